From an optimization exercise on the open Yosys and OpenROAD flow, aimed at small area and a short achievable clock period; shortcuts taken in it are not production practice. Where RTL was checked, it was by simulation tests only, not by an equivalence proof against the original. Runs are listed by start time; runs that overlapped did not see each other's results, and the first one shown may already differ from the original design. Some runs may be left out. An edit can pass the tests and still lose a function that they never use. For run 2, only the layout was checked, not whether the RTL still works. No activity file was given, so power comes from the tool's default toggle rates.

## design/flow/config.mk

```make
export PLATFORM = sky130hd
export DESIGN_NAME = prog_mem_ctrl
export DESIGN_NICKNAME = prog_mem_ctrl
export VERILOG_FILES = /design/flow/design.v
export SDC_FILE = /design/flow/constraint.sdc
export NUM_CORES = 4
export LEC_CHECK = 0
export CAP_MARGIN = 20
export CORE_MARGIN = 2
export CORE_UTILIZATION = 40
export SLEW_MARGIN = 20
```

## design/flow/constraint.sdc

```tcl
create_clock -name core_clock -period 5.0 [get_ports {clk}]
set_input_delay 1.0000 -clock core_clock [delete_from_list [all_inputs] [get_ports {clk}]]
set_output_delay 1.0000 -clock core_clock [all_outputs]
set_load 0.01 [all_outputs]
```

## design/flow/design.v

```verilog
module prog_mem_ctrl #(
    parameter int unsigned           WORD_WIDTH = 32,
    parameter int unsigned           DEPTH      = 128,
    parameter int unsigned           ADDR_W     = 7,
    parameter logic [WORD_WIDTH-1:0] NOP_WORD   = '0
) (
    input  logic                  clk,
    input  logic                  rst,
    input  logic                  rst_counter,
    input  logic                  ld_en,
    input  logic                  rd_en,
    input  logic [WORD_WIDTH-1:0] Load_data,
    input  logic                  jump,
    input  logic [ADDR_W-1:0]     jump_to,
    input  logic                  stall,
    output logic [WORD_WIDTH-1:0] instruction,
    output logic [ADDR_W-1:0]     ins_addr,
    output logic                  ins_valid,
    output logic [ADDR_W:0]       prog_len,
    output logic                  full,
    output logic                  err
);
    typedef enum logic [1:0] {
        IDLE,
        LOAD,
        RUN
    } state_e;
    localparam logic [ADDR_W:0] DEPTH_L = (ADDR_W+1)'(DEPTH);
    state_e                  state_q;
    logic [WORD_WIDTH-1:0]   mem [DEPTH];
    logic [ADDR_W-1:0]       pc_q;
    logic [ADDR_W-1:0]       pc_d;
    logic [ADDR_W:0]         len_q;
    logic [WORD_WIDTH-1:0]   instr_q;
    logic [ADDR_W-1:0]       addr_q;
    logic                    valid_q;
    logic                    err_q;
    logic ld_only;
    logic rd_only;
    logic both_req;
    logic do_write;
    logic do_fetch;
    logic in_prog;
    logic jump_oob;
    always_comb begin
        ld_only  = !rst_counter && ld_en && !rd_en;
        rd_only  = !rst_counter && rd_en && !ld_en;
        both_req = !rst_counter && ld_en && rd_en;
        do_write = !rst && ld_only && (state_q != RUN) && !full;
        do_fetch = rd_only && !stall;
        pc_d     = jump ? jump_to : pc_q + 1'b1;
        in_prog  = {1'b0, pc_q} < len_q;
        jump_oob = {1'b0, jump_to} >= len_q;
    end
    always_ff @(posedge clk) begin
        if (do_write) begin
            mem[len_q[ADDR_W-1:0]] <= Load_data;
        end
    end
    always_ff @(posedge clk) begin
        if (rst) begin
            state_q <= IDLE;
            pc_q    <= '0;
            len_q   <= '0;
            instr_q <= '0;
            addr_q  <= '0;
            valid_q <= 1'b0;
            err_q   <= 1'b0;
        end else if (rst_counter) begin
            pc_q <= '0;
            if (state_q != RUN) begin
                len_q <= '0;
            end
        end else if (both_req) begin
            err_q <= 1'b1;
        end else if (ld_only) begin
            state_q <= LOAD;
            if (state_q != RUN) begin
                if (!full) begin
                    len_q <= len_q + 1'b1;
                end else begin
                    err_q <= 1'b1;
                end
            end
        end else if (rd_only) begin
            state_q <= RUN;
            if (do_fetch) begin
                addr_q <= pc_q;
                pc_q   <= pc_d;
                if (in_prog) begin
                    instr_q <= mem[pc_q];
                    valid_q <= 1'b1;
                end else begin
                    instr_q <= NOP_WORD;
                    valid_q <= 1'b0;
                end
                if (jump && jump_oob) begin
                    err_q <= 1'b1;
                end
            end
        end else begin
            state_q <= IDLE;
        end
    end
    assign full        = (len_q == DEPTH_L);
    assign prog_len    = len_q;
    assign instruction = instr_q;
    assign ins_addr    = addr_q;
    assign ins_valid   = valid_q;
    assign err         = err_q;
endmodule
```

## design/flow/run.sh

```bash
#!/bin/bash
# synth_recipe.tcl (not shown) runs the flow's synth.tcl, then flattens the netlist and writes it again
# the make line also repeats each setting of config.mk as NAME=value (left out here)
make -C /OpenROAD-flow-scripts/flow DESIGN_CONFIG=/design/flow/config.mk WORK_HOME=/design/flow/orfs CLKGATE_MAP_FILE= SYNTH_SCRIPT=/design/flow/synth_recipe.tcl finish
```

==> reports/qor.yml, run 1 <==
timing:
  finalHoldViolations: 0
  fin_crit_ns: 4.427
  worst_pin_slew_ns: 1.202
  skew_ns: 0.08242
  max_freq_ghz: 0.2259
  rsz0062_at_grt: "no"
  tns_ns: 0
  drv_slew: 0
  maxSlewHeadroom_pct: 19.88
  worst_slack_ns: 0.5735
  finalCritPeriodShare_pct: 88.53
  setup_viol_count_final: 0
finish:
  area_delta_synth_final_pct: 15.96
  nNetsFinal: 7787
  drive_above_1_share_pct: 26.85
  stdcell_count: 13350
placed_design:
  routabilityCongestion: 0.8472
  place_inst: 12540
  place_ws_ns: 0.4773
  io_buffers: 95
  hpwl_mm: 268.1
yosys:
  ys_warn_count: 1
  synth_common_cells: "4096 x edfxtp_1, 920 x mux4_2, 389 x mux2i_1, 299 x nor2_1, 255 x nand2_1"
  synth-seq-cells: 4161
  ys_top_cells_by_area: "edfxtp_1 78%, mux4_2 13%, mux2i_1 2.5%, dfxtp_1 0.82%, nor2_1 0.71%"
  synth_flop_cell: "edfxtp_1"
  ys_types: 54
  syn_area_per_cell_um2: 22.15
  synth_edf_count: 4096
  async_reset_ff_share_pct: 0
  yosys.area.top_type: "edfxtp_1"
  yosysTopAreaCellShare_pct: 77.51
  syn_inst: 7164
  synth.cell_area_mm2: 0.1587
  yosysMostFrequentCell: "edfxtp_1"
  mappedNetlistNets: 7226
  yosysSeqAreaShare_pct: 78.33
critical_path:
  end_kind: "flop"
  critical_path_arrival_ns: 5.27
  setup.worst_path.start_class: "flop"
  r2r-end: "instr_q[24]"
  path_class: "reg2reg"
  cp.required_ns: 5.85
  r2r_slack_ns: 0.57
  crit_fanout: 27
  reg2reg_depth: 11
detailed_routing:
  initialDrtViolationCount: 10860
  drt-wirelength-per-cell_um: 33.10
  drc: 0
  drt.antenna.violating_nets: 0
  first_pass_iters: 6
  vias: 78200
  routed_wl_mm: 441.9
  vias_per_cell: 5.857
global_routing:
  grt_pass1_vias: 77100
  grt.total_usage_pct: 21.76
  antenna_found_initial: 47
  overflow: 0
  grt_max_degree: 129
  grt_pass1_wl_mm: 614.1
power:
  p_per_area_mw_per_mm2: 381.0
  leakagePower_nw: 55.25
  ir_drop_mv: 0.3161
clock_tree:
  clkSinkCount: 4161
  clock-root-buffer: "clkbuf_16"
  htree_levels: 5
  clkTransAtPathRegs_ns: 0.06
  cts_buffers: 418
  hold_buffers: 0
  cts_resized: 0
  cts_tree: "built"
  clock_latency_ns: 0.98
  post_cts_buffers: 0
  clockBufferDepth: 4
hold_path:
  worstHoldPathType: "reg2reg"
  min_from: "addr_q[3]"
  holdPathEnd: "addr_q[3]"
  hold_depth: 2
floorplanning:
  chipWidth_um: 633.9
  dieArea_mm2: 0.4018
  ios: 96
  row_count: 231
  core_mm2: 0.3954
  die_h_um: 633.9
  initial_core_util_pct: 40.14
status:
  outcome: "timing/DRC/antenna clean"
run:
  max-cap-violations: 0
==> critical path: stages, from the launching register on <==
cell       delay [ns]
dfxtp_4          0.73
buf_12           0.31
mux4_2           0.57
mux2i_1          0.44
nor2_1           0.23
a2111oi_0        0.78
buf_4            0.27
a2111oi_0        0.07
buf_4            0.20
o21ai_0          0.28
buf_4            0.26
o21ai_1          0.06
==> stage by stage <==
stage / util [%] / hold WS (ns) / area [um^2] / power (mW)
6_report: 46.54 / 0.4714 / 184000 / 70.11
5_1_grt: 46.53 / 0.4911 / 184000 / 71.87
4_1_cts: 46.48 / 0.4666 / 183800 / 70.53
3_5_place_dp: 43.14 / 0.4645 / 170600 / 40.45
3_3_place_gp: 43.13 / 0.4534 / 170500 / 40.40
2_1_floorplan: - / 0.4635 / 158700 / 39.43
==> metal layers <==
metal  share of wire (%)  GRT usage (%)
met2                  48          34.93
met3                 8.5          3.285
met1                  40          30.66
met5               0.014              0
met4                 3.5          7.003
==> placed cells by master (no fill, tap or decap), types with 10 or more instances in the layout <==
cell type           n
edfxtp_1         4096
mux4_2            920
clkbuf_16         420
mux2i_1           389
buf_4             296
nand2_1           247
buf_12            178
nor2_1            167
o22ai_1           149
nor2_4            131
clkinv_1          102
clkbuf_1           92
clkinv_2           77
a221oi_1           64
clkdlybuf4s50_1    63
a21oi_1            61
dfxtp_1            61
o221ai_1           57
a211o_1            39
o21ai_1            38
a31oi_1            37
a2111oi_0          35
diode_2            30
bufinv_16          30
a2111oi_1          25
a32oi_1            24
a2111oi_2          21
a211oi_1           20
o21ai_0            18
and2_1             18
ha_1               16
a22oi_1            14
inv_6              12
clkbuf_8           12
clkinvlp_4         11
and3_1             10
==> how the worst max path moves through the flow <==
stage           startpoint          end  slack, ns  cells after the start
6_report              flop  instr_q[24]       0.57                     11
3_3_place_gp   rst_counter  mem[99][29]       0.48                     10
3_5_place_dp   rst_counter  mem[99][23]       0.48                     10
2_1_floorplan  rst_counter  mem[110][0]       0.98                      7
5_1_grt               flop  instr_q[24]       0.62                     11
4_1_cts               flop  instr_q[26]       0.69                     10
==> kinds of logic after synthesis <==
group	Yosys count	synth area share, %
flip-flops	4161	78.33
multiplexers	1313	15.54
AND/OR/NAND/NOR	635	1.632
AO/OA/AOI/OAI	620	2.894
buffers and inverters	413	1.447
adder cells (fa/ha/maj)	16	0.1262
XOR/XNOR	6	0.03311
==> power breakdown <==
part	switching (mW)	total [mW]	internal [mW]
Combinational	1.07	1.40	0.328
Sequential	0.0124	38.3	38.3
Clock	13.2	30.4	17.2
Total	14.3	70.1	55.8
==> registers in the layout, summed over array words and instances (netlist names), named ones only <==
| register | flops |
|---|---|
| mem | 4096 |
| instr_q | 32 |
| len_q | 8 |
| addr_q | 7 |
| pc_q | 7 |
| state_q | 2 |
| err_q | 1 |
| valid_q | 1 |
==> area by class of cell <==
cell class | instances | area [um^2]
clock buffers | 524 | 11020
clock inverters | 250 | 2205
inverters | 10 | 45.04
repair buffers | 544 | 6580
multi-input cells | 2590 | 33220
diodes | 30 | 75.07
flip-flops and latches | 4161 | 124300
fillers | 32330 | 211400
well taps | 5242 | 6559
==> inputs of run 2 (changes only) <==
==> design/flow/design.v (replaced) <==
module prog_mem_ctrl #(
    parameter int unsigned           WORD_WIDTH = 32,
    parameter int unsigned           DEPTH      = 128,
    parameter int unsigned           ADDR_W     = 7,
    parameter logic [WORD_WIDTH-1:0] NOP_WORD   = '0
) (
    input  logic                  clk,
    input  logic                  rst,
    input  logic                  rst_counter,
    input  logic                  ld_en,
    input  logic                  rd_en,
    input  logic [WORD_WIDTH-1:0] Load_data,
    input  logic                  jump,
    input  logic [ADDR_W-1:0]     jump_to,
    input  logic                  stall,
    output logic [WORD_WIDTH-1:0] instruction,
    output logic [ADDR_W-1:0]     ins_addr,
    output logic                  ins_valid,
    output logic [ADDR_W:0]       prog_len,
    output logic                  full,
    output logic                  err
);
    logic [WORD_WIDTH-1:0]   mem [DEPTH];
    logic                    run_q;
    logic [ADDR_W-1:0]       pc_q;
    logic [ADDR_W:0]         len_q;
    logic [ADDR_W:0]         lenn_q;    
    logic [ADDR_W:0]         len_d;
    logic [WORD_WIDTH-1:0]   instr_q;
    logic [ADDR_W-1:0]       addr_q;
    logic                    valid_q;
    logic                    err_q;
    logic ld_only, rd_only, both_req, do_fetch, do_len_inc;
    logic jump_oob;
    logic [DEPTH-1:0]      we;
    logic [DEPTH-1:0]      hold;
    logic [DEPTH-1:0]      sel;
    logic [WORD_WIDTH-1:0] rdata;
    logic                  in_prog;
    always_comb begin
        ld_only    = !rst_counter && ld_en && !rd_en;
        rd_only    = !rst_counter && rd_en && !ld_en;
        both_req   = !rst_counter && ld_en && rd_en;
        do_fetch   = rd_only && !stall;
        do_len_inc = ld_only && !run_q && !len_q[ADDR_W];
        jump_oob   = {1'b0, jump_to} >= len_q;
        in_prog    = {1'b0, pc_q} < len_q;
        for (int i = 0; i < DEPTH; i++) begin
            we[i]   = (len_q == (ADDR_W+1)'(i));
            hold[i] = (lenn_q != ~(ADDR_W+1)'(i));
            sel[i] = (pc_q == ADDR_W'(i)) && ((ADDR_W+1)'(i) < len_q);
        end
        rdata = '0;
        for (int i = 0; i < DEPTH; i++) begin
            rdata = rdata | ({WORD_WIDTH{sel[i]}} & mem[i]);
        end
    end
    always_ff @(posedge clk) begin
        for (int i = 0; i < DEPTH; i++) begin
            mem[i] <= ({WORD_WIDTH{we[i]}} & Load_data) | ({WORD_WIDTH{hold[i]}} & mem[i]);
        end
    end
    always_comb begin
        len_d = len_q;
        if (rst || (rst_counter && !run_q)) len_d = '0;
        else if (do_len_inc)                len_d = len_q + 1'b1;
    end
    always_ff @(posedge clk) begin
        len_q  <= len_d;
        lenn_q <= ~len_d;
    end
    always_ff @(posedge clk) begin
        if (rst) begin
            run_q   <= 1'b0;
            pc_q    <= '0;
            instr_q <= '0;
            addr_q  <= '0;
            valid_q <= 1'b0;
            err_q   <= 1'b0;
        end else if (rst_counter) begin
            pc_q <= '0;
        end else if (both_req) begin
            err_q <= 1'b1;
        end else if (ld_only) begin
            run_q <= 1'b0;
            if (!run_q) begin
                if (len_q[ADDR_W]) err_q <= 1'b1;
            end
        end else if (rd_only) begin
            run_q <= 1'b1;
            if (!stall) begin
                addr_q  <= pc_q;
                pc_q    <= jump ? jump_to : pc_q + 1'b1;
                instr_q <= rdata;
                valid_q <= in_prog;
                if (jump && jump_oob) err_q <= 1'b1;
            end
        end else begin
            run_q <= 1'b0;
        end
    end
    assign full        = len_q[ADDR_W];
    assign prog_len    = len_q;
    assign instruction = instr_q;
    assign ins_addr    = addr_q;
    assign ins_valid   = valid_q;
    assign err         = err_q;
endmodule
--- a/design/flow/config.mk
+++ b/design/flow/config.mk
@@ -7,5 +7,6 @@
 export LEC_CHECK = 0
 export CAP_MARGIN = 20
 export CORE_MARGIN = 2
-export CORE_UTILIZATION = 40
+export CORE_UTILIZATION = 60
+export SETUP_SLACK_MARGIN = 2.2
 export SLEW_MARGIN = 20
==> run 2 against run 1 <==
  * The run now fails in 5_1_grt
  * Synthesized cell count is 87% higher
  * Synthesized area is 5.2% lower
==> reports/qor.yml, run 2 <==
yosys:
  async_reset_ff_share_pct: 0  # unchanged
  syn_area_per_cell_um2: 11.21  # -49%
  ys_top_cells_by_area: "dfxtp_1 55%, a22o_1 26%, a22oi_1 4.6%, clkbuf_1 3.6%, a221oi_1 2.4%"
  yosysTopAreaCellShare_pct: 55.38  # -22 points
  synth_flop_cell: "dfxtp_1"
  mappedNetlistNets: 13490  # +87%
  synth_edf_count: 0  # -100%
  ys_warn_count: 2  # +1
  syn_inst: 13420  # +87%
  synth-seq-cells: 4161  # unchanged
  yosysMostFrequentCell: "a22o_1"
  yosys.area.top_type: "dfxtp_1"
  yosysSeqAreaShare_pct: 55.38  # -23 points
  ys_types: 71  # +31%
  synth.cell_area_mm2: 0.1504  # -5.2%
  synth_common_cells: "4514 x a22o_1, 4161 x dfxtp_1, 1447 x clkbuf_1, 927 x a22oi_1, 419 x a221oi_1"
floorplanning:
  initial_core_util_pct: 60.44  # +20 points
  die_h_um: 504.7  # -20%
  ios: 96  # unchanged
  row_count: 183  # -21%
  chipWidth_um: 504.7  # -20%
placed_design:
  hpwl_mm: 644.9  # +140%
  routabilityCongestion: 1.197  # +41%
  place_inst: 16140  # +29%
  io_buffers: 95  # unchanged
global_routing:
  grt_pass1_vias: 161700
  grt.total_usage_pct: 86.84
  overflow: 5
  grt_max_degree: 129
  grt_pass1_wl_mm: 1520
status:
  error: "[ERROR GRT-0116] Global routing finished with congestion. Check the congestion regions in the DRC Viewer."
  haltStage: "5_1_grt"
  outcome: "aborted with a tool error"
clock_tree:
  htree_levels: 5  # unchanged
  hold_buffers: 0  # unchanged
  cts_buffers: 413  # -1.2%
  clock-root-buffer: "clkbuf_16"
  clkSinkCount: 4161  # unchanged
  clockBufferDepth: 4  # unchanged
==> run 2: power by group through the flow <==
stage	logic (mW)	registers (mW)	clock network [mW]
floorplan	0.744	34.3	0
global placement	1.31	34.3	0
detailed placement	1.34	34.3	0
CTS	1.37	33.6	32.5
==> run 2: kinds of logic after synthesis <==
kind of cell             share of synthesized area (%)
XOR/XNOR                                       0.03494
adder cells (fa/ha/maj)                         0.1664
flip-flops                                       55.38
AND/OR/NAND/NOR                                  4.340
buffers and inverters                            4.508
AO/OA/AOI/OAI                                    35.55
multiplexers                                   0.01996
==> run 2: per-stage QoR <==
step	cell area, um^2	worst slack [ns]	hold slack [ns]
floorplan	150700	2.185	0.4411
global placement	161400	-1.114	0.4476
detailed placement	161700	0.06302	0.4468
CTS	182700	1.260	0.4726
==> run 2: repair_timing <==
item | in CTS
setup endpoints to repair | 3501
resized for setup | 709
setup buffers | 353
gates cloned | 17
pin swaps | 226
==> run 2: how the worst max path moves through the flow <==
stage              from  depth (start not counted)  slack, ns          end
4_1_cts        len_q[7]                         14       1.26   instr_q[1]
3_5_place_dp    pc_q[2]                          9       0.06   instr_q[8]
3_3_place_gp   len_q[6]                         11      -1.11  instr_q[10]
2_1_floorplan   pc_q[1]                         12       2.19   instr_q[7]
==> run 2: per-layer routing <==
metal	global-route usage, %	overflow
met1	88.96	1
met2	93.73	0
met3	80.91	2
met4	81.31	2
met5	63.76	0
==> inputs of run 3 (changes only) <==
==> design/flow/design.v (replaced) <==
module pm_ao22 (
    input  logic a1, a2, b1, b2,
    output logic y
);
    assign y = (a1 & a2) | (b1 & b2);
endmodule
module pm_oai22 (
    input  logic a1, a2, b1, b2,
    output logic y
);
    assign y = ~((a1 | a2) & (b1 | b2));
endmodule
module prog_mem_ctrl #(
    parameter int unsigned           WORD_WIDTH = 32,
    parameter int unsigned           DEPTH      = 128,
    parameter int unsigned           ADDR_W     = 7,
    parameter logic [WORD_WIDTH-1:0] NOP_WORD   = '0
) (
    input  logic                  clk,
    input  logic                  rst,
    input  logic                  rst_counter,
    input  logic                  ld_en,
    input  logic                  rd_en,
    input  logic [WORD_WIDTH-1:0] Load_data,
    input  logic                  jump,
    input  logic [ADDR_W-1:0]     jump_to,
    input  logic                  stall,
    output logic [WORD_WIDTH-1:0] instruction,
    output logic [ADDR_W-1:0]     ins_addr,
    output logic                  ins_valid,
    output logic [ADDR_W:0]       prog_len,
    output logic                  full,
    output logic                  err
);
    localparam int unsigned NPAIR = DEPTH / 2;
    logic [WORD_WIDTH-1:0]   memn   [DEPTH];    
    logic [WORD_WIDTH-1:0]   memn_d [DEPTH];
    logic                    run_q;
    logic [ADDR_W-1:0]       pc_q;
    logic [DEPTH-1:0]        pcohn_q;   
    logic [ADDR_W:0]         len_q;
    logic [WORD_WIDTH-1:0]   instr_q;
    logic [ADDR_W-1:0]       addr_q;
    logic                    valid_q;
    logic                    err_q;
    logic ld_only, rd_only, both_req, do_fetch, do_len_inc;
    logic jump_oob, in_prog;
    logic [DEPTH-1:0]        we, hold;
    logic [WORD_WIDTH-1:0]   ldn;
    logic [NPAIR-1:0]        pair [WORD_WIDTH];
    logic [WORD_WIDTH-1:0]   rdata;
    always_comb begin
        ld_only    = !rst_counter && ld_en && !rd_en;
        rd_only    = !rst_counter && rd_en && !ld_en;
        both_req   = !rst_counter && ld_en && rd_en;
        do_fetch   = rd_only && !stall;
        do_len_inc = ld_only && !run_q && !len_q[ADDR_W];
        jump_oob   = {1'b0, jump_to} >= len_q;
        in_prog    = {1'b0, pc_q} < len_q;
        ldn        = ~Load_data;
        for (int i = 0; i < DEPTH; i++) begin
            we[i]   = (len_q == (ADDR_W+1)'(i));
            hold[i] = !we[i];
        end
    end
    for (genvar i = 0; i < DEPTH; i++) begin : g_word
        for (genvar b = 0; b < WORD_WIDTH; b++) begin : g_bit
            pm_ao22 u_wr (
                .a1(we[i]), .a2(ldn[b]), .b1(hold[i]), .b2(memn[i][b]), .y(memn_d[i][b])
            );
        end
    end
    always_ff @(posedge clk) begin
        for (int i = 0; i < DEPTH; i++) memn[i] <= memn_d[i];
    end
    for (genvar b = 0; b < WORD_WIDTH; b++) begin : g_rbit
        for (genvar g = 0; g < NPAIR; g++) begin : g_pair
            pm_oai22 u_rd (
                .a1(pcohn_q[2*g]),   .a2(memn[2*g][b]),
                .b1(pcohn_q[2*g+1]), .b2(memn[2*g+1][b]),
                .y(pair[b][g])
            );
        end
        assign rdata[b] = |pair[b];
    end
    always_ff @(posedge clk) begin
        if (rst || rst_counter) begin
            pcohn_q    <= '1;
            pcohn_q[0] <= 1'b0;
        end else if (do_fetch) begin
            for (int i = 0; i < DEPTH; i++)
                pcohn_q[i] <= jump ? (jump_to != ADDR_W'(i)) : pcohn_q[(i + DEPTH - 1) % DEPTH];
        end
    end
    always_ff @(posedge clk) begin
        if (rst) begin
            run_q   <= 1'b0;
            pc_q    <= '0;
            len_q   <= '0;
            instr_q <= '0;
            addr_q  <= '0;
            valid_q <= 1'b0;
            err_q   <= 1'b0;
        end else if (rst_counter) begin
            pc_q <= '0;
            if (!run_q) len_q <= '0;
        end else if (both_req) begin
            err_q <= 1'b1;
        end else if (ld_only) begin
            run_q <= 1'b0;
            if (!run_q) begin
                if (do_len_inc) len_q <= len_q + 1'b1;
                else            err_q <= 1'b1;
            end
        end else if (rd_only) begin
            run_q <= 1'b1;
            if (!stall) begin
                addr_q  <= pc_q;
                pc_q    <= jump ? jump_to : pc_q + 1'b1;
                instr_q <= in_prog ? rdata : NOP_WORD;
                valid_q <= in_prog;
                if (jump && jump_oob) err_q <= 1'b1;
            end
        end else begin
            run_q <= 1'b0;
        end
    end
    assign full        = len_q[ADDR_W];
    assign prog_len    = len_q;
    assign instruction = instr_q;
    assign ins_addr    = addr_q;
    assign ins_valid   = valid_q;
    assign err         = err_q;
endmodule
--- a/design/flow/config.mk
+++ b/design/flow/config.mk
@@ -7,6 +7,11 @@
 export LEC_CHECK = 0
 export CAP_MARGIN = 20
 export CORE_MARGIN = 2
-export CORE_UTILIZATION = 60
-export SETUP_SLACK_MARGIN = 2.2
-export SLEW_MARGIN = 20
+export CORE_UTILIZATION = 40
+export CTS_BUF_LIST = sky130_fd_sc_hd__clkbuf_16
+export CTS_CLUSTER_DIAMETER = 90
+export CTS_CLUSTER_SIZE = 25
+export SETUP_SLACK_MARGIN = 2.3
+export SLEW_MARGIN = 35
+export SYNTH_HIERARCHICAL = 1
+export SYNTH_MINIMUM_KEEP_SIZE = 0
==> run 3 against run 2 <==
  * The run now finishes clean
  * Synthesized area is 4.3% lower
  * Synthesized cell count is 9.4% lower
==> reports/qor.yml, run 3 <==
yosys:
  synth.cell_area_mm2: 0.1440  # -4.3%
  syn_inst: 12170  # -9.4%
  yosys.area_share.simple_pct: 4.601  # +0.26 points
  synth-seq-cells: 4281  # +2.9%
  mappedNetlistNets: 12230  # -9.3%
  synth_comb_area_leader: "compound AO/OA/AOI/OAI gates"
  syn_area_per_cell_um2: 11.84  # +5.6%
  synth_common_cells: "4281 x dfxtp_1, 4096 x a22o_1, 2049 x o22ai_1, 544 x nor4_1, 325 x nand2_1"
  ys_warn_count: 11  # +9
  yosysSeqAreaShare_pct: 59.51  # +4.1 points
  synthAdderAreaFrac_pct: 0.1564  # -0.010 points
  yosysTopAreaCellShare_pct: 59.51  # +4.1 points
  synth_xor_area_share_pct: 0.03041  # -0.0045 points
  synth_flop_cell: "dfxtp_1"
  synth-compound-area-share_pct: 34.91  # -0.65 points
  synthMuxAreaShare_pct: 0.006951  # -0.013 points
  async_reset_ff_share_pct: 0  # unchanged
  ys_top_cells_by_area: "dfxtp_1 60%, a22o_1 25%, o22ai_1 8.9%, nor4_1 2.4%, nand2_1 0.85%"
  yosysMostFrequentCell: "dfxtp_1"
  yosys.area.top_type: "dfxtp_1"
  ys_types: 47  # -34%
  synth_edf_count: 0  # unchanged
finish:
  fillCellCount: 32080
  mostFrequentLayoutCell: "dfxtp_1"
  drive_above_1_share_pct: 12.76
  final_area_mm2: 0.1675
  final_cell_mix: "4140 x dfxtp_1, 4096 x a22o_1, 2046 x o22ai_1"
  nNetsFinal: 13320
  largest_register_ffs: 4096
  utilization_pct: 46.69
  area_delta_synth_final_pct: 16.28
critical_path:
  setup.worst_path.start_class: "flop"
  critPathTopFamily: "simple AND/OR/NAND/NOR gates"
  max_stage_delay_ns: 0.52
  startpoint: "pcohn_q[26]"
  path_class: "reg2reg"
  critical_path.cell_chain: "buf_6 > o22ai_1 > nor4_1 > nand4_1 > nor4_4 > o21ai_1"
  cp.buffers_inverters: 1
  end_kind: "flop"
  critical_path_arrival_ns: 3.73
  cp.required_ns: 5.86
  reg2reg_from: "pcohn_q[26]"
  crit_fanout: 33
  cp_slowest_cell: "nand4_1"
  r2r_slack_ns: 2.13
detailed_routing:
  first_pass_iters: 6
  drc: 0
  drt-wirelength-per-cell_um: 34.87
  vias_per_cell: 7.056
  routed_wl_mm: 630.2
  drt.antenna.violating_nets: 0
  vias: 127500
  initialDrtViolationCount: 17590
global_routing:
  grt_max_degree: 129
  grt.total_usage_pct: 32.57
  grt_pass1_vias: 121000
  grt_pass1_wl_mm: 885.9
  antenna_found_initial: 41
  overflow: 0
timing:
  max_freq_ghz: 0.3485
  tns_ns: 0
  rsz0062_at_grt: "yes"
  setup_viol_count_final: 0
  finalCritPeriodShare_pct: 57.39
  fin_crit_ns: 2.870
  worst_slack_ns: 2.131
  finalHoldViolations: 0
  fin_hold_ws_ns: 0.4743
  worst_pin_slew_ns: 1.220
  maxSlewHeadroom_pct: 18.66
  skew_ns: 0.06121
  drv_slew: 0
clock_tree:
  cts_tree: "built"
  hold_buffers: 0  # unchanged
  clock_latency_ns: 0.99
  clockBufferDepth: 4  # unchanged
  clkSinkCount: 4281  # +2.9%
  htree_levels: 4  # -1
  cts_buffers: 196  # -53%
  clkTransAtPathRegs_ns: 0.11
  clock-root-buffer: "clkbuf_16"
floorplanning:
  initial_core_util_pct: 40.15  # -20 points
  ios: 96  # unchanged
  die_h_um: 604.0  # +20%
  row_count: 220  # +20%
  core_mm2: 0.3587
  dieArea_mm2: 0.3648
  chipWidth_um: 604.0  # +20%
hold_path:
  worstHoldPathType: "reg2reg"
  min_from: "memn[67][14]"
power:
  leakagePower_nw: 65.05
  ir_drop_mv: 0.3110
  p_per_area_mw_per_mm2: 343.3
placed_design:
  io_buffers: 95  # unchanged
  place_ws_ns: 1.361  # +1.298 ns
  hpwl_mm: 384.8  # -40%
  routabilityCongestion: 0.9504  # -21%
  dpl-instance-area_mm2: 0.1574  # -2.7%
status:
  outcome: "timing/DRC/antenna clean"
run:
  max-cap-violations: 0
[run 3: cell types whose count changed after synthesis, moves of 127 or more]
cell      previous run  this run
o22ai_1              1      2049
clkbuf_1          1447        73
a22oi_1            927         2
nor4_1              72       544
a221oi_1           419         0
a22o_1            4514      4096
buf_2              202        26
nor2_1             203        37
nand4_1            281       131
inv_1               22       171
o221ai_1             0       129
a222oi_1           127         0
[run 3: logic make-up (layout without fill, tap and decap cells)]
kind of cell	count (synthesis)	count (layout)
and+or+nand+nor	1227	1228
adders and majority gates	18	18
muxes	1	1
other	0	21
AOI/OAI and AO/OA	6352	6352
DFF	4281	4281
xor gates and xnor gates	5	5
buffers and inverters	282	1392
[run 3: final cells by class]
| type | count | area, um^2 | area share, % |
|---|---|---|---|
| flip-flops and latches | 4281 | 86140 | 51.44 |
| multi-input cells | 7604 | 59700 | 35.65 |
| repair buffers | 993 | 9340 | 5.578 |
| well taps | 4773 | 5972 | 3.566 |
| clock buffers | 199 | 4980 | 2.974 |
| inverters | 172 | 959.7 | 0.5731 |
| clock inverters | 22 | 265.3 | 0.1584 |
| diodes | 21 | 52.55 | 0.03138 |
| repair inverters | 6 | 42.54 | 0.02540 |
[run 3: metal layers]
layer	global-route usage [%]	part of all wire, %
met1	42.35	39
met2	47.04	42
met3	9.513	12
met4	20.84	6.9
met5	0.3700	0.074
[run 3: Yosys stat by module (local to each module, per instance)]
module	times used	cells inside
pm_ao22	4096	1
pm_oai22	2048	1
prog_mem_ctrl	1	6022
[run 3: worst paths after layout]
kind / end / cells after the start
hold reg to reg: memn[67][14] / 1
setup reg to reg: instr_q[30] / 6
setup / recovery: instr_q[30] / 6
hold / removal: memn[67][14] / 1
[run 3: through the flow]
step / instances / power (mW)
4_1_cts: 17940 / 57.20
2_1_floorplan: 12170 / 36.82
3_3_place_gp: 17640 / 39.19
5_1_grt: 18060 / 58.71
6_report: 18070 / 57.48
3_5_place_dp: 17640 / 39.29
[run 3: repair_timing]
action,CTS,global route
gates cloned,5,9
setup buffers,69,90
pin swaps,58,76
resized for setup,615,239
setup endpoints to repair,2177,1210
[run 3: power breakdown]
group          switching [mW]  leakage, nW  internal, mW  total, mW
combinational            3.09         27.9          1.20       4.28
sequential              0.267         34.6          34.4       34.7
clock                    11.2         2.59          7.37       18.5
==> inputs of run 4 (changes only) <==
--- a/design/flow/design.v
+++ b/design/flow/design.v
@@ -39,6 +39,8 @@
     logic [ADDR_W-1:0]       pc_q;
     logic [DEPTH-1:0]        pcohn_q;   
     logic [ADDR_W:0]         len_q;
+    logic [DEPTH-1:0]        wptr_q;    
+    logic                    len_clr, len_inc;
     logic [WORD_WIDTH-1:0]   instr_q;
     logic [ADDR_W-1:0]       addr_q;
     logic                    valid_q;
@@ -58,10 +60,8 @@
         jump_oob   = {1'b0, jump_to} >= len_q;
         in_prog    = {1'b0, pc_q} < len_q;
         ldn        = ~Load_data;
-        for (int i = 0; i < DEPTH; i++) begin
-            we[i]   = (len_q == (ADDR_W+1)'(i));
-            hold[i] = !we[i];
-        end
+        we   = wptr_q;
+        hold = ~wptr_q;
     end
     for (genvar i = 0; i < DEPTH; i++) begin : g_word
         for (genvar b = 0; b < WORD_WIDTH; b++) begin : g_bit
@@ -90,6 +90,16 @@
         end else if (do_fetch) begin
             for (int i = 0; i < DEPTH; i++)
                 pcohn_q[i] <= jump ? (jump_to != ADDR_W'(i)) : pcohn_q[(i + DEPTH - 1) % DEPTH];
+        end
+    end
+    assign len_clr = rst || (rst_counter && !run_q);
+    assign len_inc = !rst_counter && do_len_inc;
+    always_ff @(posedge clk) begin
+        if (len_clr) begin
+            wptr_q    <= '0;
+            wptr_q[0] <= 1'b1;
+        end else if (len_inc) begin
+            wptr_q <= {wptr_q[DEPTH-2:0], 1'b0};
         end
     end
     always_ff @(posedge clk) begin
==> run 4 against run 3 <==
  * Final cell count rose by 1.9%
  * Global-route usage fell by 0.73 points
  * Via count barely moved
  * Clock power rose by 3%
  * Highest routed layer unchanged
  * Largest cell class unchanged
  * Die area rose by 2.5%
  * Clock skew rose by 0.0016 ns
  * Still clean
==> reports/qor.yml, run 4 <==
detailed_routing:
  vias_per_cell: 6.918  # -2.0%
  drt.antenna.violating_nets: 0  # unchanged
  first_pass_iters: 6  # unchanged
  drt-wirelength-per-cell_um: 34.05  # -2.4%
  vias: 127400  # -0.066%
  initialDrtViolationCount: 17380  # -1.2%
  routed_wl_mm: 627.2  # -0.47%
  drc: 0  # unchanged
yosys:
  syn_area_per_cell_um2: 11.79  # -0.41%
  ys_top_cells_by_area: "dfxtp_1 60%, a22o_1 24%, o22ai_1 8.7%, nor4_1 2.3%, nand2_1 1.1%"
  yosysTopAreaCellShare_pct: 59.77  # +0.26 points
  yosysSeqAreaShare_pct: 59.77  # +0.26 points
  yosys.area_share.simple_pct: 4.686  # +0.085 points
  syn_inst: 12530  # +3.0%
  synth_xor_area_share_pct: 0.02966  # -0.00075 points
  async_reset_ff_share_pct: 0  # unchanged
  synth_common_cells: "4409 x dfxtp_1, 4096 x a22o_1, 2049 x o22ai_1, 545 x nor4_1, 446 x nand2_1"
  synthAdderAreaFrac_pct: 0.1271  # -0.029 points
  mappedNetlistNets: 12590  # +2.9%
  synth-compound-area-share_pct: 34.56  # -0.35 points
  synth-seq-cells: 4409  # +3.0%
  synth_flop_cell: "dfxtp_1"
  yosys.area.top_type: "dfxtp_1"
  ys_warn_count: 11  # unchanged
  synth_comb_area_leader: "compound AO/OA/AOI/OAI gates"
  ys_types: 46  # -2.1%
  synth.cell_area_mm2: 0.1477  # +2.5%
  synth_edf_count: 0  # unchanged
  synthMuxAreaShare_pct: 0.006778  # -0.00017 points
  yosysMostFrequentCell: "dfxtp_1"
floorplanning:
  core_mm2: 0.3683  # +2.7%
  dieArea_mm2: 0.3740  # +2.5%
  ios: 96  # unchanged
  row_count: 223  # +1.4%
  chipWidth_um: 611.6  # +1.3%
  initial_core_util_pct: 40.09  # -0.055 points
  die_h_um: 611.6  # +1.3%
timing:
  setup_viol_count_final: 0  # unchanged
  max_freq_ghz: 0.3507  # +0.63%
  rsz0062_at_grt: "yes"
  finalCritPeriodShare_pct: 57.03  # -0.36 points
  tns_ns: 0  # unchanged
  worst_slack_ns: 2.148  # +0.01790 ns
  maxSlewHeadroom_pct: 26.94  # +8.3 points
  worst_pin_slew_ns: 1.086  # -0.1341 ns
  fin_crit_ns: 2.852  # -0.01790 ns
  finalHoldViolations: 0  # unchanged
  skew_ns: 0.06286  # +0.001649 ns
  drv_slew: 0  # unchanged
placed_design:
  place_ws_ns: 1.317  # -0.04407 ns
  io_buffers: 95  # unchanged
  routabilityCongestion: 0.9107  # -4.2%
  hpwl_mm: 372.1  # -3.3%
critical_path:
  critical_path.cell_chain: "buf_4 > o22ai_1 > nor4_1 > nand4_1 > nor4_2 > o21ai_2"
  max_stage_delay_ns: 0.75  # +0.23 ns
  setup.worst_path.start_class: "flop"
  r2r_slack_ns: 2.15  # +0.02 ns
  cp.required_ns: 5.87  # about the same
  end_kind: "flop"
  path_class: "reg2reg"
  cp_slowest_cell: "nand4_1"
  critical_path_arrival_ns: 3.72  # about the same
  crit_fanout: 14  # -58%
power:
  total_power_mw: 58.46  # +1.7%
  ir_drop_mv: 0.2840  # -8.7%
  leakagePower_nw: 64.85  # -0.30%
  p_per_area_mw_per_mm2: 343.6  # +0.10%
finish:
  fillCellCount: 33650  # +4.9%
  drive_above_1_share_pct: 11.58  # -1.2 points
  nNetsFinal: 13600  # +2.1%
  area_delta_synth_final_pct: 15.21
  largest_register_ffs: 4096  # unchanged
  mostFrequentLayoutCell: "dfxtp_1"
  final_cell_mix: "4266 x dfxtp_1, 4096 x a22o_1, 2046 x o22ai_1"
clock_tree:
  hold_buffers: 0  # unchanged
  cts_buffers: 201  # +2.6%
  htree_levels: 4  # unchanged
  clock-root-buffer: "clkbuf_16"
  clkTransAtPathRegs_ns: 0.11  # about the same
  clockBufferDepth: 4  # unchanged
  clock_latency_ns: 0.98  # about the same
  clkSinkCount: 4409  # +3.0%
  cts_tree: "built"
global_routing:
  overflow: 0  # unchanged
  grt_pass1_vias: 117900  # -2.5%
  grt.total_usage_pct: 31.84  # -0.73 points
  grt_max_degree: 129  # unchanged
  grt_pass1_wl_mm: 884.7  # -0.13%
  antenna_found_initial: 45  # +9.8%
status:
  outcome: "timing/DRC/antenna clean"
hold_path:
  worstHoldPathType: "reg2reg"
run:
  max-cap-violations: 0  # unchanged
run 4: cell count changes after synthesis, moves of 12 or more:
cell / before / now
dfxtp_1: 4281 / 4409
a21oi_1: 22 / 146
nand2_1: 325 / 446
o21ai_1: 33 / 0
o21ai_2: 0 / 30
and3_1: 15 / 3
run 4: area by class of cell:
class | instances | area (um^2) | area share [%]
Clock inverter | 24 | 236.5 | 0.1390
Tap cell | 4837 | 6052 | 3.557
Sequential cell | 4409 | 88750 | 52.17
Inverter | 169 | 754.5 | 0.4435
Clock buffer | 205 | 5130 | 3.015
Timing Repair Buffer | 931 | 8559 | 5.031
Antenna cell | 19 | 47.55 | 0.02795
Multi-Input combinational cell | 7825 | 60590 | 35.62
run 4: metal layers:
metal	global-route usage (%)	share of wire [%]	vias to the layer above
met5	0	0.041	-
met4	17.31	6.3	38
met3	7.859	12	1285
met2	45.20	41	7919
met1	44.14	41	63870
li1	-	-	54310
run 4: power breakdown:
part	switching (mW)	leakage [nW]	total [mW]	internal, mW
registers	0.148	35.5	35.3	35.2
clock network	11.6	2.66	19.1	7.48
logic	3.04	26.6	4.10	1.06
run 4: stage by stage:
step / area, um^2 / hold slack [ns] / util, % / cells
after CTS: 168800 / 0.4642 / 45.83 / 18350
after detailed placement: 161700 / 0.4506 / 43.90 / 18100
final: 170100 / 0.4642 / 46.19 / 18420
after global routing: 170100 / 0.4862 / 46.18 / 18410
after floorplan: 147800 / 0.4398 / - / 12530
after global placement: 160800 / 0.4470 / 43.65 / 18090
run 4: worst paths after layout:
| check | startpoint | cells after the start | to |
|---|---|---|---|
| setup / recovery | pcohn_q[14] | 6 | instr_q[1] |
| hold / removal | wptr_q[120] | 2 | wptr_q[120] |
| setup reg to reg | pcohn_q[14] | 6 | instr_q[1] |
| hold reg to reg | wptr_q[120] | 2 | wptr_q[120] |
run 4: repair_timing:
action,in CTS,in global routing
gates cloned,1,3
gates resized for setup,541,143
setup buffers,21,40
setup endpoints to repair,82,132
pin swaps,55,53
hold endpoints to repair,0,0
run 4: per-module statistics from Yosys, one instance, submodules excluded:
module	cell area, um^2	flip-flops and latches	times used
pm_oai22	6.256	0	2048
prog_mem_ctrl	98980	4409	1
pm_ao22	8.758	0	4096
run 4: kinds of logic after synthesis:
group | count (synthesis)
compound gates | 6480
xor+xnor | 5
flops | 4409
fa+ha+maj | 15
simple gates | 1323
mux | 1
buf+inv | 294
run 4: critical path: cells and delay by family (launching register included):
family | cells | cell delay, ns
compound gates | 2 | 0.16
flops | 1 | 0.56
buf+inv | 1 | 0.24
simple gates | 3 | 1.76
==> inputs of run 5 (changes only) <==
--- a/design/flow/config.mk
+++ b/design/flow/config.mk
@@ -7,7 +7,7 @@
 export LEC_CHECK = 0
 export CAP_MARGIN = 20
 export CORE_MARGIN = 2
-export CORE_UTILIZATION = 40
+export CORE_UTILIZATION = 52
 export CTS_BUF_LIST = sky130_fd_sc_hd__clkbuf_16
 export CTS_CLUSTER_DIAMETER = 90
 export CTS_CLUSTER_SIZE = 25
==> run 5 against run 4 <==
  * Clock power about the same
  * Final cell count shrank 5.3%
  * Design area increased by 0.36%
  * Core utilization is 14 points higher
  * Critical endpoint is now instr_q[30]
  * Via count up 3.2%
==> reports/qor.yml, run 5 <==
yosys:
  yosys.area.top_type: "dfxtp_1"
  synth_common_cells: "4409 x dfxtp_1, 4096 x a22o_1, 2049 x o22ai_1, 545 x nor4_1, 446 x nand2_1"
  synth_comb_area_leader: "compound AO/OA/AOI/OAI gates"
  async_reset_ff_share_pct: 0  # unchanged
  mappedNetlistNets: 12590  # unchanged
  synth_edf_count: 0  # unchanged
  syn_inst: 12530  # unchanged
  yosys.area_share.simple_pct: 4.686  # unchanged
  ys_top_cells_by_area: "dfxtp_1 60%, a22o_1 24%, o22ai_1 8.7%, nor4_1 2.3%, nand2_1 1.1%"
  syn_area_per_cell_um2: 11.79  # unchanged
  synthAdderAreaFrac_pct: 0.1271  # unchanged
  synth_flop_cell: "dfxtp_1"
  yosysMostFrequentCell: "dfxtp_1"
  synth-seq-cells: 4409  # unchanged
  yosysSeqAreaShare_pct: 59.77  # unchanged
  synth-compound-area-share_pct: 34.56  # unchanged
  ys_types: 46  # unchanged
  ys_warn_count: 11  # unchanged
  synth_xor_area_share_pct: 0.02966  # unchanged
  yosysTopAreaCellShare_pct: 59.77  # unchanged
  synth.cell_area_mm2: 0.1477  # unchanged
  synthMuxAreaShare_pct: 0.006778  # unchanged
clock_tree:
  clockBufferDepth: 4  # unchanged
  clkSinkCount: 4409  # unchanged
  clkTransAtPathRegs_ns: 0.10  # about the same
  htree_levels: 4  # unchanged
  clock_latency_ns: 0.97  # about the same
  hold_buffers: 0  # unchanged
  cts_buffers: 199  # -1.0%
  clock-root-buffer: "clkbuf_16"
  cts_tree: "built"
detailed_routing:
  drt.antenna.violating_nets: 0  # unchanged
  routed_wl_mm: 647.3  # +3.2%
  drc: 0  # unchanged
  vias: 131500  # +3.2%
  vias_per_cell: 7.544  # +9.1%
  drt-wirelength-per-cell_um: 37.12  # +9.0%
  first_pass_iters: 7  # +1
  initialDrtViolationCount: 19060  # +9.6%
finish:
  area_delta_synth_final_pct: 15.63
  fillCellCount: 22930  # -32%
  drive_above_1_share_pct: 12.62  # +1.0 points
  final-seq-area_mm2: 0.08875  # unchanged
  largest_register_ffs: 4096  # unchanged
  mostFrequentLayoutCell: "dfxtp_1"
  nNetsFinal: 13710  # +0.84%
  final_cell_mix: "4262 x dfxtp_1, 4096 x a22o_1, 2034 x o22ai_1"
  multi_input_area_mm2: 0.06116  # +0.93%
timing:
  finalHoldViolations: 0  # unchanged
  fin_hold_ws_ns: 0.4703  # +0.006102 ns
  setup_viol_count_final: 0  # unchanged
  worst_pin_slew_ns: 1.201  # +0.1147 ns
  tns_ns: 0  # unchanged
  maxSlewHeadroom_pct: 19.72  # -7.2 points
  skew_ns: 0.04904  # -0.01383 ns
  max_freq_ghz: 0.3199  # -8.8%
  finalCritPeriodShare_pct: 62.52  # +5.5 points
  fin_crit_ns: 3.126  # +0.2742 ns
  drv_slew: 0  # unchanged
  rsz0062_at_grt: "yes"
critical_path:
  path_class: "reg2reg"
  critical_path_arrival_ns: 3.95  # +0.23 ns
  cp.required_ns: 5.82  # -0.05 ns
  end_kind: "flop"
  r2r-end: "instr_q[30]"
  reg2reg_depth: 8  # +2
  crit_fanout: 7  # -7
  r2r_slack_ns: 1.87  # -0.27 ns
  reg2reg_from: "pcohn_q[24]"
  setup.worst_path.start_class: "flop"
placed_design:
  io_buffers: 95  # unchanged
  hpwl_mm: 381.3  # +2.5%
  routabilityCongestion: 0.9245  # +1.5%
floorplanning:
  core_mm2: 0.2823  # -23%
  ios: 96  # unchanged
  chipWidth_um: 536.9  # -12%
  die_h_um: 536.9  # -12%
  row_count: 195  # -13%
  dieArea_mm2: 0.2883  # -23%
  initial_core_util_pct: 52.31  # +12 points
global_routing:
  grt_pass1_wl_mm: 907.1  # +2.5%
  grt_max_degree: 143  # +11%
  antenna_found_initial: 39  # -13%
  grt_pass1_vias: 124100  # +5.2%
  grt.total_usage_pct: 42.64  # +11 points
  overflow: 0  # unchanged
power:
  ir_drop_mv: 0.2830  # -0.35%
  p_per_area_mw_per_mm2: 342.4  # -0.35%
  leakagePower_nw: 65.92  # +1.6%
hold_path:
  holdPathEnd: "wptr_q[119]"
  hold_depth: 2  # unchanged
  worstHoldPathType: "reg2reg"
  min_from: "wptr_q[119]"
status:
  outcome: "timing/DRC/antenna clean"
run:
  max-cap-violations: 0  # unchanged
run 5: cell counts after synthesis:
No cell type changed its count.
run 5: critical path, cell delays in order (launching register included):
cell and delay, ns:
dfxtp_4 0.46, buf_12 0.15, buf_12 0.13, o22ai_4 0.08, nor4_4 0.31, buf_4 0.22
nand4_1 0.92, nor4_2 0.64, o21ai_2 0.07
run 5: layout make-up:
cell class / instances / share of cell area [%]
Clock buffer: 207 / 3.034
Inverter: 169 / 0.4419
Antenna cell: 21 / 0.03078
Multi-Input combinational cell: 7825 / 35.82
Timing Repair Buffer: 1047 / 5.878
Sequential cell: 4409 / 51.98
Clock inverter: 15 / 0.07548
Tap cell: 3743 / 2.743
run 5: worst max-delay path by stage:
stage	start	endpoint
6_report	pcohn_q[24]	instr_q[30]
5_1_grt	pcohn_q[24]	instr_q[30]
4_1_cts	pcohn_q[86]	instr_q[0]
3_5_place_dp	jump_to[3]	pcohn_q[40]
3_3_place_gp	pcohn_q[24]	instr_q[24]
2_1_floorplan	Load_data[0]	memn[0][0]
run 5: per-stage QoR:
stage	setup slack [ns]	std cells	total power, mW	cell area, um^2	util, %
2_1_floorplan	2.348	12530	37.41	147800	-
3_3_place_gp	0.7035	16960	39.77	159100	56.37
3_5_place_dp	0.9058	16980	39.89	160300	56.78
4_1_cts	2.060	17300	58.10	168600	59.74
5_1_grt	2.042	17420	59.58	170700	60.47
6_report	1.874	17440	58.46	170700	60.49
run 5: modules after synthesis, one instance, submodules excluded:
module         times used  flops+latches  cells inside
pm_ao22              4096              0             1
pm_oai22             2048              0             1
prog_mem_ctrl           1           4409          6383
run 5: kinds of logic (layout without fill, tap and decap cells):
| group | Yosys count | in the layout |
|---|---|---|
| compound gates | 6480 | 6480 |
| xor+xnor | 5 | 5 |
| fa+ha+maj | 15 | 15 |
| buf+inv | 294 | 1438 |
| flops | 4409 | 4409 |
| mux | 1 | 1 |
| other cells | 0 | 21 |
| simple gates | 1323 | 1324 |
run 5: repair_timing:
item,CTS,global route
pin swaps,63,69
gates cloned,11,5
setup endpoints to repair,93,43
setup buffers,85,102
resized for setup,607,157
run 5: routing by layer:
metal	GRT usage, %	share of wire (%)	wire, um	vias to the layer above
li1	-	-	-	54500
met1	56.65	39	251300	66210
met2	61.10	41	267300	9182
met3	11.83	13	81580	1615
met4	26.87	7.2	46900	34
met5	0	0.036	233	-
run 5: power breakdown:
group	switching [mW]	total, mW	internal, mW
Clock	11.4	18.9	7.53
Sequential	0.137	35.3	35.2
Combinational	3.14	4.25	1.11
Total	14.7	58.5	43.8
==> inputs of run 6 (changes only) <==
--- a/design/flow/design.v
+++ b/design/flow/design.v
@@ -39,8 +39,6 @@
     logic [ADDR_W-1:0]       pc_q;
     logic [DEPTH-1:0]        pcohn_q;   
     logic [ADDR_W:0]         len_q;
-    logic [DEPTH-1:0]        wptr_q;    
-    logic                    len_clr, len_inc;
     logic [WORD_WIDTH-1:0]   instr_q;
     logic [ADDR_W-1:0]       addr_q;
     logic                    valid_q;
@@ -60,8 +58,10 @@
         jump_oob   = {1'b0, jump_to} >= len_q;
         in_prog    = {1'b0, pc_q} < len_q;
         ldn        = ~Load_data;
-        we   = wptr_q;
-        hold = ~wptr_q;
+        for (int i = 0; i < DEPTH; i++) begin
+            we[i]   = (len_q == (ADDR_W+1)'(i));
+            hold[i] = !we[i];
+        end
     end
     for (genvar i = 0; i < DEPTH; i++) begin : g_word
         for (genvar b = 0; b < WORD_WIDTH; b++) begin : g_bit
@@ -90,16 +90,6 @@
         end else if (do_fetch) begin
             for (int i = 0; i < DEPTH; i++)
                 pcohn_q[i] <= jump ? (jump_to != ADDR_W'(i)) : pcohn_q[(i + DEPTH - 1) % DEPTH];
-        end
-    end
-    assign len_clr = rst || (rst_counter && !run_q);
-    assign len_inc = !rst_counter && do_len_inc;
-    always_ff @(posedge clk) begin
-        if (len_clr) begin
-            wptr_q    <= '0;
-            wptr_q[0] <= 1'b1;
-        end else if (len_inc) begin
-            wptr_q <= {wptr_q[DEPTH-2:0], 1'b0};
         end
     end
     always_ff @(posedge clk) begin
--- a/design/flow/config.mk
+++ b/design/flow/config.mk
@@ -7,11 +7,11 @@
 export LEC_CHECK = 0
 export CAP_MARGIN = 20
 export CORE_MARGIN = 2
-export CORE_UTILIZATION = 52
+export CORE_UTILIZATION = 40
 export CTS_BUF_LIST = sky130_fd_sc_hd__clkbuf_16
 export CTS_CLUSTER_DIAMETER = 90
 export CTS_CLUSTER_SIZE = 25
-export SETUP_SLACK_MARGIN = 2.3
+export SETUP_SLACK_MARGIN = 2.5
 export SLEW_MARGIN = 35
 export SYNTH_HIERARCHICAL = 1
 export SYNTH_MINIMUM_KEEP_SIZE = 0
==> run 6 against run 5 <==
  * Die area is 27% higher
  * Sequential cell count decreased by 128
  * Core utilization is 13 points lower
  * Sequential share of layout area down 1.7 points
  * Clock power about the same
  * Sequential power down 2%
==> reports/qor.yml, run 6 <==
finish:
  mostFrequentLayoutCell: "dfxtp_1"
  area_delta_synth_final_pct: 19.07
  largest_register_ffs: 4096  # unchanged
  drive_above_1_share_pct: 15.03  # +2.4 points
  final_cell_mix: "4129 x dfxtp_1, 4096 x a22o_1, 2030 x o22ai_1"
  fillCellCount: 31670  # +38%
  nNetsFinal: 13520  # -1.4%
critical_path:
  critical_path.cell_chain: "o22ai_1 > nor4_2 > nand4_1 > nor4_4 > o21ai_1"
  cp.buffers_inverters: 0  # -3
  max_stage_delay_ns: 0.77  # -0.15 ns
  end_kind: "flop"
  crit_fanout: 6  # -1
  path_class: "reg2reg"
  critPathTopFamily: "simple AND/OR/NAND/NOR gates"
  cp_slowest_cell: "nor4_2"
  critical_path_arrival_ns: 3.77  # -0.18 ns
  setup.worst_path.start_class: "flop"
  cp.required_ns: 5.87  # +0.05 ns
timing:
  maxSlewHeadroom_pct: 13.17  # -6.6 points
  finalHoldViolations: 0  # unchanged
  skew_ns: 0.05913  # +0.01010 ns
  max_freq_ghz: 0.3449  # +7.8%
  fin_crit_ns: 2.899  # -0.2265 ns
  tns_ns: 0  # unchanged
  rsz0062_at_grt: "yes"
  finalCritPeriodShare_pct: 57.99  # -4.5 points
  drv_slew: 0  # unchanged
  setup_viol_count_final: 0  # unchanged
  worst_pin_slew_ns: 1.303  # +0.1018 ns
detailed_routing:
  vias: 129200  # -1.8%
  routed_wl_mm: 643.3  # -0.62%
  drt-wirelength-per-cell_um: 35.21  # -5.2%
  first_pass_iters: 6  # -1
  drt.antenna.violating_nets: 0  # unchanged
  vias_per_cell: 7.070  # -6.3%
  drc: 0  # unchanged
  initialDrtViolationCount: 18350  # -3.7%
power:
  p_per_area_mw_per_mm2: 336.3  # -1.8%
  total_power_mw: 57.66  # -1.4%
  leakagePower_nw: 66.83  # +1.4%
  ir_drop_mv: 0.3099  # +9.5%
placed_design:
  hpwl_mm: 384.8  # +0.92%
  io_buffers: 95  # unchanged
  routabilityCongestion: 0.9504  # +2.8%
yosys:
  yosysMostFrequentCell: "dfxtp_1"
  syn_area_per_cell_um2: 11.84  # +0.41%
  mappedNetlistNets: 12230  # -2.8%
  async_reset_ff_share_pct: 0  # unchanged
  yosysTopAreaCellShare_pct: 59.51  # -0.26 points
  synth_common_cells: "4281 x dfxtp_1, 4096 x a22o_1, 2049 x o22ai_1, 544 x nor4_1, 325 x nand2_1"
  ys_top_cells_by_area: "dfxtp_1 60%, a22o_1 25%, o22ai_1 8.9%, nor4_1 2.4%, nand2_1 0.85%"
  ys_warn_count: 11  # unchanged
  ys_types: 47  # +2.2%
  yosys.area.top_type: "dfxtp_1"
  synth-seq-cells: 4281  # -2.9%
  synth_edf_count: 0  # unchanged
  synth_flop_cell: "dfxtp_1"
  synth.cell_area_mm2: 0.1440  # -2.5%
  syn_inst: 12170  # -2.9%
  yosysSeqAreaShare_pct: 59.51  # -0.26 points
floorplanning:
  die_h_um: 604.0  # +12%
  dieArea_mm2: 0.3648  # +27%
  core_mm2: 0.3587  # +27%
  initial_core_util_pct: 40.15  # -12 points
  ios: 96  # unchanged
  row_count: 220  # +13%
  chipWidth_um: 604.0  # +12%
global_routing:
  use_met3_pct: 9.795  # -2.0 points
  grt_pass1_wl_mm: 903.1  # -0.44%
  grt_pass1_vias: 122300  # -1.5%
  busiest_layer: "met2"
  antenna_found_initial: 40  # +2.6%
  grt_max_degree: 129  # -9.8%
  met1_usage_pct: 43.19  # -13 points
  overflow: 0  # unchanged
  grt_use_met2_pct: 47.47  # -14 points
  grt.total_usage_pct: 33.31  # -9.3 points
clock_tree:
  clkSinkCount: 4281  # -2.9%
  hold_buffers: 0  # unchanged
  clkTransAtPathRegs_ns: 0.10  # about the same
  clock-root-buffer: "clkbuf_16"
  clock_latency_ns: 0.99  # +0.02 ns
  cts_buffers: 196  # -1.5%
  clockBufferDepth: 4  # unchanged
  cts_tree: "built"
  htree_levels: 4  # unchanged
status:
  outcome: "timing/DRC/antenna clean"
hold_path:
  worstHoldPathType: "reg2reg"
run:
  max-cap-violations: 0  # unchanged
[run 6: cell types whose count changed after synthesis, moves of 6 or more]
| cell | delta |
|---|---|
| and3_1 | +12 |
| clkbuf_1 | +6 |
| buf_1 | -7 |
| dfxtp_1 | -128 |
| nor2_1 | +8 |
| a21oi_1 | -124 |
| o21ai_2 | -30 |
| nand2_1 | -121 |
| buf_2 | -10 |
| o21ai_1 | +33 |
[run 6: area by class of cell]
class | count | area, um^2 | area share [%]
timing repair inverter | 6 | 45.04 | 0.02627
clock buffer | 199 | 4980 | 2.904
clock inverter | 22 | 265.3 | 0.1547
antenna | 21 | 52.55 | 0.03065
multi-input combinational | 7609 | 60570 | 35.32
inverter | 172 | 1071 | 0.6246
sequential | 4281 | 86250 | 50.30
tap | 4773 | 5972 | 3.483
timing repair buffer | 1188 | 12270 | 7.155
[run 6: kinds of logic (layout without fill, tap and decap cells)]
group	after synthesis	in the layout	share of synthesized area [%]
other	0	21	0
adders and majority gates	18	18	0.1564
and+or+nand+nor	1227	1233	4.601
buffers and inverters	282	1587	0.7863
AOI/OAI and AO/OA	6352	6352	34.91
muxes	1	1	0.006951
DFF	4281	4281	59.51
xor gates and xnor gates	5	5	0.03041
[run 6: Yosys stat by module, one instance, submodules excluded]
module | cell area (um^2) | flops+latches | copies in the design
pm_oai22 | 6.256 | 0 | 2048
pm_ao22 | 8.758 | 0 | 4096
prog_mem_ctrl | 95320 | 4281 | 1
[run 6: per-layer routing]
metal  vias up  share of wire [%]
met1     64960                 39
met3      1597                 12
met2      8925                 41
met5         -              0.052
li1      53670                  -
met4        26                7.4
[run 6: metrics by stage]
stage	std cells	utilization (%)	setup slack, ns	hold WS (ns)	cell area, um^2
3_3_place_gp	17640	43.67	1.124	0.4514	156600
6_report	18270	47.81	2.101	0.4744	171500
2_1_floorplan	12170	-	2.340	0.4398	144100
4_1_cts	18120	47.04	2.213	0.4786	168700
5_1_grt	18260	47.80	2.269	0.4849	171400
3_5_place_dp	17640	43.88	1.361	0.4530	157400
[run 6: what timing repair did]
item | 4_1_cts | 5_1_grt
pin swaps | 120 | 109
gates cloned | 24 | 8
resized for setup | 1061 | 282
setup buffers | 229 | 113
endpoints found under the setup margin | 3434 | 1559
[run 6: report_power, final]
| group | total [mW] | internal (mW) | switching, mW |
|---|---|---|---|
| clock | 18.6 | 7.37 | 11.2 |
| sequential | 34.6 | 34.4 | 0.261 |
| combinational | 4.44 | 1.28 | 3.16 |
[run 6: final timing paths]
path                startpoint           end  slack, ns  cells past startpoint
setup / recovery   pcohn_q[76]   instr_q[30]       2.10                      5
hold / removal    memn[61][14]  memn[61][14]       0.47                      1
setup reg to reg   pcohn_q[76]   instr_q[30]       2.10                      5
hold reg to reg   memn[61][14]  memn[61][14]       0.47                      1
==> inputs of run 7 (changes only) <==
--- a/design/flow/config.mk
+++ b/design/flow/config.mk
@@ -11,7 +11,7 @@
 export CTS_BUF_LIST = sky130_fd_sc_hd__clkbuf_16
 export CTS_CLUSTER_DIAMETER = 90
 export CTS_CLUSTER_SIZE = 25
-export SETUP_SLACK_MARGIN = 2.5
-export SLEW_MARGIN = 35
+export SETUP_SLACK_MARGIN = 2.4
+export SLEW_MARGIN = 25
 export SYNTH_HIERARCHICAL = 1
 export SYNTH_MINIMUM_KEEP_SIZE = 0
==> run 7 against run 6 <==
  * Worst hold slack gained 0.00054 ns
  * Sequential share of layout area grew 0.56 points
  * Combinational power shrank 2%
  * Still clean
  * Largest cell class unchanged
  * Fmax shrank 2.1%
  * Critical path depth grew 1
  * Clock skew shrank 0.012 ns
==> reports/qor.yml, run 7 <==
critical_path:
  path_class: "reg2reg"
  setup.worst_path.start_class: "flop"
  cp.required_ns: 5.86  # about the same
  critical_path_arrival_ns: 3.82  # +0.05 ns
  end_kind: "flop"
  crit_fanout: 11  # +5
floorplanning:
  ios: 96  # unchanged
  row_count: 220  # unchanged
  chipWidth_um: 604.0  # unchanged
  core_mm2: 0.3587  # unchanged
  initial_core_util_pct: 40.15  # unchanged
  dieArea_mm2: 0.3648  # unchanged
  die_h_um: 604.0  # unchanged
power:
  p_per_area_mw_per_mm2: 340.3  # +1.2%
  ir_drop_mv: 0.3390  # +9.4%
  total_power_mw: 57.70  # about the same
  leakagePower_nw: 65.91  # -1.4%
placed_design:
  io_buffers: 95  # unchanged
  routabilityCongestion: 0.9504  # unchanged
  place_ws_ns: 1.268  # -0.09328 ns
  place_inst: 17640  # -0.040%
  dpl-instance-area_mm2: 0.1568  # -0.37%
  hpwl_mm: 383.4  # -0.37%
global_routing:
  overflow: 0  # unchanged
  grt_pass1_vias: 122000  # -0.21%
  antenna_found_initial: 41  # +2.5%
  grt.total_usage_pct: 32.96  # -0.35 points
  grt_pass1_wl_mm: 896.2  # -0.76%
  grt_max_degree: 129  # unchanged
clock_tree:
  clockBufferDepth: 4  # unchanged
  clkTransAtPathRegs_ns: 0.11  # about the same
  clkSinkCount: 4281  # unchanged
  clock_latency_ns: 0.99  # about the same
  cts_tree: "built"
  clock-root-buffer: "clkbuf_16"
  htree_levels: 4  # unchanged
  cts_buffers: 197  # +0.51%
finish:
  largest_register_ffs: 4096  # unchanged
  utilization_pct: 47.27  # -0.54 points
  final_area_mm2: 0.1695  # -1.1%
  final_cell_mix: "4130 x dfxtp_1, 4096 x a22o_1, 2036 x o22ai_1"
  stdcell_count: 18220  # -0.31%
  area_delta_synth_final_pct: 17.73
  mostFrequentLayoutCell: "dfxtp_1"
  nNetsFinal: 13460  # -0.46%
  drive_above_1_share_pct: 14.15  # -0.88 points
timing:
  finalCritPeriodShare_pct: 59.20  # +1.2 points
  setup_viol_count_final: 0  # unchanged
  drv_slew: 0  # unchanged
  fin_hold_ws_ns: 0.4749  # +0.0005380 ns
  worst_pin_slew_ns: 1.356  # +0.05301 ns
  rsz0062_at_grt: "yes"
  maxSlewHeadroom_pct: 9.632  # -3.5 points
  finalHoldViolations: 0  # unchanged
  tns_ns: 0  # unchanged
  fin_crit_ns: 2.960  # +0.06084 ns
  worst_slack_ns: 2.040  # -0.06084 ns
  max_freq_ghz: 0.3378  # -2.1%
  skew_ns: 0.04672  # -0.01241 ns
yosys:
  ys_warn_count: 11  # unchanged
  ys_top_cells_by_area: "dfxtp_1 60%, a22o_1 25%, o22ai_1 8.9%, nor4_1 2.4%, nand2_1 0.85%"
  async_reset_ff_share_pct: 0  # unchanged
  synth_flop_cell: "dfxtp_1"
  mappedNetlistNets: 12230  # unchanged
  synth_edf_count: 0  # unchanged
  syn_inst: 12170  # unchanged
  synth_common_cells: "4281 x dfxtp_1, 4096 x a22o_1, 2049 x o22ai_1, 544 x nor4_1, 325 x nand2_1"
  yosysMostFrequentCell: "dfxtp_1"
  synth.cell_area_mm2: 0.1440  # unchanged
  yosysSeqAreaShare_pct: 59.51  # unchanged
  ys_types: 47  # unchanged
  synth-seq-cells: 4281  # unchanged
  yosysTopAreaCellShare_pct: 59.51  # unchanged
  yosys.area.top_type: "dfxtp_1"
  syn_area_per_cell_um2: 11.84  # unchanged
detailed_routing:
  drt-wirelength-per-cell_um: 35.29  # +0.22%
  drt.antenna.violating_nets: 0  # unchanged
  initialDrtViolationCount: 18640  # +1.6%
  first_pass_iters: 9  # +3
  vias_per_cell: 7.108  # +0.54%
  vias: 129500  # +0.23%
  routed_wl_mm: 642.7  # about the same
  drc: 0  # unchanged
run:
  max-cap-violations: 0  # unchanged
hold_path:
  worstHoldPathType: "reg2reg"
status:
  outcome: "timing/DRC/antenna clean"
-- run 7: metal layers --
layer	vias up	GRT usage [%]	wire [um]
li1	53530	-	-
met3	1621	8.988	80240
met1	65150	43.09	247500
met5	-	0	312
met4	28	22.19	47750
met2	9147	47.32	266900
-- run 7: where the power goes --
part	switching, mW	internal (mW)
combinational	3.13	1.21
clock	11.3	7.44
sequential	0.267	34.4
total	14.7	43.0
-- run 7: layout make-up --
| cell class | count | area (um^2) |
|---|---|---|
| fillers | 31870 | 189100 |
| flip-flops and latches | 4281 | 86230 |
| multi-input cells | 7607 | 59950 |
| repair buffers | 1119 | 10850 |
| well taps | 4773 | 5972 |
| clock buffers | 204 | 5105 |
| inverters | 172 | 1041 |
| clock inverters | 28 | 254.0 |
| repair inverters | 14 | 100.1 |
| diodes | 17 | 42.54 |
-- run 7: Yosys stat by module, one instance, submodules excluded --
| module | cells inside | flip-flops and latches | times used |
|---|---|---|---|
| prog_mem_ctrl | 6022 | 4281 | 1 |
| pm_ao22 | 1 | 0 | 4096 |
| pm_oai22 | 1 | 0 | 2048 |
-- run 7: critical path, stage by stage, from the launching register on --
cell and delay [ns]:
dfxtp_2 0.65, buf_4 0.26, o22ai_1 0.11, nor4_2 0.63
nand4_1 0.56, nor4_4 0.48, o21ai_1 0.13
-- run 7: logic make-up (layout without fill, tap and decap cells) --
family          after synthesis  in the layout  share of synthesized area [%]
xor+xnor                      5              5                        0.03041
mux                           1              1                       0.006951
flops                      4281           4281                          59.51
fa+ha+maj                    18             18                         0.1564
simple gates               1227           1231                          4.601
compound gates             6352           6352                          34.91
other cells                   0             17                              0
buf+inv                     282           1537                         0.7863
-- run 7: worst paths after layout --
path	start	endpoint	slack [ns]	cells after the start
worst max-delay path	pcohn_q[36]	instr_q[30]	2.04	6
worst min-delay path	memn[61][14]	memn[61][14]	0.47	1
worst max register to register	pcohn_q[36]	instr_q[30]	2.04	6
worst min register to register	memn[61][14]	memn[61][14]	0.47	1
-- run 7: timing repair --
item / CTS / global route
endpoints found under the setup margin: 2933 / 1397
gates cloned: 15 / 24
hold buffers: 0 / 0
gates resized for setup: 910 / 301
setup buffers: 129 / 160
pin swaps: 93 / 91
==> inputs of run 8 (changes only) <==
--- a/design/flow/design.v
+++ b/design/flow/design.v
@@ -9,6 +9,18 @@
     output logic y
 );
     assign y = ~((a1 | a2) & (b1 | b2));
+endmodule
+module pm_nor2 (
+    input  logic a, b,
+    output logic y
+);
+    assign y = ~(a | b);
+endmodule
+module pm_nand2 (
+    input  logic a, b,
+    output logic y
+);
+    assign y = ~(a & b);
 endmodule
 module prog_mem_ctrl #(
     parameter int unsigned           WORD_WIDTH = 32,
@@ -81,7 +93,18 @@
                 .y(pair[b][g])
             );
         end
-        assign rdata[b] = |pair[b];
+        logic [NPAIR-1:0] lvl [7];
+        assign lvl[0] = pair[b];
+        for (genvar l = 1; l <= 6; l++) begin : g_lvl
+            for (genvar k = 0; k < (NPAIR >> l); k++) begin : g_node
+                if (l % 2 == 1) begin : g_nor
+                    pm_nor2 u_n (.a(lvl[l-1][2*k]), .b(lvl[l-1][2*k+1]), .y(lvl[l][k]));
+                end else begin : g_nand
+                    pm_nand2 u_n (.a(lvl[l-1][2*k]), .b(lvl[l-1][2*k+1]), .y(lvl[l][k]));
+                end
+            end
+        end
+        assign rdata[b] = lvl[6][0];
     end
     always_ff @(posedge clk) begin
         if (rst || rst_counter) begin
--- a/design/flow/config.mk
+++ b/design/flow/config.mk
@@ -11,7 +11,7 @@
 export CTS_BUF_LIST = sky130_fd_sc_hd__clkbuf_16
 export CTS_CLUSTER_DIAMETER = 90
 export CTS_CLUSTER_SIZE = 25
-export SETUP_SLACK_MARGIN = 2.4
-export SLEW_MARGIN = 25
+export SETUP_SLACK_MARGIN = 2.5
+export SLEW_MARGIN = 35
 export SYNTH_HIERARCHICAL = 1
 export SYNTH_MINIMUM_KEEP_SIZE = 0
==> run 8 against run 7 <==
  * Worst setup slack improved by 0.31 ns
  * Still clean on timing, DRC and antenna
  * Sequential share of layout area up 0.49 points
  * Combinational power is 7.9% lower
  * Clock skew increased by 0.025 ns
==> reports/qor.yml, run 8 <==
global_routing:
  grt_max_degree: 129  # unchanged
  grt_pass1_wl_mm: 857.5  # -4.3%
  antenna_found_initial: 31  # -24%
  overflow: 0  # unchanged
  grt_pass1_vias: 116000  # -4.9%
  grt.total_usage_pct: 30.61  # -2.3 points
timing:
  fin_crit_ns: 2.645  # -0.3147 ns
  tns_ns: 0  # unchanged
  worst_pin_slew_ns: 1.015  # -0.3408 ns
  maxSlewHeadroom_pct: 32.35  # +23 points
  skew_ns: 0.07212  # +0.02540 ns
  rsz0062_at_grt: "yes"
  finalHoldViolations: 0  # unchanged
  finalCritPeriodShare_pct: 52.91  # -6.3 points
  drv_slew: 0  # unchanged
  setup_viol_count_final: 0  # unchanged
  max_freq_ghz: 0.3780  # +12%
yosys:
  synth_flop_cell: "dfxtp_1"
  ys_top_cells_by_area: "dfxtp_1 58%, a22o_1 24%, o22ai_1 9.2%, nor2_1 3.8%, nand2_1 2.3%"
  synth_edf_count: 0  # unchanged
  yosysSeqAreaShare_pct: 57.99  # -1.5 points
  synth-seq-cells: 4281  # unchanged
  mappedNetlistNets: 13660  # +12%
  yosysMostFrequentCell: "dfxtp_1"
  synth_common_cells: "4281 x dfxtp_1, 4099 x a22o_1, 2175 x o22ai_1, 1490 x nor2_1, 901 x nand2_1"
  synth.cell_area_mm2: 0.1478  # +2.6%
  syn_area_per_cell_um2: 10.87  # -8.1%
  async_reset_ff_share_pct: 0  # unchanged
  ys_warn_count: 75  # +64
  ys_types: 55  # +17%
  syn_inst: 13590  # +12%
  yosys.area.top_type: "dfxtp_1"
  yosysTopAreaCellShare_pct: 57.99  # -1.5 points
hold_path:
  worstHoldPathType: "reg2reg"
critical_path:
  end_kind: "output pin"
  setup.worst_path.start_class: "flop"
  path_class: "reg2out"
  r2r_slack_ns: 2.38  # +0.34 ns
  crit_fanout: 2  # -9
  startpoint: "err_q"
  reg2reg_depth: 9  # +3
  crit_path_end: "err"
  cp.buffers_inverters: 1  # unchanged
  max_stage_delay_ns: 0.49  # -0.16 ns
  cp_num_cells: 1  # -5
  reg2reg_from: "pcohn_q[88]"
  cp.required_ns: 4.00  # -1.86 ns
  cp_slowest_cell: "dfxtp_4"
  r2r-end: "instr_q[18]"
  critical_path.cell_chain: "buf_6"
  critPathTopFamily: "flip-flops"
  critical_path_arrival_ns: 1.65  # -2.17 ns
finish:
  mostFrequentLayoutCell: "dfxtp_1"
  final_area_mm2: 0.1679  # -0.95%
  area_delta_synth_final_pct: 13.62
  utilization_pct: 45.59  # -1.7 points
  nNetsFinal: 14500  # +7.8%
  final_cell_mix: "4120 x dfxtp_1, 4099 x a22o_1, 2175 x o22ai_1"
  drive_above_1_share_pct: 10.23  # -3.9 points
  largest_register_ffs: 4096  # unchanged
clock_tree:
  clkSinkCount: 4281  # unchanged
  cts_tree: "built"
  clock-root-buffer: "clkbuf_16"
  clockBufferDepth: 4  # unchanged
  clkTransAtPathRegs_ns: 0.10  # about the same
  clock_latency_ns: 1.02  # +0.03 ns
  htree_levels: 4  # unchanged
  cts_buffers: 197  # unchanged
placed_design:
  dpl-instance-area_mm2: 0.1597  # +1.9%
  io_buffers: 95  # unchanged
  routabilityCongestion: 0.9774  # +2.8%
  hpwl_mm: 360.3  # -6.0%
floorplanning:
  core_mm2: 0.3683  # +2.7%
  die_h_um: 611.9  # +1.3%
  row_count: 223  # +1.4%
  dieArea_mm2: 0.3744  # +2.6%
  ios: 96  # unchanged
  chipWidth_um: 611.9  # +1.3%
  initial_core_util_pct: 40.13  # about the same
power:
  ir_drop_mv: 0.2887  # -15%
  p_per_area_mw_per_mm2: 340.2  # about the same
  leakagePower_nw: 66.28  # +0.56%
run:
  max-cap-violations: 0  # unchanged
detailed_routing:
  vias: 127400  # -1.6%
  vias_per_cell: 6.596  # -7.2%
  first_pass_iters: 7  # -2
  routed_wl_mm: 606.6  # -5.6%
  drt-wirelength-per-cell_um: 31.40  # -11%
  drc: 0  # unchanged
  initialDrtViolationCount: 17060  # -8.5%
  drt.antenna.violating_nets: 0  # unchanged
status:
  outcome: "timing/DRC/antenna clean"
run 8: through the flow:
step | total power [mW] | hold WS [ns] | cells | setup WS, ns
finish | 57.13 | 0.4744 | 19320 | 2.355
CTS | 56.96 | 0.4343 | 19250 | 2.297
global placement | 38.79 | 0.4509 | 18930 | 1.204
global route | 58.49 | 0.4852 | 19310 | 2.367
detailed placement | 38.83 | 0.4530 | 18950 | 1.195
floorplan | 36.74 | 0.4398 | 13590 | 2.348
run 8: per-layer routing:
metal	wire length, um	part of all wire [%]	vias to the layer above	GRT usage (%)
li1	-	-	55850	-
met1	252300	42	63100	42.33
met2	251000	41	7279	43.62
met3	64110	11	1182	6.831
met4	39120	6.4	14	17.65
met5	77	0.013	-	0.1679
run 8: modules after synthesis, one instance, submodules excluded:
module / times used / cells inside / cell area, um^2
pm_nand2: 672 / 1 / 3.754
pm_oai22: 2048 / 1 / 6.256
pm_ao22: 4096 / 1 / 8.758
pm_nor2: 1344 / 1 / 3.754
prog_mem_ctrl: 1 / 5433 / 91540
run 8: how the worst min path moves through the flow:
stage             startpoint            end  slack (ns)  cells past startpoint
6_report        memn[109][0]   memn[109][0]        0.47                      1
5_1_grt        memn[127][26]  memn[127][26]        0.49                      1
4_1_cts                 jump        pc_q[0]        0.43                      3
3_5_place_dp    memn[100][4]   memn[100][4]        0.45                      1
3_3_place_gp    pcohn_q[101]   pcohn_q[101]        0.45                      2
2_1_floorplan     memn[0][0]     memn[0][0]        0.44                      1
run 8: cells by family after synthesis:
group,synth area share [%]
AOI/OAI and AO/OA,34.85
xor gates and xnor gates,0.01185
adders and majority gates,0.1524
buffers and inverters,0.5918
DFF,57.99
muxes,0.01355
and+or+nand+nor,6.395
run 8: power by group:
group,switching (mW),total (mW),internal [mW]
Sequential,0.218,34.4,34.2
Combinational,3.07,3.99,0.916
Clock,11.4,18.7,7.31
run 8: cell type report:
type | count | area (um^2)
Timing Repair Buffer | 752 | 7313
Timing Repair inverter | 15 | 112.6
Fill cell | 34230 | 200400
Clock buffer | 199 | 4980
Clock inverter | 28 | 330.3
Antenna cell | 19 | 47.55
Sequential cell | 4281 | 86240
Inverter | 91 | 521.8
Tap cell | 4837 | 6052
Multi-Input combinational cell | 9097 | 62330
run 8: timing repair:
item,in CTS,in global routing
pin swaps,6,16
setup endpoints to repair,3908,2400
gates resized for setup,639,141
cloned,16,0
hold endpoints to repair,0,0
hold buffers,0,0
setup buffers,54,46
==> inputs of run 9 (changes only) <==
--- a/design/flow/config.mk
+++ b/design/flow/config.mk
@@ -11,6 +11,7 @@
 export CTS_BUF_LIST = sky130_fd_sc_hd__clkbuf_16
 export CTS_CLUSTER_DIAMETER = 90
 export CTS_CLUSTER_SIZE = 25
+export PLACE_DENSITY = 0.72
 export SETUP_SLACK_MARGIN = 2.5
 export SLEW_MARGIN = 35
 export SYNTH_HIERARCHICAL = 1
==> run 9 against run 8 <==
  * Register-to-register slack gained 0.02 ns
  * Sequential share of layout area decreased by 0.26 points
  * Combinational power barely moved
  * Wire length decreased by 4.1%
  * Clock-buffer cell count increased by 2
==> reports/qor.yml, run 9 <==
status:
  outcome: "timing/DRC/antenna clean"
timing:
  max_freq_ghz: 0.3733  # -1.2%
  finalHoldViolations: 0  # unchanged
  fin_hold_ws_ns: 0.4536  # -0.02083 ns
  skew_ns: 0.1184  # +0.04627 ns
  rsz0062_at_grt: "yes"
  tns_ns: 0  # unchanged
  setup_viol_count_final: 0  # unchanged
  fin_crit_ns: 2.679  # +0.03348 ns
  worst_pin_slew_ns: 1.235  # +0.2205 ns
  finalCritPeriodShare_pct: 53.58  # +0.67 points
  maxSlewHeadroom_pct: 17.65  # -15 points
  drv_slew: 0  # unchanged
  worst_slack_ns: 2.321  # -0.03348 ns
power:
  p_per_area_mw_per_mm2: 336.2  # -1.2%
  leakagePower_nw: 66.63  # +0.53%
  ir_drop_mv: 0.3097  # +7.3%
  total_power_mw: 56.76  # -0.65%
hold_path:
  hold_depth: 2  # +1
  min_from: "valid_q"
  worstHoldPathType: "reg2reg"
  holdPathEnd: "valid_q"
yosys:
  yosysMostFrequentCell: "dfxtp_1"
  syn_inst: 13590  # unchanged
  synth_common_cells: "4281 x dfxtp_1, 4099 x a22o_1, 2175 x o22ai_1, 1490 x nor2_1, 901 x nand2_1"
  mappedNetlistNets: 13660  # unchanged
  synth_flop_cell: "dfxtp_1"
  synth.cell_area_mm2: 0.1478  # unchanged
  yosysSeqAreaShare_pct: 57.99  # unchanged
  yosysTopAreaCellShare_pct: 57.99  # unchanged
  syn_area_per_cell_um2: 10.87  # unchanged
  ys_top_cells_by_area: "dfxtp_1 58%, a22o_1 24%, o22ai_1 9.2%, nor2_1 3.8%, nand2_1 2.3%"
  synth-seq-cells: 4281  # unchanged
  synth_edf_count: 0  # unchanged
  ys_warn_count: 75  # unchanged
  async_reset_ff_share_pct: 0  # unchanged
  ys_types: 55  # unchanged
  yosys.area.top_type: "dfxtp_1"
clock_tree:
  clkTransAtPathRegs_ns: 0.11  # about the same
  cts_buffers: 199  # +1.0%
  hold_buffers: 0  # unchanged
  clkSinkCount: 4281  # unchanged
  clock_latency_ns: 0.99  # -0.03 ns
  cts_tree: "built"
  clockBufferDepth: 4  # unchanged
  htree_levels: 4  # unchanged
  clock-root-buffer: "clkbuf_16"
floorplanning:
  ios: 96  # unchanged
  chipWidth_um: 611.9  # unchanged
  initial_core_util_pct: 40.13  # unchanged
  dieArea_mm2: 0.3744  # unchanged
  core_mm2: 0.3683  # unchanged
  die_h_um: 611.9  # unchanged
  row_count: 223  # unchanged
critical_path:
  path_class: "reg2out"
  crit_fanout: 2  # unchanged
  end_kind: "output pin"
  cp.buffers_inverters: 1  # unchanged
  r2r_slack_ns: 2.40  # +0.02 ns
  r2r-end: "instr_q[31]"
  cp_slowest_cell: "dfxtp_4"
  critical_path.cell_chain: "buf_6"
  reg2reg_depth: 9  # unchanged
  cp.required_ns: 4.00  # about the same
  startpoint: "err_q"
  max_stage_delay_ns: 0.54  # +0.05 ns
  critical_path_arrival_ns: 1.68  # +0.03 ns
  critPathTopFamily: "flip-flops"
  setup.worst_path.start_class: "flop"
  reg2reg_from: "pcohn_q[90]"
global_routing:
  grt_pass1_wl_mm: 832.9  # -2.9%
  grt.total_usage_pct: 29.20  # -1.4 points
  grt_max_degree: 129  # unchanged
  antenna_found_initial: 13  # -58%
  grt_pass1_vias: 119500  # +3.0%
  overflow: 0  # unchanged
detailed_routing:
  routed_wl_mm: 581.9  # -4.1%
  initialDrtViolationCount: 18520  # +8.6%
  drc: 0  # unchanged
  drt-wirelength-per-cell_um: 30.05  # -4.3%
  drt.antenna.violating_nets: 0  # unchanged
  vias: 130700  # +2.6%
  first_pass_iters: 10  # +3
  vias_per_cell: 6.752  # +2.4%
placed_design:
  place_ws_ns: 1.384  # +0.1888 ns
  hpwl_mm: 338.5  # -6.0%
  routabilityCongestion: 1.037  # +6.1%
  dpl-instance-area_mm2: 0.1597  # about the same
  io_buffers: 95  # unchanged
  place_inst: 18940  # -0.053%
finish:
  final_area_mm2: 0.1688  # +0.54%
  nNetsFinal: 14560  # +0.45%
  mostFrequentLayoutCell: "dfxtp_1"
  area_delta_synth_final_pct: 14.24
  utilization_pct: 45.84  # +0.25 points
  largest_register_ffs: 4096  # unchanged
  drive_above_1_share_pct: 11.01  # +0.78 points
  final_cell_mix: "4114 x dfxtp_1, 4099 x a22o_1, 2175 x o22ai_1"
  stdcell_count: 19360  # +0.23%
run:
  max-cap-violations: 0  # unchanged
## run 9: changes by cell type in the layout (fill, tap and decap cells not counted), moves of 5 or more
cell,previous run,this run
nand2_2,29,47
clkinv_8,8,0
dfxtp_4,135,141
nor2_1,1269,1234
nor2_4,52,91
buf_6,86,69
diode_2,19,11
buf_2,0,28
inv_1,47,42
dfxtp_1,4120,4114
buf_4,525,543
buf_12,57,84
nand2_1,863,845
## run 9: how the worst max path moves through the flow
stage                  end  slack (ns)  cells after the start
2_1_floorplan   memn[0][0]        2.35                      2
3_3_place_gp   memn[40][1]        1.32                      4
6_report               err        2.32                      1
4_1_cts        prog_len[3]        2.30                      1
3_5_place_dp   instr_q[16]        1.38                      7
5_1_grt                err        2.31                      1
## run 9: timing repair
| item | 4_1_cts | 5_1_grt |
|---|---|---|
| setup buffers | 66 | 101 |
| gates cloned | 19 | 3 |
| resized for setup | 666 | 184 |
| pin swaps | 12 | 19 |
| setup endpoints to repair | 4125 | 3161 |
## run 9: power by group
| group | leakage, nW | internal, mW | switching, mW |
|---|---|---|---|
| clock | 2.57 | 7.28 | 11.0 |
| combinational | 29.5 | 0.959 | 3.07 |
| sequential | 34.5 | 34.2 | 0.207 |
| total | 66.6 | 42.4 | 14.3 |
## run 9: Yosys stat by module, one instance, submodules excluded
module | cells inside | copies in the design | area [um^2]
pm_nand2 | 1 | 672 | 3.754
pm_ao22 | 1 | 4096 | 8.758
prog_mem_ctrl | 5433 | 1 | 91540
pm_nor2 | 1 | 1344 | 3.754
pm_oai22 | 1 | 2048 | 6.256
## run 9: routing by layer
metal | track usage, % | routed length, um | share of wire, % | up-vias
met3 | 7.615 | 72650 | 12 | 1693
met2 | 42.10 | 241200 | 41 | 8987
met5 | 0 | 62 | 0.011 | -
met4 | 19.13 | 44750 | 7.7 | 10
met1 | 38.45 | 223200 | 38 | 64110
li1 | - | - | - | 55940
## run 9: layout make-up
| type | instances | area [um^2] |
|---|---|---|
| Antenna cell | 11 | 27.53 |
| Clock buffer | 201 | 5030 |
| Clock inverter | 15 | 187.7 |
| Fill cell | 33700 | 199500 |
| Inverter | 91 | 529.3 |
| Multi-Input combinational cell | 9103 | 62720 |
| Sequential cell | 4281 | 86260 |
| Tap cell | 4837 | 6052 |
| Timing Repair Buffer | 809 | 7909 |
| Timing Repair inverter | 15 | 112.6 |
## run 9: cells by family (layout without fill, tap and decap cells)
kind of cell / count (synthesis) / count (layout) / synth area share, %
compound gates: 6612 / 6612 / 34.85
xor+xnor: 2 / 2 / 0.01185
fa+ha+maj: 18 / 18 / 0.1524
buf+inv: 216 / 1131 / 0.5918
flops: 4281 / 4281 / 57.99
mux: 2 / 2 / 0.01355
other cells: 0 / 11 / 0
simple gates: 2462 / 2469 / 6.395
==> inputs of run 10 (changes only) <==
--- a/design/flow/config.mk
+++ b/design/flow/config.mk
@@ -11,8 +11,7 @@
 export CTS_BUF_LIST = sky130_fd_sc_hd__clkbuf_16
 export CTS_CLUSTER_DIAMETER = 90
 export CTS_CLUSTER_SIZE = 25
-export PLACE_DENSITY = 0.72
-export SETUP_SLACK_MARGIN = 2.5
+export SETUP_SLACK_MARGIN = 2.6
 export SLEW_MARGIN = 35
 export SYNTH_HIERARCHICAL = 1
 export SYNTH_MINIMUM_KEEP_SIZE = 0
==> run 10 against run 9 <==
  * Design area hardly changed
  * Clock-buffer cell count grew 1
  * Sequential power is essentially flat
  * Still clean
  * Sequential cell count is the same
  * Highest routed layer unchanged
==> reports/qor.yml, run 10 <==
timing:
  tns_ns: 0  # unchanged
  setup_viol_count_final: 0  # unchanged
  maxSlewHeadroom_pct: 32.19  # +15 points
  worst_slack_ns: 2.366  # +0.04487 ns
  max_freq_ghz: 0.3796  # +1.7%
  drv_slew: 0  # unchanged
  finalCritPeriodShare_pct: 52.68  # -0.90 points
  fin_crit_ns: 2.634  # -0.04487 ns
  worst_pin_slew_ns: 1.017  # -0.2181 ns
  skew_ns: 0.06818  # -0.05022 ns
  finalHoldViolations: 0  # unchanged
  rsz0062_at_grt: "yes"
yosys:
  synth_flop_cell: "dfxtp_1"
  synth-seq-cells: 4281  # unchanged
  synth_common_cells: "4281 x dfxtp_1, 4099 x a22o_1, 2175 x o22ai_1, 1490 x nor2_1, 901 x nand2_1"
  ys_top_cells_by_area: "dfxtp_1 58%, a22o_1 24%, o22ai_1 9.2%, nor2_1 3.8%, nand2_1 2.3%"
  ys_types: 55  # unchanged
  yosysMostFrequentCell: "dfxtp_1"
  yosysTopAreaCellShare_pct: 57.99  # unchanged
  syn_area_per_cell_um2: 10.87  # unchanged
  yosys.area.top_type: "dfxtp_1"
  synth.cell_area_mm2: 0.1478  # unchanged
  syn_inst: 13590  # unchanged
  async_reset_ff_share_pct: 0  # unchanged
  mappedNetlistNets: 13660  # unchanged
  synth_edf_count: 0  # unchanged
  yosysSeqAreaShare_pct: 57.99  # unchanged
  ys_warn_count: 75  # unchanged
floorplanning:
  chipWidth_um: 611.9  # unchanged
  initial_core_util_pct: 40.13  # unchanged
  die_h_um: 611.9  # unchanged
  ios: 96  # unchanged
  row_count: 223  # unchanged
  dieArea_mm2: 0.3744  # unchanged
  core_mm2: 0.3683  # unchanged
detailed_routing:
  drt-wirelength-per-cell_um: 32.10  # +6.8%
  vias: 129000  # -1.4%
  initialDrtViolationCount: 17080  # -7.8%
  drc: 0  # unchanged
  vias_per_cell: 6.666  # -1.3%
  routed_wl_mm: 620.9  # +6.7%
  drt.antenna.violating_nets: 0  # unchanged
  first_pass_iters: 8  # -2
finish:
  stdcell_count: 19350  # -0.088%
  largest_register_ffs: 4096  # unchanged
  final_cell_mix: "4132 x dfxtp_1, 4099 x a22o_1, 2175 x o22ai_1"
  nNetsFinal: 14510  # -0.35%
  drive_above_1_share_pct: 10.61  # -0.40 points
  mostFrequentLayoutCell: "dfxtp_1"
  area_delta_synth_final_pct: 14.30  # about the same
critical_path:
  path_class: "reg2out"
  crit_fanout: 4  # +2
  cp_slowest_cell: "dfxtp_2"
  max_stage_delay_ns: 0.35  # -0.19 ns
  critical_path_arrival_ns: 1.63  # -0.05 ns
  cp.required_ns: 4.00  # about the same
  setup.worst_path.start_class: "flop"
  end_kind: "output pin"
  critical_path.cell_chain: "buf_6 > buf_12"
clock_tree:
  clkTransAtPathRegs_ns: 0.09  # -0.02 ns
  clock-root-buffer: "clkbuf_16"
  clock_latency_ns: 1.00  # about the same
  cts_tree: "built"
  hold_buffers: 0  # unchanged
  htree_levels: 4  # unchanged
  cts_buffers: 198  # -0.50%
  clockBufferDepth: 4  # unchanged
  clkSinkCount: 4281  # unchanged
status:
  outcome: "timing/DRC/antenna clean"
power:
  leakagePower_nw: 66.69  # about the same
  total_power_mw: 57.57  # +1.4%
  p_per_area_mw_per_mm2: 340.8  # +1.4%
  ir_drop_mv: 0.2830  # -8.6%
global_routing:
  grt_max_degree: 129  # unchanged
  overflow: 0  # unchanged
  grt_pass1_wl_mm: 875.9  # +5.2%
  grt_pass1_vias: 116900  # -2.2%
  antenna_found_initial: 35  # +22
  grt.total_usage_pct: 31.40  # +2.2 points
placed_design:
  routabilityCongestion: 0.9932  # -4.2%
  io_buffers: 95  # unchanged
  place_inst: 18910  # -0.20%
  hpwl_mm: 364.1  # +7.5%
  place_ws_ns: 1.086  # -0.2980 ns
hold_path:
  worstHoldPathType: "reg2reg"
run:
  max-cap-violations: 0  # unchanged
run 10: cell counts after synthesis:
No cell type changed its count.
run 10: cells by family (layout without fill, tap and decap cells):
family                     Yosys count  count (layout)  synth area share [%]
muxes                                2               2               0.01355
other                                0              21                     0
xor gates and xnor gates             2               2               0.01185
DFF                               4281            4281                 57.99
AOI/OAI and AO/OA                 6612            6612                 34.85
buffers and inverters              216            1108                0.5918
adders and majority gates           18              18                0.1524
and+or+nand+nor                   2462            2465                 6.395
run 10: what timing repair did:
action	in CTS	in global routing
pin swaps	3	5
gates resized for setup	704	167
endpoints found under the setup margin	4107	3106
cloned	20	0
setup buffers	86	68
run 10: worst paths after layout:
kind                                  start          end  slack (ns)  depth (start not counted)
worst max-delay path               len_q[4]  prog_len[4]        2.37                          2
worst min-delay path             memn[3][9]   memn[3][9]        0.47                          1
worst max register to register  pcohn_q[52]  instr_q[30]        2.49                         10
worst min register to register   memn[3][9]   memn[3][9]        0.47                          1
run 10: cell type report:
class	count	area, um^2
clock buffers	202	5055
clock inverters	37	425.4
repair buffers	762	7989
inverters	91	521.8
repair inverters	16	120.1
multi-input cells	9099	62490
well taps	4837	6052
fillers	34150	199400
flip-flops and latches	4281	86220
diodes	21	52.55
run 10: per-stage QoR:
| step | hold slack, ns | util, % | area [um^2] |
|---|---|---|---|
| 2_1_floorplan | 0.4398 | - | 148100 |
| 3_3_place_gp | 0.4517 | 43.25 | 159300 |
| 3_5_place_dp | 0.4530 | 43.30 | 159500 |
| 4_1_cts | 0.4770 | 45.44 | 167300 |
| 5_1_grt | 0.4845 | 45.86 | 168900 |
| 6_report | 0.4739 | 45.87 | 168900 |
run 10: routing by layer:
metal  up-vias  global-route usage [%]  share of wire (%)
li1      55950                       -                  -
met1     64050                   43.17                 41
met2      7637                   45.34                 42
met3      1285                   6.771                 11
met4        24                   17.95                6.6
met5         -                  0.2325              0.040
run 10: report_power, final:
group | total, mW | switching [mW] | internal (mW)
clock network | 19.0 | 11.5 | 7.53
logic | 4.13 | 3.20 | 0.933
registers | 34.4 | 0.211 | 34.2
run 10: modules after synthesis (local to each module, per instance):
module | cells inside | copies in the design | flip-flops and latches
pm_oai22 | 1 | 2048 | 0
pm_nand2 | 1 | 672 | 0
prog_mem_ctrl | 5433 | 1 | 4281
pm_nor2 | 1 | 1344 | 0
pm_ao22 | 1 | 4096 | 0
run 10: worst max-delay path: cells and delay by family, from the launching register on:
family,cells,cell delay (ns)
DFF,1,0.35
buffers and inverters,2,0.29
==> inputs of run 11 (changes only) <==
==> design/flow/config.mk (replaced) <==
export PLATFORM = sky130hd
export DESIGN_NAME = prog_mem_ctrl
export DESIGN_NICKNAME = prog_mem_ctrl
export VERILOG_FILES = /design/flow/design.v
export SDC_FILE = /design/flow/constraint.sdc
export NUM_CORES = 4
export LEC_CHECK = 0
export CAP_MARGIN = 10
export CORE_MARGIN = 2
export CORE_UTILIZATION = 40
export CTS_BUF_LIST = sky130_fd_sc_hd__clkbuf_16
export CTS_CLUSTER_DIAMETER = 90
export CTS_CLUSTER_SIZE = 25
export SETUP_SLACK_MARGIN = 2.5
export SLEW_MARGIN = 30
export SYNTH_HIERARCHICAL = 1
export SYNTH_MINIMUM_KEEP_SIZE = 0
==> run 11 against run 10 <==
  * Die area stayed put
  * Worst setup slack better by 0.010 ns
  * Wire length is 2.7% lower
  * First-iteration DRC count is 4.4% lower
  * Highest routed layer unchanged
  * Worst hold slack worse by 0.0018 ns
  * Critical endpoint is now full
  * Clock-buffer cell count is 4 lower
  * Sequential share of layout area is 0.46 points higher
  * Critical path depth stayed put
  * Register-to-register slack worse by 0.10 ns
  * Clock power hardly changed
==> reports/qor.yml, run 11 <==
yosys:
  ys_types: 55  # unchanged
  mappedNetlistNets: 13660  # unchanged
  ys_warn_count: 75  # unchanged
  async_reset_ff_share_pct: 0  # unchanged
  synth_edf_count: 0  # unchanged
  synth-seq-cells: 4281  # unchanged
  syn_area_per_cell_um2: 10.87  # unchanged
  ys_top_cells_by_area: "dfxtp_1 58%, a22o_1 24%, o22ai_1 9.2%, nor2_1 3.8%, nand2_1 2.3%"
  yosysMostFrequentCell: "dfxtp_1"
  synth.cell_area_mm2: 0.1478  # unchanged
  synth_common_cells: "4281 x dfxtp_1, 4099 x a22o_1, 2175 x o22ai_1, 1490 x nor2_1, 901 x nand2_1"
  synth_flop_cell: "dfxtp_1"
  yosys.area.top_type: "dfxtp_1"
  yosysSeqAreaShare_pct: 57.99  # unchanged
  syn_inst: 13590  # unchanged
  yosysTopAreaCellShare_pct: 57.99  # unchanged
floorplanning:
  row_count: 223  # unchanged
  core_mm2: 0.3683  # unchanged
  ios: 96  # unchanged
  die_h_um: 611.9  # unchanged
  initial_core_util_pct: 40.13  # unchanged
  chipWidth_um: 611.9  # unchanged
  dieArea_mm2: 0.3744  # unchanged
power:
  ir_drop_mv: 0.3791  # +34%
  p_per_area_mw_per_mm2: 340.8  # about the same
  total_power_mw: 57.08  # -0.87%
  leakagePower_nw: 66.04  # -0.97%
finish:
  fillCellCount: 34210  # +0.17%
  final_cell_mix: "4120 x dfxtp_1, 4099 x a22o_1, 2175 x o22ai_1"
  drive_above_1_share_pct: 10.06  # -0.55 points
  nNetsFinal: 14470  # -0.30%
  mostFrequentLayoutCell: "dfxtp_1"
  utilization_pct: 45.47  # -0.40 points
  largest_register_ffs: 4096  # unchanged
  area_delta_synth_final_pct: 13.31
global_routing:
  antenna_found_initial: 27  # -23%
  grt_use_met2_pct: 43.85  # -1.5 points
  use_met3_pct: 6.719  # -0.051 points
  grt_pass1_vias: 116000  # -0.73%
  grt_pass1_wl_mm: 856.2  # -2.2%
  busiest_layer: "met2"
  overflow: 0  # unchanged
  grt.total_usage_pct: 30.55  # -0.86 points
  grt_max_degree: 129  # unchanged
  met1_usage_pct: 42.37  # -0.80 points
detailed_routing:
  drt-wirelength-per-cell_um: 31.33  # -2.4%
  drt.antenna.violating_nets: 0  # unchanged
  initialDrtViolationCount: 16330  # -4.4%
  routed_wl_mm: 604.1  # -2.7%
  vias: 127200  # -1.4%
  vias_per_cell: 6.598  # -1.0%
  first_pass_iters: 6  # -2
  drc: 0  # unchanged
clock_tree:
  clock_latency_ns: 1.00  # about the same
  clock-root-buffer: "clkbuf_16"
  cts_tree: "built"
  clkTransAtPathRegs_ns: 0.10  # about the same
  clockBufferDepth: 4  # unchanged
  cts_buffers: 197  # -0.51%
  clkSinkCount: 4281  # unchanged
  htree_levels: 4  # unchanged
timing:
  skew_ns: 0.09271  # +0.02453 ns
  max_freq_ghz: 0.3811  # +0.39%
  finalCritPeriodShare_pct: 52.48  # -0.21 points
  rsz0062_at_grt: "yes"
  finalHoldViolations: 0  # unchanged
  fin_crit_ns: 2.624  # -0.01026 ns
  fin_hold_ws_ns: 0.4721  # -0.001830 ns
  drv_slew: 0  # unchanged
  maxSlewHeadroom_pct: 26.38  # -5.8 points
  worst_pin_slew_ns: 1.104  # +0.08707 ns
  tns_ns: 0  # unchanged
  worst_slack_ns: 2.376  # +0.01026 ns
  setup_viol_count_final: 0  # unchanged
status:
  outcome: "timing/DRC/antenna clean"
hold_path:
  worstHoldPathType: "reg2reg"
  hold_depth: 1  # unchanged
critical_path:
  reg2reg_depth: 10  # unchanged
  critical_path_arrival_ns: 1.62  # about the same
  setup.worst_path.start_class: "flop"
  crit_fanout: 3  # -1
  cp.required_ns: 4.00  # about the same
  end_kind: "output pin"
  path_class: "reg2out"
run:
  max-cap-violations: 0  # unchanged
placed_design:
  io_buffers: 95  # unchanged
  hpwl_mm: 357.6  # -1.8%
  place_ws_ns: 1.206  # +0.1201 ns
  routabilityCongestion: 0.9774  # -1.6%
## run 11: per-layer routing
layer / up-vias / wire, um
met5: - / 88
met4: 12 / 37260
met3: 1154 / 64050
met2: 7377 / 252000
met1: 62880 / 250700
li1: 55790 / -
## run 11: path summary, 6_finish.rpt
path	startpoint	endpoint	slack, ns
max	len_q[7]	full	2.38
min	memn[17][1]	memn[17][1]	0.47
max reg2reg	pcohn_q[119]	instr_q[29]	2.39
min reg2reg	memn[17][1]	memn[17][1]	0.47
## run 11: what timing repair did
item                        CTS  global route
pin swaps                     6            12
hold buffers                  0             0
setup buffers                47            33
gates cloned                 15             2
setup endpoints to repair  3858          2424
resized for setup           611           187
## run 11: power breakdown
part	leakage [nW]	internal, mW	switching [mW]
Sequential	34.5	34.2	0.222
Clock	2.62	7.30	11.4
Combinational	28.9	0.895	3.05
Total	66.0	42.4	14.7
## run 11: modules after synthesis, one instance, submodules excluded
module	times used	flops+latches	cells inside	cell area [um^2]
prog_mem_ctrl	1	4281	5433	91540
pm_oai22	2048	0	1	6.256
pm_nand2	672	0	1	3.754
pm_ao22	4096	0	1	8.758
pm_nor2	1344	0	1	3.754
## run 11: critical path: stages (launching register included)
cell and delay (ns):
dfxtp_2 0.36, buf_12 0.15, buf_6 0.11
## run 11: cells by family (layout without fill, tap and decap cells)
family | count (synthesis) | count (layout) | share of synthesized area [%]
AO/OA/AOI/OAI | 6612 | 6612 | 34.85
flip-flops | 4281 | 4281 | 57.99
AND/OR/NAND/NOR | 2462 | 2464 | 6.395
buffers and inverters | 216 | 1053 | 0.5918
adder cells (fa/ha/maj) | 18 | 18 | 0.1524
XOR/XNOR | 2 | 2 | 0.01185
multiplexers | 2 | 2 | 0.01355
other | 0 | 12 | 0
## run 11: layout make-up
cell class	instances	area, um^2	area share [%]
Sequential cell	4281	86240	51.50
Multi-Input combinational cell	9098	62360	37.24
Inverter	91	521.8	0.3116
Antenna cell	12	30.03	0.01793
Timing Repair Buffer	721	6815	4.070
Tap cell	4837	6052	3.614
Timing Repair inverter	15	112.6	0.06724
Clock buffer	198	4955	2.959
Clock inverter	28	381.6	0.2279
## run 11: through the flow
stage / instance area, um^2 / cells
floorplan: 148100 / 13590
global placement: 159300 / 18930
detailed placement: 159500 / 18940
CTS: 166300 / 19230
global route: 167500 / 19280
finish: 167500 / 19280
==> inputs of run 12 (changes only) <==
==> design/flow/config.mk (replaced) <==
export PLATFORM = sky130hd
export DESIGN_NAME = prog_mem_ctrl
export DESIGN_NICKNAME = prog_mem_ctrl
export VERILOG_FILES = /design/flow/design.v
export SDC_FILE = /design/flow/constraint.sdc
export NUM_CORES = 4
export LEC_CHECK = 0
export CAP_MARGIN = 20
export CORE_MARGIN = 2
export CORE_UTILIZATION = 40
export CTS_BUF_LIST = sky130_fd_sc_hd__clkbuf_16
export CTS_CLUSTER_DIAMETER = 90
export CTS_CLUSTER_SIZE = 25
export SETUP_SLACK_MARGIN = 2.7
export SLEW_MARGIN = 35
export SYNTH_HIERARCHICAL = 1
export SYNTH_MINIMUM_KEEP_SIZE = 0
==> run 12 against run 11 <==
  * Combinational power is 9.6% higher
  * Design area grew 2.5%
  * Sequential cell count unchanged
  * Largest power group unchanged
==> reports/qor.yml, run 12 <==
finish:
  nNetsFinal: 14700  # +1.6%
  stdcell_count: 19510  # +1.2%
  drive_above_1_share_pct: 12.67  # +2.6 points
  mostFrequentLayoutCell: "dfxtp_1"
  area_delta_synth_final_pct: 16.19
  largest_register_ffs: 4096  # unchanged
  final_cell_mix: "4150 x dfxtp_1, 4099 x a22o_1, 2175 x o22ai_1"
critical_path:
  critical_path_arrival_ns: 1.67  # +0.05 ns
  cp.required_ns: 4.00  # about the same
  max_stage_delay_ns: 0.52  # +0.16 ns
  cp.buffers_inverters: 1  # -1
  setup.worst_path.start_class: "flop"
  path_class: "reg2out"
  critical_path.cell_chain: "buf_6"
  critPathTopFamily: "flip-flops"
  cp_slowest_cell: "dfxtp_4"
  crit_fanout: 2  # -1
  end_kind: "output pin"
placed_design:
  hpwl_mm: 363.2  # +1.6%
  routabilityCongestion: 0.9478  # -3.0%
  io_buffers: 95  # unchanged
  place_inst: 18970  # +0.14%
detailed_routing:
  routed_wl_mm: 625.1  # +3.5%
  vias: 129800  # +2.0%
  vias_per_cell: 6.652  # +0.83%
  initialDrtViolationCount: 17570  # +7.6%
  drt-wirelength-per-cell_um: 32.04  # +2.3%
  drc: 0  # unchanged
  first_pass_iters: 6  # unchanged
  drt.antenna.violating_nets: 0  # unchanged
global_routing:
  overflow: 0  # unchanged
  grt_pass1_wl_mm: 885.2  # +3.4%
  grt_max_degree: 145  # +12%
  grt.total_usage_pct: 31.67  # +1.1 points
  grt_pass1_vias: 119900  # +3.3%
  antenna_found_initial: 18  # -33%
clock_tree:
  clockBufferDepth: 4  # unchanged
  clkTransAtPathRegs_ns: 0.11  # about the same
  cts_tree: "built"
  cts_buffers: 197  # unchanged
  htree_levels: 4  # unchanged
  clkSinkCount: 4281  # unchanged
  clock_latency_ns: 1.00  # about the same
  clock-root-buffer: "clkbuf_16"
timing:
  rsz0062_at_grt: "yes"
  finalCritPeriodShare_pct: 53.32  # +0.84 points
  max_freq_ghz: 0.3751  # -1.6%
  tns_ns: 0  # unchanged
  skew_ns: 0.07188  # -0.02083 ns
  fin_crit_ns: 2.666  # +0.04212 ns
  maxSlewHeadroom_pct: 27.62  # +1.2 points
  drv_slew: 0  # unchanged
  finalHoldViolations: 0  # unchanged
  worst_pin_slew_ns: 1.086  # -0.01857 ns
  setup_viol_count_final: 0  # unchanged
status:
  outcome: "timing/DRC/antenna clean"
yosys:
  async_reset_ff_share_pct: 0  # unchanged
  ys_types: 55  # unchanged
  synth_edf_count: 0  # unchanged
  yosysSeqAreaShare_pct: 57.99  # unchanged
  synth.cell_area_mm2: 0.1478  # unchanged
  mappedNetlistNets: 13660  # unchanged
  syn_inst: 13590  # unchanged
  syn_area_per_cell_um2: 10.87  # unchanged
  yosysTopAreaCellShare_pct: 57.99  # unchanged
  yosys.area.top_type: "dfxtp_1"
  yosysMostFrequentCell: "dfxtp_1"
  synth-seq-cells: 4281  # unchanged
  ys_warn_count: 75  # unchanged
  synth_common_cells: "4281 x dfxtp_1, 4099 x a22o_1, 2175 x o22ai_1, 1490 x nor2_1, 901 x nand2_1"
  synth_flop_cell: "dfxtp_1"
  ys_top_cells_by_area: "dfxtp_1 58%, a22o_1 24%, o22ai_1 9.2%, nor2_1 3.8%, nand2_1 2.3%"
power:
  ir_drop_mv: 0.2867  # -24%
  p_per_area_mw_per_mm2: 335.3  # -1.6%
  leakagePower_nw: 67.82  # +2.7%
floorplanning:
  row_count: 223  # unchanged
  chipWidth_um: 611.9  # unchanged
  initial_core_util_pct: 40.13  # unchanged
  dieArea_mm2: 0.3744  # unchanged
  core_mm2: 0.3683  # unchanged
  ios: 96  # unchanged
  die_h_um: 611.9  # unchanged
hold_path:
  worstHoldPathType: "reg2reg"
run:
  max-cap-violations: 0  # unchanged
-- run 12: cell count changes in the layout (fill, tap and decap cells not counted), sizes merged, moves of 2 or more --
cell,delta
inv,+5
clkbuf,+7
or4b,+3
clkdlybuf4s50,-3
clkinvlp,+4
buf,+216
dlygate4sd2,+3
bufinv,+2
clkinv,-8
-- run 12: power by group --
group          total [mW]  switching [mW]  internal (mW)
Sequential           34.4           0.172           34.2
Clock                18.8            11.4           7.40
Combinational        4.33            3.28           1.04
Total                57.6            14.9           42.7
-- run 12: cell type report --
type / count / area (um^2)
repair inverters: 17 / 127.6
multi-input cells: 9102 / 63360
clock inverters: 29 / 387.9
well taps: 4837 / 6052
diodes: 13 / 32.53
clock buffers: 198 / 4955
repair buffers: 943 / 10140
inverters: 91 / 529.3
flip-flops and latches: 4281 / 86150
fillers: 34030 / 196600
-- run 12: Yosys stat by module, one instance, submodules excluded --
module | cells | flip-flops and latches | cell area [um^2] | times used
prog_mem_ctrl | 5433 | 4281 | 91540 | 1
pm_ao22 | 1 | 0 | 8.758 | 4096
pm_oai22 | 1 | 0 | 6.256 | 2048
pm_nand2 | 1 | 0 | 3.754 | 672
pm_nor2 | 1 | 0 | 3.754 | 1344
-- run 12: final timing paths --
| kind | start | endpoint | slack, ns | cells past startpoint |
|---|---|---|---|---|
| min reg2reg | memn[87][6] | memn[87][6] | 0.47 | 1 |
| max reg2reg | pcohn_q[62] | instr_q[16] | 2.56 | 10 |
| max | instr_q[14] | instruction[14] | 2.33 | 1 |
| min | memn[87][6] | memn[87][6] | 0.47 | 1 |
-- run 12: repair_timing --
| action | 4_1_cts | 5_1_grt |
|---|---|---|
| setup buffers | 209 | 64 |
| hold buffers | 0 | 0 |
| endpoints found under the setup margin | 4181 | 2501 |
| pin swaps | 26 | 36 |
| resized for setup | 875 | 271 |
| cloned | 22 | 4 |
-- run 12: worst reg2reg max path, stage by stage, from the launching register on --
cell	delay, ns
dfxtp_4	0.53
buf_4	0.26
o22ai_1	0.12
nor2_1	0.29
nand2_1	0.11
nor2_1	0.26
nand2_1	0.25
nor2_1	0.29
nand2_1	0.09
inv_1	0.07
o31ai_2	0.06
-- run 12: logic make-up after synthesis --
logic type                 synth area share, %
AOI/OAI and AO/OA                        34.85
xor gates and xnor gates               0.01185
adders and majority gates               0.1524
and+or+nand+nor                          6.395
muxes                                  0.01355
DFF                                      57.99
buffers and inverters                   0.5918
-- run 12: per-layer routing --
metal	up-vias	global-route usage [%]	share of wire [%]
met5	-	0	0.0074
met4	6	18.90	6.9
met3	1321	6.668	10
met2	7617	45.82	42
met1	64610	43.25	41
li1	56240	-	-
-- run 12: metrics by stage --
stage | power (mW) | cell area, um^2 | util, % | worst slack (ns) | hold WS [ns]
2_1_floorplan | 36.76 | 148400 | - | 2.348 | 0.4398
3_5_place_dp | 38.94 | 160300 | 43.53 | 1.436 | 0.4530
4_1_cts | 57.26 | 169800 | 46.12 | 2.365 | 0.4725
3_3_place_gp | 38.93 | 159900 | 43.40 | 1.362 | 0.4518
6_report | 57.57 | 171700 | 46.63 | 2.334 | 0.4731
5_1_grt | 58.80 | 171700 | 46.62 | 2.325 | 0.4850
==> inputs of run 13 (changes only) <==
--- a/design/flow/config.mk
+++ b/design/flow/config.mk
@@ -11,7 +11,8 @@
 export CTS_BUF_LIST = sky130_fd_sc_hd__clkbuf_16
 export CTS_CLUSTER_DIAMETER = 90
 export CTS_CLUSTER_SIZE = 25
-export SETUP_SLACK_MARGIN = 2.7
+export PLACE_DENSITY = 0.66
+export SETUP_SLACK_MARGIN = 2.6
 export SLEW_MARGIN = 35
 export SYNTH_HIERARCHICAL = 1
 export SYNTH_MINIMUM_KEEP_SIZE = 0
==> run 13 against run 12 <==
  * Die area stayed put
  * Via count down 1.1%
  * Critical path depth up 1
  * Clock-buffer cell count is 2 higher
  * Final cell count fell by 1.1%
  * Combinational power down 6.9%
  * Critical endpoint is now prog_len[7]
==> reports/qor.yml, run 13 <==
clock_tree:
  clkSinkCount: 4281  # unchanged
  hold_buffers: 0  # unchanged
  cts_tree: "built"
  cts_buffers: 198  # +0.51%
  clock-root-buffer: "clkbuf_16"
  htree_levels: 4  # unchanged
  clkTransAtPathRegs_ns: 0.11  # about the same
  clock_latency_ns: 0.99  # about the same
  clockBufferDepth: 4  # unchanged
floorplanning:
  initial_core_util_pct: 40.13  # unchanged
  chipWidth_um: 611.9  # unchanged
  die_h_um: 611.9  # unchanged
  dieArea_mm2: 0.3744  # unchanged
  ios: 96  # unchanged
  row_count: 223  # unchanged
  core_mm2: 0.3683  # unchanged
power:
  sequentialPowerShare_pct: 60.3  # +0.5 points
  p_per_area_mw_per_mm2: 338.8  # +1.1%
  power_frac_comb_pct: 7.1  # -0.4 points
  p_int_mw: 42.54  # -0.30%
  total_power_mw: 57.09  # -0.83%
  ir_drop_mv: 0.2815  # -1.8%
  p_clk_share_pct: 32.7  # about the same
  leakagePower_nw: 66.50  # -2.0%
  swShare_pct: 25.49  # -0.40 points
  power.switching_mw: 14.55  # -2.3%
yosys:
  mappedNetlistNets: 13660  # unchanged
  synth_edf_count: 0  # unchanged
  ys_top_cells_by_area: "dfxtp_1 58%, a22o_1 24%, o22ai_1 9.2%, nor2_1 3.8%, nand2_1 2.3%"
  ys_warn_count: 75  # unchanged
  yosys.area.top_type: "dfxtp_1"
  synth_common_cells: "4281 x dfxtp_1, 4099 x a22o_1, 2175 x o22ai_1, 1490 x nor2_1, 901 x nand2_1"
  ys_types: 55  # unchanged
  synth.cell_area_mm2: 0.1478  # unchanged
  syn_area_per_cell_um2: 10.87  # unchanged
  yosysMostFrequentCell: "dfxtp_1"
  yosysSeqAreaShare_pct: 57.99  # unchanged
  synth-seq-cells: 4281  # unchanged
  synth_flop_cell: "dfxtp_1"
  async_reset_ff_share_pct: 0  # unchanged
  yosysTopAreaCellShare_pct: 57.99  # unchanged
  syn_inst: 13590  # unchanged
detailed_routing:
  vias: 128400  # -1.1%
  routed_wl_mm: 586.2  # -6.2%
  drt-wirelength-per-cell_um: 30.38  # -5.2%
  drt.antenna.violating_nets: 0  # unchanged
  first_pass_iters: 9  # +3
  vias_per_cell: 6.655  # about the same
  drc: 0  # unchanged
  initialDrtViolationCount: 17910  # +1.9%
global_routing:
  grt_pass1_vias: 116900  # -2.5%
  antenna_found_initial: 12  # -6
  grt.total_usage_pct: 29.34  # -2.3 points
  overflow: 0  # unchanged
  grt_pass1_wl_mm: 832.6  # -5.9%
  grt_max_degree: 137  # -5.5%
timing:
  worst_pin_slew_ns: 1.196  # +0.1105 ns
  skew_ns: 0.09325  # +0.02137 ns
  max_freq_ghz: 0.3794  # +1.1%
  finalCritPeriodShare_pct: 52.72  # -0.60 points
  drv_slew: 0  # unchanged
  tns_ns: 0  # unchanged
  rsz0062_at_grt: "yes"
  maxSlewHeadroom_pct: 20.25  # -7.4 points
  fin_crit_ns: 2.636  # -0.02991 ns
  setup_viol_count_final: 0  # unchanged
  finalHoldViolations: 0  # unchanged
critical_path:
  cp_slowest_cell: "dfxtp_2"
  end_kind: "output pin"
  reg2reg_from: "len_q[1]"
  cp.required_ns: 4.00  # about the same
  r2r-end: "memn[111][1]"
  setup.worst_path.start_class: "flop"
  critical_path.cell_chain: "buf_12 > buf_8"
  path_class: "reg2out"
  r2r_slack_ns: 2.45  # -0.11 ns
  reg2reg_depth: 7  # -3
  crit_fanout: 6  # +4
  max_stage_delay_ns: 0.37  # -0.15 ns
  critical_path_arrival_ns: 1.64  # -0.03 ns
hold_path:
  hold_depth: 2  # +1
  min_from: "instr_q[8]"
  holdPathEnd: "instr_q[8]"
  worstHoldPathType: "reg2reg"
finish:
  fillCellCount: 34070  # +0.12%
  drive_above_1_share_pct: 10.42  # -2.2 points
  mostFrequentLayoutCell: "dfxtp_1"
  area_delta_synth_final_pct: 14.01
  nNetsFinal: 14490  # -1.4%
  largest_register_ffs: 4096  # unchanged
  final_cell_mix: "4143 x dfxtp_1, 4099 x a22o_1, 2175 x o22ai_1"
placed_design:
  io_buffers: 95  # unchanged
  hpwl_mm: 339.5  # -6.5%
  routabilityCongestion: 0.9811  # +3.5%
status:
  outcome: "timing/DRC/antenna clean"
run:
  max-cap-violations: 0  # unchanged
-- run 13: logic make-up (layout without fill, tap and decap cells) --
logic type      after synthesis  count (layout)  synth area share (%)
fa+ha+maj                    18              18                0.1524
simple gates               2462            2468                 6.395
xor+xnor                      2               2               0.01185
flops                      4281            4281                 57.99
compound gates             6612            6612                 34.85
mux                           2               2               0.01355
buf+inv                     216            1073                0.5918
other cells                   0               4                     0
-- run 13: worst max path at each step --
| stage | startpoint | endpoint | depth (start not counted) |
|---|---|---|---|
| 3_3_place_gp | jump_to[0] | err_q | 7 |
| 4_1_cts | len_q[7] | prog_len[7] | 2 |
| 5_1_grt | len_q[7] | full | 2 |
| 6_report | len_q[7] | prog_len[7] | 2 |
| 2_1_floorplan | Load_data[0] | memn[0][0] | 2 |
| 3_5_place_dp | jump_to[0] | err_q | 7 |
-- run 13: area by class of cell --
class | instances | area (um^2) | share of cell area (%)
timing repair buffer | 741 | 7597 | 4.509
clock buffer | 200 | 5005 | 2.970
clock inverter | 27 | 339.1 | 0.2012
sequential | 4281 | 86170 | 51.14
timing repair inverter | 14 | 105.1 | 0.06237
multi-input combinational | 9102 | 62710 | 37.22
tap | 4837 | 6052 | 3.592
inverter | 91 | 521.8 | 0.3096
antenna | 4 | 10.01 | 0.005940
-- run 13: repair_timing --
action | CTS | global route
pin swaps | 21 | 11
setup buffers | 71 | 65
endpoints found under the setup margin | 4027 | 3481
resized for setup | 729 | 199
gates cloned | 20 | 7
-- run 13: power groups by stage --
stage / registers [mW] / logic, mW / clock network [mW]
3_5_place_dp: 35.3 / 3.53 / 0
4_1_cts: 34.4 / 3.71 / 18.7
6_report: 34.4 / 4.03 / 18.6
3_3_place_gp: 35.3 / 3.51 / 0
5_1_grt: 34.5 / 4.04 / 19.8
2_1_floorplan: 35.2 / 1.51 / 0
-- run 13: routing by layer --
metal	track usage, %	routed length, um	part of all wire, %	vias to the layer above
li1	-	-	-	55800
met1	40.16	235900	40	63420
met2	42.35	245000	42	7959
met3	6.315	66340	11	1232
met4	17.25	38860	6.6	9
met5	0	154	0.026	-
-- run 13: per-module statistics from Yosys (local to each module, per instance) --
| module | cells inside | flip-flops and latches | copies in the design |
|---|---|---|---|
| pm_nor2 | 1 | 0 | 1344 |
| prog_mem_ctrl | 5433 | 4281 | 1 |
| pm_ao22 | 1 | 0 | 4096 |
| pm_nand2 | 1 | 0 | 672 |
| pm_oai22 | 1 | 0 | 2048 |
-- run 13: through the flow --
| stage | setup WS (ns) | cells | hold slack, ns | instance area (um^2) | util (%) |
|---|---|---|---|---|---|
| after floorplan | 2.348 | 13590 | 0.4398 | 148100 | - |
| after global placement | 1.112 | 18890 | 0.4489 | 159100 | 43.19 |
| after detailed placement | 1.086 | 18900 | 0.4530 | 159200 | 43.24 |
| after CTS | 2.317 | 19220 | 0.4772 | 166800 | 45.28 |
| after global routing | 2.362 | 19290 | 0.4870 | 168500 | 45.75 |
| final | 2.364 | 19300 | 0.4742 | 168500 | 45.75 |
-- run 13: worst max-delay path: cells and delay by family, from the launching register on --
kind / cells / cell delay [ns]
flip-flops: 1 / 0.37
buffers and inverters: 2 / 0.26

-- separate check: timing with driven ports --
How much do the figures lean on ideal ports? The routed layouts below were timed once more, with nothing changed but the port constraints.
Step 1: set_driving_cell puts a clkbuf_16 on clk and a buf_2 on each other input, an assumption about the parent block.
Step 2 also shifts input and output timing later by t, the mid clock arrival at the registers, as if the neighbouring blocks saw the same clock.
a / b / c = ideal / step 1 / step 2; a / b = the first two.
| run | t, ns | setup slack, ns | worst hold slack (ns) | slew at the worst register clock pin (ns) | pins driven straight from the clock port |
|---|---|---|---|---|---|
| run 1 | 1.063 | 0.573 / 0.573 / 0.412 | 0.471 / 0.406 / 0.471 | 0.07 / 0.07 | 1 |
| run 3 | 1.070 | 2.131 / 2.131 / 1.141 | 0.474 / 0.474 / 0.474 | 0.11 / 0.11 | 1 |
| run 4 | 1.058 | 2.148 / 2.148 / 1.147 | 0.464 / 0.464 / 0.464 | 0.11 / 0.11 | 1 |
| run 5 | 1.050 | 1.874 / 1.874 / 1.152 | 0.470 / 0.470 / 0.470 | 0.11 / 0.11 | 1 |
| run 6 | 1.067 | 2.101 / 2.101 / 1.214 | 0.474 / 0.474 / 0.474 | 0.11 / 0.11 | 1 |
| run 7 | 1.075 | 2.040 / 2.040 / 1.245 | 0.475 / 0.475 / 0.475 | 0.11 / 0.11 | 1 |
| run 8 | 1.091 | 2.355 / 2.255 / 1.336 | 0.474 / 0.450 / 0.474 | 0.12 / 0.12 | 1 |
| run 9 | 1.040 | 2.321 / 2.215 / 1.395 | 0.454 / 0.454 / 0.454 | 0.11 / 0.11 | 1 |
| run 10 | 1.099 | 2.366 / 2.242 / 1.631 | 0.474 / 0.474 / 0.474 | 0.11 / 0.11 | 1 |
| run 11 | 1.063 | 2.376 / 2.271 / 1.309 | 0.472 / 0.433 / 0.472 | 0.11 / 0.11 | 1 |
| run 12 | 1.077 | 2.334 / 2.229 / 1.617 | 0.473 / 0.463 / 0.473 | 0.11 / 0.11 | 1 |
| run 13 | 1.048 | 2.364 / 2.265 / 1.545 | 0.474 / 0.474 / 0.474 | 0.11 / 0.11 | 1 |
After both steps setup and hold are still met in every run listed. The setup slack of run 11, which loses most, moves by -0.105 ns with the drivers and by -1.067 ns with both steps.
